From an optimization exercise on the open Yosys and OpenROAD flow, aimed at small area; shortcuts taken in it are not production practice.
Where RTL was checked, it was by simulation tests only, not by an equivalence proof against the original.
The runs stand in the order in which they began. Some may have run side by side, so a run need not build on the results above it, and the first need not be the original design.
Not every run is shown, and edits may drop behaviour that the tests do not exercise.
Only the layout flow was run in run 1; the RTL was not checked for function there.
No activity file was given, so power comes from the tool's default toggle rates.

File: flow/design.v
module id_stage_pipe #(
  parameter int XLEN     = 32,
  parameter int NREG     = 32,
  parameter int STALL_CW = 16
) (
  input  logic                     clk,
  input  logic                     rst,
  input  logic                     if_valid,
  input  logic [31:0]              if_instr,
  input  logic [XLEN-1:0]          if_pc,
  output logic                     id_ready,
  input  logic                     ex_ready,
  input  logic                     flush,
  input  logic                     wb_en,
  input  logic [$clog2(NREG)-1:0]  wb_addr,
  input  logic [XLEN-1:0]          wb_data,
  output logic                     ex_valid,
  output logic [XLEN-1:0]          ex_pc,
  output logic [XLEN-1:0]          ex_rs_data,
  output logic [XLEN-1:0]          ex_rt_data,
  output logic [XLEN-1:0]          ex_imm,
  output logic [$clog2(NREG)-1:0]  ex_rd,
  output logic [5:0]               ex_func,
  output logic [2:0]               ex_alu_op,
  output logic                     ex_mem_read,
  output logic                     ex_mem_write,
  output logic                     ex_reg_write,
  output logic                     ex_mem_to_reg,
  output logic [STALL_CW-1:0]      stall_count
);
  localparam int AW = $clog2(NREG);
  logic [5:0]    opcode;
  logic [AW-1:0] rs_addr, rt_addr, rd_addr;
  assign opcode  = if_instr[31:26];
  assign rs_addr = if_instr[21 +: AW];
  assign rt_addr = if_instr[16 +: AW];
  assign rd_addr = if_instr[11 +: AW];
  logic unused_instr_bits;
  assign unused_instr_bits = ^if_instr[25:6];
  logic [NREG-1:1] wdec;    
  logic [NREG-1:1] sdec;    
  logic [NREG-1:1] tdec;    
  logic [NREG-1:1] vld;     
  logic [NREG-1:1] rdok;    
  logic [XLEN-1:0] regs [1:NREG-1];
  for (genvar i = 1; i < NREG; i++) begin : g_reg
    assign wdec[i] = wb_en && (wb_addr == AW'(i));
    assign sdec[i] = (rs_addr == AW'(i));
    assign tdec[i] = (rt_addr == AW'(i));
    assign rdok[i] = rst && vld[i] && !wdec[i];
    always_ff @(posedge clk) begin
      vld[i] <= rst && (vld[i] || wdec[i]);
    end
    always_ff @(posedge clk) begin
      if (wdec[i]) regs[i] <= wb_data;
    end
  end
  logic            byp_rs, byp_rt;
  logic [XLEN-1:0] rs_data, rt_data;
  assign byp_rs = rst && |(sdec & wdec);
  assign byp_rt = rst && |(tdec & wdec);
  always_comb begin
    rs_data = {XLEN{byp_rs}} & wb_data;
    rt_data = {XLEN{byp_rt}} & wb_data;
    for (int i = 1; i < NREG; i++) begin
      rs_data = rs_data | ({XLEN{sdec[i] && rdok[i]}} & regs[i]);
      rt_data = rt_data | ({XLEN{tdec[i] && rdok[i]}} & regs[i]);
    end
  end
  logic is_r, is_addi, is_lw, is_sw, is_beq;
  assign is_r    = (opcode == 6'h00);
  assign is_addi = (opcode == 6'h08);
  assign is_lw   = (opcode == 6'h23);
  assign is_sw   = (opcode == 6'h2B);
  assign is_beq  = (opcode == 6'h04);
  logic          dec_rw, dec_x, dec_y;
  logic [AW-1:0] dec_dest;
  assign dec_rw   = is_r | is_addi | is_lw;
  assign dec_x    = is_r | is_beq;
  assign dec_y    = is_lw | is_sw;
  assign dec_dest = is_r ? rd_addr : ((is_addi | is_lw) ? rt_addr : '0);
  logic          c_rw, c_x, c_y;
  logic [15:0]   ex_imm_r;
  assign ex_mem_read   = c_rw & c_y;
  assign ex_mem_to_reg = c_rw & c_y;
  assign ex_mem_write  = ~c_rw & c_y;
  assign ex_reg_write  = c_rw;
  assign ex_alu_op     = {1'b0, c_rw & c_x, ~c_rw & c_x};
  assign ex_imm        = {{16{ex_imm_r[15]}}, ex_imm_r};
  assign ex_func       = ex_imm_r[5:0];
  logic rt_is_src, load_use;
  assign rt_is_src = is_r | is_sw | is_beq;
  assign load_use  = ex_valid && ex_mem_read && (ex_rd != '0) && if_valid &&
                     ((ex_rd == rs_addr) || ((ex_rd == rt_addr) && rt_is_src));
  assign id_ready = rst && (flush || (ex_ready && !load_use));
  logic ld;
  assign ld = rst && !flush && ex_ready && !load_use;
  always_ff @(posedge clk) begin
    if (!rst || ld) begin
      ex_pc      <= rst ? if_pc : '0;
      ex_imm_r   <= rst ? if_instr[15:0] : '0;
      ex_rs_data <= rs_data;
      ex_rt_data <= rt_data;
      ex_rd      <= rst ? dec_dest : '0;
      c_rw       <= rst && dec_rw;
      c_x        <= rst && dec_x;
      c_y        <= rst && dec_y;
    end
  end
  always_ff @(posedge clk) begin
    if (!rst)                    ex_valid <= 1'b0;
    else if (flush)              ex_valid <= 1'b0;
    else if (ex_ready)           ex_valid <= if_valid && !load_use;
  end
  always_ff @(posedge clk) begin
    if (!rst)
      stall_count <= '0;
    else if (!flush && ex_ready && load_use && stall_count != '1)
      stall_count <= stall_count + STALL_CW'(1);
  end
endmodule
File: flow/run.sh
#!/bin/bash
# synth_recipe.tcl (not shown) runs the flow's synth.tcl, then flattens the netlist and writes it again
# the make line also repeats each setting of config.mk as NAME=value (left out here)
make -C /OpenROAD-flow-scripts/flow DESIGN_CONFIG=/design/flow/config.mk WORK_HOME=/design/flow/orfs CLKGATE_MAP_FILE= SYNTH_SCRIPT=/design/flow/synth_recipe.tcl finish
File: flow/config.mk
export PLATFORM = sky130hd
export DESIGN_NAME = id_stage_pipe
export DESIGN_NICKNAME = id_stage_pipe
export VERILOG_FILES = /design/flow/design.v
export SDC_FILE = /design/flow/constraint.sdc
export NUM_CORES = 4
export LEC_CHECK = 0
export CAP_MARGIN = 20
export CORE_MARGIN = 2
export CORE_UTILIZATION = 40
export SLEW_MARGIN = 20
File: flow/constraint.sdc
create_clock -name core_clock -period 5.0 [get_ports {clk}]
set_input_delay 1.0000 -clock core_clock [delete_from_list [all_inputs] [get_ports {clk}]]
set_output_delay 1.0000 -clock core_clock [all_outputs]
set_load 0.01 [all_outputs]
==> flow_metrics.env, run 1 <==
export IMPL_whs_ns=0.476
export IMPL_cts_hold_fix_buffers=0
export IMPL_hold_violations=0
export IMPL_finalCritPeriodShare_pct=93.5
export IMPL_synthesis_area_um2=49500
export IMPL_syn_num_nets=3486
export IMPL_io_pins=271
export IMPL_drt_iter0_markers=10200
export IMPL_fp_coreArea_um2=123000
export IMPL_seqPwrFrac_pct=52.1
export IMPL_cts_resized=0
export IMPL_post_dp_cell_area_um2=56300
export IMPL_first_global_vias=38500
export IMPL_synth_seq_cells=1160
export IMPL_fmax_mhz=214
export IMPL_max_slew_margin_pct=19.1
export IMPL_grtUsageTotal_pct=35.3
export IMPL_totalWireLength_um=230000
export IMPL_worstPathArrival_ns=5.14
export IMPL_p_per_area_nw_per_um2=350
export IMPL_cts_root_buf="clkbuf_16"
export IMPL_worst_skew_pair_late_latency_ns=0.76
export IMPL_io_buffers=269
export IMPL_vias=41100
export IMPL_die_area_um2=127000
export IMPL_grt_pass1_wl_um=311000
export IMPL_syn_area_per_cell_um2=14.7
export IMPL_grt_antenna_before_repair=7
export IMPL_final_cells=5492
export IMPL_path_class="in -> reg"
export IMPL_ant_nets=0
export IMPL_dp_hpwl_um=127000
export IMPL_drc=0
export IMPL_worstPathRequired_ns=5.47
export IMPL_slew_violations=0
export IMPL_start_kind="input port"
export IMPL_cp_end_kind="flip-flop"
export IMPL_p_leak_nw=18.8
export IMPL_cp_max_fo=19
export IMPL_synth_largest_area_cell="edfxtp_1"
export IMPL_skew_ns=0.0359
export IMPL_die_w_um=356
export IMPL_p_int_mw=16.4
export IMPL_max_cap_viol_count=0
export IMPL_cts_sinks=1160
export IMPL_final_common_cell="edfxtp_1"
export IMPL_p_sw_share_pct=22.2
export IMPL_grt_max_degree=72
export IMPL_wl_per_cell_um=41.9
export IMPL_min_period_ns=4.68
export IMPL_design_area_um2=60100
export IMPL_finalSetupViolCount=0
export IMPL_htreeDepth=3
export IMPL_status="complete, no violations"
export IMPL_place_inst=5266
export IMPL_cts_clk_slew_worst_paths_ns=0.06
export IMPL_globalplace_congestion=0.981
export IMPL_vdd_drop_max_mv=0.284
export IMPL_cts_max_path_buffers=3
export IMPL_initial_core_util_pct=40.1
export IMPL_synthArstFlopShare_pct=0
export IMPL_cts_made_buffers=121
export IMPL_gr_total_overflow=0
export IMPL_routed_via_density=7.48
export IMPL_final_cell_mix="edfxtp_1, a22oi_1, clkdlybuf4s50_1"
export IMPL_clkPwrFrac_pct=43.2
export IMPL_die_y_um=356
export IMPL_row_count=129
export IMPL_syn_inst=3378
export IMPL_cts_tree="built"
export IMPL_first_pass_iters=17
export IMPL_ys_seq_area_share_pct=69.4
export IMPL_rsz0062_at_grt="false"
export IMPL_synthTopCellsByArea="edfxtp_1, a22oi_1, a22o_1, a221oi_1, dfxtp_1"
export IMPL_drive_above_1_share_pct=15.0
export IMPL_comb_power_share_pct=4.8
export IMPL_area_delta_synth_final_pct=21.5
export IMPL_finalPower_mw=21.1
export IMPL_tightestPinTransition_ns=1.21
export IMPL_synth_edf_count=1112
export IMPL_ys_warn_count=2
export IMPL_switchingPower_mw=4.67
export IMPL_synth_top_area_share_pct=67.5
export IMPL_min_path_type="reg -> reg"
export IMPL_setup_tns_ns=0
export IMPL_ys_types=78
export IMPL_synthFlopType="edfxtp_1"
export IMPL_post_cts_buffers=0
export IMPL_nets=3860
## final cells by class
type | instances | area (um^2)
antenna | 3 | 7.51
clock buffer | 146 | 3160
clock inverter | 77 | 763
fill | 10500 | 63200
inverter | 44 | 165
multi-input combinational | 1886 | 14300
sequential | 1160 | 34400
tap | 1637 | 2050
timing repair buffer | 539 | 5350
## worst paths after layout
check,startpoint,end,slack (ns),depth (start not counted)
setup reg to reg,vld[3],ex_rt_data[2],1.74,8
hold / removal,vld[20],vld[20],0.48,2
hold reg to reg,vld[20],vld[20],0.48,2
setup / recovery,wb_addr[2],ex_rt_data[2],0.32,9
## flip-flops by register name, indices dropped and copies added, names as in the netlist
| register | flops |
|---|---|
| c_rw | 1 |
| c_x | 1 |
| c_y | 1 |
| ex_imm_r | 16 |
| ex_pc | 32 |
| ex_rd | 5 |
| ex_rs_data | 32 |
| ex_rt_data | 32 |
| ex_valid | 1 |
| regs | 992 |
| stall_count | 16 |
| vld | 31 |
## synthesized netlist by cell type (all sizes together), types with 30 or more instances
cell type	n
a2111oi	35
a221oi	132
a22oi	634
and2	53
nor2	115
dfxtp	48
o21ai	35
nor3	30
a22o	146
nand4	107
nor4	59
nand3	184
clkbuf	143
buf	145
o211ai	35
inv	43
a222oi	55
nand2	63
edfxtp	1112
## worst max-delay path: stages
cell	delay (ns)
clkdlybuf4s50_1	0.91
nand4bb_1	0.44
o2111a_2	0.79
a22o_1	0.39
a221oi_1	0.21
nand3_1	0.12
nor4_1	0.93
buf_4	0.24
o211ai_1	0.08
## routing by layer
layer / track usage, % / share of wire (%) / vias up / routed length (um)
li1: - / - / 15100 / -
met1: 45.5 / 34 / 20000 / 78800
met2: 51.0 / 41 / 4770 / 95200
met3: 12.9 / 17 / 1205 / 38700
met4: 20.5 / 7.6 / 11 / 17400
met5: 0.302 / 0.043 / - / 99
## cell families after synthesis
| family | Yosys count | share of synthesized area, % |
|---|---|---|
| flops | 1160 | 69.4 |
| buf+inv | 332 | 3.13 |
| xor+xnor | 20 | 0.354 |
| other cells | 1 | 0.00758 |
| fa+ha+maj | 1 | 0.0253 |
| compound gates | 1165 | 19.2 |
| simple gates | 698 | 7.83 |
| mux | 1 | 0.0202 |
## stage by stage
step / util (%) / setup WS, ns
floorplan: - / 0.533
detailed placement: 45.6 / -0.0733
global route: 48.8 / 0.250
finish: 48.8 / 0.324
global placement: 45.6 / -0.0818
CTS: 48.8 / 0.467
## power by group through the flow
stage | Sequential [mW] | Combinational [mW] | Clock [mW]
after global placement | 11.2 | 0.981 | 0
after floorplan | 11.2 | 0.289 | 0
after detailed placement | 11.2 | 0.985 | 0
final | 11.0 | 1.00 | 9.09
after CTS | 11.0 | 0.988 | 9.09
after global routing | 11.0 | 1.04 | 9.46
==> inputs of run 2 (changes only) <==
--- a/flow/design.v
+++ b/flow/design.v
@@ -61,9 +61,17 @@
   assign byp_rt = rst && |(tdec & wdec);
+  logic [NREG-1:0] ssel, tsel;    
+  assign ssel = {sdec & rdok, byp_rs};
+  assign tsel = {tdec & rdok, byp_rt};
+  logic [XLEN-1:0] rdat [NREG];
   always_comb begin
-    rs_data = {XLEN{byp_rs}} & wb_data;
-    rt_data = {XLEN{byp_rt}} & wb_data;
-    for (int i = 1; i < NREG; i++) begin
-      rs_data = rs_data | ({XLEN{sdec[i] && rdok[i]}} & regs[i]);
-      rt_data = rt_data | ({XLEN{tdec[i] && rdok[i]}} & regs[i]);
+    rdat[0] = wb_data;
+    for (int i = 1; i < NREG; i++) rdat[i] = regs[i];
+  end
+  for (genvar b = 0; b < XLEN; b++) begin : g_rd
+    logic [NREG-1:0] col;
+    for (genvar i = 0; i < NREG; i++) begin : g_col
+      assign col[i] = rdat[i][b];
     end
+    ao_sel32 u_rs (.d(col), .s(ssel), .y(rs_data[b]));
+    ao_sel32 u_rt (.d(col), .s(tsel), .y(rt_data[b]));
   end
@@ -121 +129,26 @@
 endmodule
+module aoi222 (
+  input  logic a0, b0, a1, b1, a2, b2,
+  output logic y
+);
+  assign y = ~((a0 & b0) | (a1 & b1) | (a2 & b2));
+endmodule
+module aoi22 (
+  input  logic a0, b0, a1, b1,
+  output logic y
+);
+  assign y = ~((a0 & b0) | (a1 & b1));
+endmodule
+module ao_sel32 (
+  input  logic [31:0] d,
+  input  logic [31:0] s,
+  output logic        y
+);
+  logic [10:0] n;
+  for (genvar g = 0; g < 10; g++) begin : g_aoi
+    aoi222 u (.a0(d[3*g]), .b0(s[3*g]), .a1(d[3*g+1]), .b1(s[3*g+1]),
+              .a2(d[3*g+2]), .b2(s[3*g+2]), .y(n[g]));
+  end
+  aoi22 u_last (.a0(d[30]), .b0(s[30]), .a1(d[31]), .b1(s[31]), .y(n[10]));
+  assign y = ~(&n);
+endmodule
--- a/flow/config.mk
+++ b/flow/config.mk
@@ -7,5 +7,11 @@
 export LEC_CHECK = 0
-export CAP_MARGIN = 20
+export CAP_MARGIN = 0
 export CORE_MARGIN = 2
 export CORE_UTILIZATION = 40
-export SLEW_MARGIN = 20
+export CTS_BUF_LIST = sky130_fd_sc_hd__clkbuf_8
+export CTS_CLUSTER_DIAMETER = 40
+export CTS_CLUSTER_SIZE = 16
+export PLACE_DENSITY = 0.45
+export SLEW_MARGIN = 0
+export SYNTH_HIERARCHICAL = 1
+export SYNTH_MINIMUM_KEEP_SIZE = 0
==> flow_metrics.env, run 2 <==
export IMPL_status="complete, no violations"
export IMPL_final_common_cell="edfxtp_1"
export IMPL_min_path_type="reg -> reg"
export IMPL_die_area_um2=119000
export IMPL_vdd_drop_max_mv=0.239
export IMPL_comb_power_share_pct=4.4
export IMPL_skew_ns=0.0471
export IMPL_worstPathArrival_ns=3.30
export IMPL_grt_max_degree=64
export IMPL_synth_seq_cells=1160
export IMPL_cts_sinks=1160
export IMPL_die_y_um=345
export IMPL_largest_register="regs"
export IMPL_gr_total_overflow=0
export IMPL_syn_area_per_cell_um2=17.1
export IMPL_nets=3394
export IMPL_drc=0
export IMPL_grtUsageTotal_pct=33.0
export IMPL_routed_via_density=7.19
export IMPL_slowest_stage="clkdlybuf4s50_1"
export IMPL_vias=35500
export IMPL_worst_skew_pair_late_latency_ns=0.88
export IMPL_min_period_ns=4.30
export IMPL_yosys_area_share_simple_pct=7.80
export IMPL_crit_top_cell="clkdlybuf4s50_1"
export IMPL_final_cell_mix="edfxtp_1, a222oi_1, clkdlybuf4s50_1"
export IMPL_whs_ns=0.469
export IMPL_cts_resized=0
export IMPL_syn_num_nets=2829
export IMPL_grt_pass1_wl_um=271000
export IMPL_synth_compound_area_share_pct=16.8
export IMPL_io_buffers=269
export IMPL_setup_tns_ns=0
export IMPL_synthFlopType="edfxtp_1"
export IMPL_post_dp_cell_area_um2=53300
export IMPL_ys_types=63
export IMPL_post_cts_buffers=0
export IMPL_finalCritPeriodShare_pct=85.9
export IMPL_yosys_area_share_adder_pct=0.0270
export IMPL_cp_max_fo=11
export IMPL_cp_end_kind="output pin"
export IMPL_cts_made_buffers=166
export IMPL_ys_seq_area_share_pct=74.0
export IMPL_cts_hold_fix_buffers=0
export IMPL_totalWireLength_um=200000
export IMPL_synth_largest_area_cell="edfxtp_1"
export IMPL_first_global_vias=34600
export IMPL_cts_root_buf="clkbuf_8"
export IMPL_synthArstFlopShare_pct=0
export IMPL_path_class="in -> out"
export IMPL_drive_above_1_share_pct=19.3
export IMPL_globalplace_congestion=0.894
export IMPL_ys_warn_count=9
export IMPL_final_cells=4942
export IMPL_nFillCells=9627
export IMPL_htreeDepth=4
export IMPL_p_per_area_nw_per_um2=358
export IMPL_synth_edf_count=1112
export IMPL_fp_coreArea_um2=115000
export IMPL_worst_slack_ns=0.704
export IMPL_wl_per_cell_um=40.5
export IMPL_die_w_um=345
export IMPL_synth_most_common_cell="edfxtp_1"
export IMPL_p_leak_nw=18.1
export IMPL_initial_core_util_pct=40.5
export IMPL_cts_clk_slew_worst_paths_ns=0.06
export IMPL_synth_top_area_share_pct=71.9
export IMPL_slew_violations=0
export IMPL_start_kind="input port"
export IMPL_multi_input_area_um2=12200
export IMPL_row_count=124
export IMPL_place_inst=4630
export IMPL_worstPathRequired_ns=4.00
export IMPL_synthTopCellsByCount="edfxtp_1, a222oi_1, nand4_1"
export IMPL_drt_iter0_markers=8088
export IMPL_fin_util_pct=49.8
export IMPL_first_pass_iters=15
export IMPL_ant_nets=0
export IMPL_area_delta_synth_final_pct=23.0
export IMPL_dpl_worst_slack_ns=0.0141
export IMPL_synthTopCellsByArea="edfxtp_1, a222oi_1, dfxtp_1, nand4_1, a22oi_2"
export IMPL_finalSetupViolCount=0
export IMPL_p_sw_share_pct=23.2
export IMPL_muxShareOfSynthArea_pct=0.0889
export IMPL_tightestPinTransition_ns=1.40
export IMPL_fmax_mhz=233
export IMPL_clkPwrFrac_pct=42.0
export IMPL_crit_chain="clkdlybuf4s50_1 -> buf_4 -> xnor2_1 -> nand4_1 -> nor4_4 -> o21ai_2 -> a21oi_1 -> nor2_1 -> clkdlybuf4s50_1"
export IMPL_grt_antenna_before_repair=11
export IMPL_synth_comb_area_leader="compound AO/OA/AOI/OAI gates"
export IMPL_design_area_um2=57100
export IMPL_syn_inst=2721
export IMPL_hold_violations=0
export IMPL_synthesis_area_um2=46400
export IMPL_max_cap_viol_count=0
export IMPL_dp_hpwl_um=115000
export IMPL_cts_tree="built"
export IMPL_slowest_delay_ns=0.74
export IMPL_max_slew_margin_pct=6.46
export IMPL_rsz0062_at_grt="false"
export IMPL_synthXorXnorAreaFrac_pct=0.321
export IMPL_p_int_mw=15.7
export IMPL_largest_register_ffs=992
export IMPL_cts_max_path_buffers=3
export IMPL_finalPower_mw=20.4
export IMPL_io_pins=271
export IMPL_seqCellArea_um2=34400
export IMPL_switchingPower_mw=4.74
export IMPL_seqPwrFrac_pct=53.6
[run 2: power groups by stage]
stage               combinational [mW]  sequential, mW  clock [mW]
finish                           0.898            10.9        8.58
global placement                 0.883            11.2           0
detailed placement               0.891            11.2           0
CTS                              0.894            10.9        8.70
global route                     0.944            11.0        9.12
floorplan                        0.243            11.2           0
[run 2: worst paths after layout]
check | from | to | slack [ns] | cells past startpoint
max | if_instr[17] | id_ready | 0.70 | 9
min | vld[29] | vld[29] | 0.47 | 2
max reg2reg | ex_rd[1] | ex_imm_r[13] | 2.02 | 7
min reg2reg | vld[29] | vld[29] | 0.47 | 2
[run 2: final cells by class]
class	count	share of cell area [%]
flip-flops and latches	1160	60.2
multi-input cells	1470	21.3
repair buffers	476	8.50
clock buffers	171	4.12
well taps	1512	3.31
clock inverters	137	2.49
inverters	12	0.0789
diodes	4	0.0175
[run 2: kinds of logic (layout without fill, tap and decap cells)]
| group | after synthesis | after routing |
|---|---|---|
| AO/OA/AOI/OAI | 797 | 797 |
| XOR/XNOR | 17 | 17 |
| adder cells (fa/ha/maj) | 1 | 1 |
| buffers and inverters | 91 | 796 |
| flip-flops | 1160 | 1160 |
| multiplexers | 4 | 4 |
| other | 1 | 5 |
| AND/OR/NAND/NOR | 650 | 650 |
[run 2: metal layers]
layer | global-route usage, % | vias up | routed length [um]
met1 | 43.4 | 18200 | 75400
met4 | 14.7 | 8 | 8920
li1 | - | 14000 | -
met3 | 9.74 | 462 | 25900
met5 | 0.801 | - | 131
met2 | 50.6 | 2868 | 89800
[run 2: worst max-delay path, delay by kind of cell]
family | cells | cell delay [ns]
simple gates | 3 | 0.51
xor+xnor | 1 | 0.11
buf+inv | 3 | 1.42
compound gates | 2 | 0.25
[run 2: per-module statistics from Yosys, one instance, submodules excluded]
| module | flops+latches | area, um^2 | copies in the design | cells |
|---|---|---|---|---|
| ao_sel32 | 0 | 23.8 | 64 | 4 |
| aoi22 | 0 | 12.5 | 64 | 1 |
| id_stage_pipe | 1160 | 37700 | 1 | 1761 |
| aoi222 | 0 | 10.0 | 640 | 1 |
==> inputs of run 3 (changes only) <==
==> flow/flow/run.sh (new file) <==
#!/bin/bash
# Standard ORFS layout, with two changes to how the layout is built:
#  - port buffers use the smallest buffer cell (buf_1) instead of ORFS's pick;
#  - clock tree synthesis uses clkbuf_8 with small sink clusters and adds no
#    dummy loads.
set -euo pipefail
bash standard.sh \
  BUFFER_PORTS_ARGS="-buffer_cell sky130_fd_sc_hd__buf_1" \
  CTS_ARGS="-sink_clustering_enable -repair_clock_nets -dont_use_dummy_load -buf_list sky130_fd_sc_hd__clkbuf_8 -sink_clustering_size 16 -sink_clustering_max_diameter 40" \
  finish > standard.log 2>&1
==> flow/standard.sh (new file) <==
#!/bin/bash
# synth_recipe.tcl (not shown) runs the flow's synth.tcl, then flattens the netlist and writes it again
# the make line also repeats each setting of config.mk as NAME=value (left out here)
make -C /OpenROAD-flow-scripts/flow DESIGN_CONFIG=/design/flow/config.mk WORK_HOME=/design/flow/orfs CLKGATE_MAP_FILE= SYNTH_SCRIPT=/design/flow/synth_recipe.tcl "${@:-finish}"
--- a/flow/config.mk
+++ b/flow/config.mk
@@ -10,5 +10,2 @@
 export CORE_UTILIZATION = 40
-export CTS_BUF_LIST = sky130_fd_sc_hd__clkbuf_8
-export CTS_CLUSTER_DIAMETER = 40
-export CTS_CLUSTER_SIZE = 16
 export PLACE_DENSITY = 0.45
removed: flow/run.sh
==> flow_metrics.env, run 3 <==
export IMPL_synth_largest_area_cell="edfxtp_1"
export IMPL_nets=3376
export IMPL_drive_above_1_share_pct=16.2
export IMPL_min_path_type="in -> reg"
export IMPL_synthTopCellsByArea="edfxtp_1, a222oi_1, dfxtp_1, nand4_1, a22oi_2"
export IMPL_hold_violations=0
export IMPL_wl_per_cell_um=42.6
export IMPL_setup_tns_ns=0
export IMPL_cts_hold_fix_buffers=0
export IMPL_final_cell_mix="edfxtp_1, a222oi_1, buf_1"
export IMPL_first_pass_iters=12
export IMPL_grt_max_degree=39
export IMPL_routed_via_density=7.41
export IMPL_cp_end_kind="output pin"
export IMPL_synth_seq_cells=1160
export IMPL_largest_register_ffs=992
export IMPL_grt_antenna_before_repair=4
export IMPL_cts_sinks=1160
export IMPL_worstPathRequired_ns=4.00
export IMPL_rsz0062_at_grt="false"
export IMPL_fmax_mhz=228
export IMPL_critPathBufInv=3
export IMPL_p_leak_nw=16.5
export IMPL_finalCritPeriodShare_pct=87.8
export IMPL_ys_seq_area_share_pct=74.0
export IMPL_status="complete, no violations"
export IMPL_synth_most_common_cell="edfxtp_1"
export IMPL_synth_top_area_share_pct=71.9
export IMPL_crit_top_cell="buf_1"
export IMPL_vdd_drop_max_mv=0.219
export IMPL_post_cts_buffers=0
export IMPL_largest_register="regs"
export IMPL_ys_types=63
export IMPL_row_count=124
export IMPL_globalplace_congestion=0.903
export IMPL_syn_inst=2721
export IMPL_max_cap_viol_count=0
export IMPL_path_class="in -> out"
export IMPL_totalWireLength_um=204000
export IMPL_tightestPinTransition_ns=1.14
export IMPL_syn_area_per_cell_um2=17.1
export IMPL_finalSetupViolCount=0
export IMPL_final_common_cell="edfxtp_1"
export IMPL_slowest_stage="o21ai_2"
export IMPL_cts_clk_slew_worst_paths_ns=0.06
export IMPL_synthTopCellsByCount="edfxtp_1, a222oi_1, nand4_1"
export IMPL_cts_max_path_buffers=3
export IMPL_worstPathArrival_ns=3.39
export IMPL_p_per_area_nw_per_um2=334
export IMPL_ys_warn_count=9
export IMPL_cts_made_buffers=163
export IMPL_die_area_um2=119000
export IMPL_die_w_um=345
export IMPL_path_delay_family="compound AO/OA/AOI/OAI gates"
export IMPL_ant_nets=0
export IMPL_start_kind="input port"
export IMPL_gr_total_overflow=0
export IMPL_first_global_vias=34400
export IMPL_dp_hpwl_um=112000
export IMPL_die_y_um=345
export IMPL_synthesis_area_um2=46400
export IMPL_synth_edf_count=1112
export IMPL_synthFlopType="edfxtp_1"
export IMPL_crit_chain="buf_1 -> buf_4 -> xnor2_1 -> nand4_1 -> nor4_4 -> o21ai_2 -> a21oi_1 -> nor2_1 -> buf_1"
export IMPL_cp_max_fo=31
export IMPL_slew_violations=0
export IMPL_min_period_ns=4.39
export IMPL_vias=35400
export IMPL_cts_resized=0
export IMPL_cts_tree="built"
export IMPL_grt_pass1_wl_um=274000
export IMPL_max_slew_margin_pct=24.3
export IMPL_worst_slack_ns=0.608
export IMPL_drt_iter0_markers=7774
export IMPL_worst_skew_pair_late_latency_ns=0.88
export IMPL_io_buffers=269
export IMPL_cts_root_buf="clkbuf_8"
export IMPL_drc=0
export IMPL_synthArstFlopShare_pct=0
export IMPL_fp_coreArea_um2=115000
export IMPL_grtUsageTotal_pct=33.7
export IMPL_syn_num_nets=2829
export IMPL_slowest_delay_ns=0.82
export IMPL_initial_core_util_pct=40.5
export IMPL_dpl_worst_slack_ns=0.343
export IMPL_io_pins=271
export IMPL_htreeDepth=4
export IMPL_area_delta_synth_final_pct=15.0
export IMPL_skew_ns=0.0862
export IMPL_whs_ns=0.392
[run 3: cell counts after synthesis]
No cell type changed its count.
[run 3: kinds of logic (layout without fill, tap and decap cells)]
group	after synthesis	count (layout)	share of synthesized area [%]
flip-flops	1160	1160	74.0
AO/OA/AOI/OAI	797	797	16.8
AND/OR/NAND/NOR	650	650	7.80
buffers and inverters	91	636	0.949
XOR/XNOR	17	17	0.321
multiplexers	4	4	0.0889
adder cells (fa/ha/maj)	1	1	0.0269
other	1	2	0.00808
[run 3: per-layer routing]
metal  wire length, um  GRT usage, %  vias up
li1                  -             -    13800
met1             76300          44.6    18200
met5                13             0        -
met2             91700          51.8     2963
met3             25800          8.77      510
met4              9960          15.9        2
[run 3: stage by stage]
step           utilization (%)  total power [mW]  cell area, um^2  cells
4_1_cts                   46.6              17.9            53400   4778
3_3_place_gp              44.6              11.8            51200   4615
3_5_place_dp              44.6              11.9            51200   4615
2_1_floorplan                -              11.4            46500   2721
5_1_grt                   46.6              18.4            53400   4779
6_report                  46.6              17.9            53400   4779
[run 3: area by class of cell]
class	instances	area, um^2
repair buffers	461	2700
clock buffers	163	2240
well taps	1512	1890
fillers	10100	61200
inverters	12	46.3
diodes	1	2.50
flip-flops and latches	1160	34400
multi-input cells	1470	12200
[run 3: worst reg2reg max path, cell delays in order, from the launching register on]
cell      delay, ns
edfxtp_1       0.47
xnor2_1        0.17
nand4_1        0.18
nor4_4         0.07
o21ai_2        0.82
nand2_1        0.31
nand2_8        0.38
buf_4          0.42
[run 3: worst paths after layout]
check | start | endpoint | slack [ns] | depth (start not counted)
worst min register to register | vld[18] | vld[18] | 0.47 | 2
worst min-delay path | flush | ex_valid | 0.39 | 2
worst max-delay path | if_instr[17] | id_ready | 0.61 | 9
worst max register to register | ex_rd[0] | ex_rs_data[12] | 1.84 | 7
[run 3: modules after synthesis (local to each module, per instance)]
module	flops+latches	area (um^2)
ao_sel32	0	23.8
aoi222	0	10.0
aoi22	0	12.5
id_stage_pipe	1160	37700
[run 3: where the power goes]
part	internal (mW)	leakage, nW	switching [mW]
registers	10.8	10.6	0.113
clock network	2.87	1.17	3.32
logic	0.182	4.77	0.526
total	13.9	16.5	3.96
==> inputs of run 4 (changes only) <==
--- a/flow/flow/run.sh
+++ b/flow/flow/run.sh
@@ -8,3 +8,3 @@
   BUFFER_PORTS_ARGS="-buffer_cell sky130_fd_sc_hd__buf_1" \
-  CTS_ARGS="-sink_clustering_enable -repair_clock_nets -dont_use_dummy_load -buf_list sky130_fd_sc_hd__clkbuf_8 -sink_clustering_size 16 -sink_clustering_max_diameter 40" \
+  CTS_ARGS="-sink_clustering_enable -repair_clock_nets -dont_use_dummy_load -buf_list sky130_fd_sc_hd__clkbuf_8 -sink_clustering_size 16 -sink_clustering_max_diameter 80" \
   finish > standard.log 2>&1
==> flow_metrics.env, run 4 <==
export IMPL_syn_area_per_cell_um2=17.1
export IMPL_reg2reg_depth=7
export IMPL_cts_resized=0
export IMPL_r2r_slack_ns=1.83
export IMPL_status="complete, no violations"
export IMPL_first_pass_iters=13
export IMPL_area_delta_synth_final_pct=12.7
export IMPL_synth_largest_area_cell="edfxtp_1"
export IMPL_final_cells=4704
export IMPL_synthArstFlopShare_pct=0
export IMPL_crit_end="id_ready"
export IMPL_synth_top_area_share_pct=71.9
export IMPL_max_slew_margin_pct=22.1
export IMPL_worstPathRequired_ns=4.00
export IMPL_gr_total_overflow=0
export IMPL_synthFlopType="edfxtp_1"
export IMPL_cts_made_buffers=85
export IMPL_worst_skew_pair_late_latency_ns=0.80
export IMPL_fmax_mhz=228
export IMPL_synth_most_common_cell="edfxtp_1"
export IMPL_syn_num_nets=2829
export IMPL_synthTopCellsByArea="edfxtp_1, a222oi_1, dfxtp_1, nand4_1, a22oi_2"
export IMPL_grtUsageTotal_pct=33.5
export IMPL_rsz0062_at_grt="false"
export IMPL_drt_iter0_markers=7961
export IMPL_nFillCells=10100
export IMPL_cts_max_path_buffers=3
export IMPL_grt_pass1_wl_um=273000
export IMPL_final_cell_mix="edfxtp_1, a222oi_1, buf_1"
export IMPL_comb_power_share_pct=4.4
export IMPL_synth_seq_cells=1160
export IMPL_initial_core_util_pct=40.5
export IMPL_dp_hpwl_um=112000
export IMPL_ys_warn_count=9
export IMPL_switchingPower_mw=3.67
export IMPL_vias=35000
export IMPL_final_common_cell="edfxtp_1"
export IMPL_io_pins=271
export IMPL_cp_max_fo=31
export IMPL_die_y_um=345
export IMPL_die_w_um=345
export IMPL_dr_wl_met2_um=91300
export IMPL_worstPathArrival_ns=3.38
export IMPL_drive_above_1_share_pct=14.2
export IMPL_p_sw_share_pct=22.6
export IMPL_path_class="in -> out"
export IMPL_ys_types=63
export IMPL_worst_slack_ns=0.623
export IMPL_largest_register="regs"
export IMPL_die_area_um2=119000
export IMPL_cts_hold_fix_buffers=0
export IMPL_io_buffers=269
export IMPL_wl_per_cell_um=43.2
export IMPL_seqPwrFrac_pct=67.5
export IMPL_row_count=124
export IMPL_cts_root_buf="clkbuf_8"
export IMPL_cts_clk_slew_worst_paths_ns=0.08
export IMPL_met3_length_um=25000
export IMPL_p_leak_nw=15.9
export IMPL_synth_edf_count=1112
export IMPL_finalCritPeriodShare_pct=87.5
export IMPL_fp_coreArea_um2=115000
export IMPL_skew_ns=0.0885
export IMPL_setup_tns_ns=0
export IMPL_clkPwrFrac_pct=28.1
export IMPL_start_kind="input port"
export IMPL_drc=0
export IMPL_critPathLaunch="if_instr[17]"
export IMPL_largest_register_ffs=992
export IMPL_totalWireLength_um=203000
export IMPL_p_per_area_nw_per_um2=310
export IMPL_cp_end_kind="output pin"
export IMPL_vdd_drop_max_mv=0.171
export IMPL_htreeDepth=3
export IMPL_wl_met1_um=76900
export IMPL_r2r_start="ex_rd[0]"
export IMPL_max_cap_viol_count=0
export IMPL_p_int_mw=12.5
export IMPL_ant_nets=0
export IMPL_nets=3298
export IMPL_cts_tree="built"
export IMPL_globalplace_congestion=0.903
export IMPL_synthTopCellsByCount="edfxtp_1, a222oi_1, nand4_1"
export IMPL_grt_max_degree=39
export IMPL_syn_inst=2721
export IMPL_finalSetupViolCount=0
export IMPL_routed_via_density=7.44
export IMPL_first_global_vias=33600
export IMPL_min_period_ns=4.38
export IMPL_route_top_layer_used="met5"
export IMPL_post_cts_buffers=0
export IMPL_whs_ns=0.479
export IMPL_hold_violations=0
export IMPL_grt_antenna_before_repair=10
export IMPL_tightestPinTransition_ns=1.17
export IMPL_dpl_worst_slack_ns=0.343
export IMPL_slew_violations=0
export IMPL_ys_seq_area_share_pct=74.0
export IMPL_r2r_end="ex_rs_data[12]"
export IMPL_fin_util_pct=45.7
export IMPL_cts_sinks=1160
export IMPL_place_inst=4615
export IMPL_whs_path_depth=2
export IMPL_synthesis_area_um2=46400
export IMPL_min_path_type="reg -> reg"
[run 4: how the worst min path moves through the flow]
stage	from	to	slack (ns)
finish	vld[14]	vld[14]	0.48
global route	flush	ex_valid	0.46
CTS	flush	ex_valid	0.43
detailed placement	vld[14]	vld[14]	0.46
global placement	vld[18]	vld[18]	0.44
floorplan	vld[10]	vld[10]	0.43
[run 4: cells by family (layout without fill, tap and decap cells)]
| family | count (synthesis) | count (layout) | share of synthesized area (%) |
|---|---|---|---|
| DFF | 1160 | 1160 | 74.0 |
| other | 1 | 5 | 0.00808 |
| AOI/OAI and AO/OA | 797 | 797 | 16.8 |
| muxes | 4 | 4 | 0.0889 |
| and+or+nand+nor | 650 | 650 | 7.80 |
| xor gates and xnor gates | 17 | 17 | 0.321 |
| buffers and inverters | 91 | 558 | 0.949 |
| adders and majority gates | 1 | 1 | 0.0269 |
[run 4: worst max-delay path: stages]
cell and delay (ns):
buf_1 0.54, buf_4 0.24, xnor2_1 0.08, nand4_1 0.16
nor4_4 0.07, o21ai_2 0.81, a21oi_1 0.18, nor2_1 0.13
buf_1 0.16
[run 4: metal layers]
layer / global-route usage, % / up-vias
met5: 0 / -
met4: 14.5 / 10
met3: 7.93 / 490
met2: 51.9 / 2802
met1: 45.1 / 18100
li1: - / 13600
[run 4: per-module statistics from Yosys, one instance, submodules excluded]
module | flip-flops and latches | cell area [um^2] | times used | cells
ao_sel32 | 0 | 23.8 | 64 | 4
aoi222 | 0 | 10.0 | 640 | 1
id_stage_pipe | 1160 | 37700 | 1 | 1761
aoi22 | 0 | 12.5 | 64 | 1
[run 4: final cells by class]
cell class	instances	area (um^2)	area share, %
flip-flops and latches	1160	34400	65.6
diodes	4	10.0	0.0191
inverters	12	46.3	0.0884
well taps	1512	1890	3.61
clock buffers	85	1170	2.23
multi-input cells	1470	12200	23.3
repair buffers	461	2700	5.16
[run 4: per-stage QoR]
step                      area (um^2)  total power [mW]
after global routing            52300              16.7
after global placement          51200              11.8
final                           52300              16.2
after CTS                       52300              16.3
after detailed placement        51200              11.9
after floorplan                 46500              11.4
[run 4: power groups by stage]
stage	registers (mW)	logic (mW)	clock network, mW
after CTS	10.9	0.702	4.65
after global placement	11.2	0.690	0
after detailed placement	11.2	0.700	0
after floorplan	11.2	0.243	0
after global routing	11.0	0.753	4.95
final	10.9	0.709	4.55
==> inputs of run 5 (changes only) <==
--- a/flow/design.v
+++ b/flow/design.v
@@ -39,13 +39,24 @@
   assign unused_instr_bits = ^if_instr[25:6];
+  logic [3:0]      w_hi, s_hi, t_hi;
+  logic [7:0]      w_lo, s_lo, t_lo;
   logic [NREG-1:1] wdec;    
-  logic [NREG-1:1] sdec;    
-  logic [NREG-1:1] tdec;    
   logic [NREG-1:1] vld;     
   logic [NREG-1:1] rdok;    
+  logic [NREG-1:0] ssel, tsel;    
   logic [XLEN-1:0] regs [1:NREG-1];
+  for (genvar k = 0; k < 4; k++) begin : g_hi
+    assign w_hi[k] = wb_en && (wb_addr[4:3] == 2'(k));
+    assign s_hi[k] = (rs_addr[4:3] == 2'(k));
+    assign t_hi[k] = (rt_addr[4:3] == 2'(k));
+  end
+  for (genvar k = 0; k < 8; k++) begin : g_lo
+    assign w_lo[k] = (wb_addr[2:0] == 3'(k));
+    assign s_lo[k] = (rs_addr[2:0] == 3'(k));
+    assign t_lo[k] = (rt_addr[2:0] == 3'(k));
+  end
   for (genvar i = 1; i < NREG; i++) begin : g_reg
-    assign wdec[i] = wb_en && (wb_addr == AW'(i));
-    assign sdec[i] = (rs_addr == AW'(i));
-    assign tdec[i] = (rt_addr == AW'(i));
+    and2g u_wd (.a(w_hi[i/8]), .b(w_lo[i%8]), .y(wdec[i]));
     assign rdok[i] = rst && vld[i] && !wdec[i];
+    and3g u_sd (.a(s_hi[i/8]), .b(s_lo[i%8]), .c(rdok[i]), .y(ssel[i]));
+    and3g u_td (.a(t_hi[i/8]), .b(t_lo[i%8]), .c(rdok[i]), .y(tsel[i]));
     always_ff @(posedge clk) begin
@@ -57,9 +68,8 @@
   end
-  logic            byp_rs, byp_rt;
+  logic byp_rs_a, byp_rt_a;
+  assign byp_rs_a = rst && wb_en && (rs_addr != '0);
+  assign byp_rt_a = rst && wb_en && (rt_addr != '0);
+  and2g u_bs (.a(byp_rs_a), .b(wb_addr == rs_addr), .y(ssel[0]));
+  and2g u_bt (.a(byp_rt_a), .b(wb_addr == rt_addr), .y(tsel[0]));
   logic [XLEN-1:0] rs_data, rt_data;
-  assign byp_rs = rst && |(sdec & wdec);
-  assign byp_rt = rst && |(tdec & wdec);
-  logic [NREG-1:0] ssel, tsel;    
-  assign ssel = {sdec & rdok, byp_rs};
-  assign tsel = {tdec & rdok, byp_rt};
   logic [XLEN-1:0] rdat [NREG];
@@ -129,2 +139,14 @@
 endmodule
+module and2g (
+  input  logic a, b,
+  output logic y
+);
+  assign y = a & b;
+endmodule
+module and3g (
+  input  logic a, b, c,
+  output logic y
+);
+  assign y = a & b & c;
+endmodule
 module aoi222 (
==> flow_metrics.env, run 5 <==
export IMPL_drive_above_1_share_pct=12.6
export IMPL_gr_total_overflow=0
export IMPL_ys_warn_count=9
export IMPL_synthFlopType="edfxtp_1"
export IMPL_cts_sinks=1160
export IMPL_p_per_area_nw_per_um2=313
export IMPL_skew_ns=0.0866
export IMPL_seqPwrFrac_pct=68.3
export IMPL_crit_chain="buf_1 -> xnor2_1 -> nand4_1 -> nor4_4 -> nor2_1 -> a211oi_1 -> o21ai_0 -> buf_1"
export IMPL_clkPwrFrac_pct=28.3
export IMPL_cts_max_path_buffers=3
export IMPL_vdd_drop_max_mv=0.189
export IMPL_synth_most_common_cell="edfxtp_1"
export IMPL_p_leak_nw=16.1
export IMPL_max_slew_margin_pct=18.7
export IMPL_comb_power_share_pct=3.4
export IMPL_slew_violations=0
export IMPL_die_y_um=343
export IMPL_cts_made_buffers=83
export IMPL_crit_top_cell="buf_1"
export IMPL_syn_area_per_cell_um2=17.5
export IMPL_drc=0
export IMPL_nFillCells=10200
export IMPL_grt_max_degree=93
export IMPL_fmax_mhz=243
export IMPL_post_cts_buffers=0
export IMPL_vias=33800
export IMPL_hold_violations=0
export IMPL_setup_tns_ns=0
export IMPL_cts_tree="built"
export IMPL_wl_per_cell_um=42.1
export IMPL_routed_via_density=7.37
export IMPL_first_global_vias=33100
export IMPL_nets=3180
export IMPL_reg2reg_depth=4
export IMPL_fp_coreArea_um2=114000
export IMPL_largest_register_ffs=992
export IMPL_largest_register="regs"
export IMPL_cts_clk_slew_worst_paths_ns=0.11
export IMPL_r2r_slack_ns=1.70
export IMPL_row_count=124
export IMPL_critPathBufInv=2
export IMPL_p_int_mw=12.4
export IMPL_htreeDepth=3
export IMPL_cts_hold_fix_buffers=0
export IMPL_grt_pass1_wl_um=261000
export IMPL_synth_edf_count=1112
export IMPL_switchingPower_mw=3.55
export IMPL_synth_seq_cells=1160
export IMPL_p_sw_share_pct=22.2
export IMPL_die_w_um=343
export IMPL_syn_inst=2633
export IMPL_totalWireLength_um=193000
export IMPL_r2r_end="ex_rt_data[9]"
export IMPL_max_cap_viol_count=0
export IMPL_finalCritPeriodShare_pct=82.3
export IMPL_synthTopCellsByCount="edfxtp_1, a222oi_1, nand4_1"
export IMPL_final_common_cell="edfxtp_1"
export IMPL_worstPathRequired_ns=4.00
export IMPL_synth_largest_area_cell="edfxtp_1"
export IMPL_worst_skew_pair_late_latency_ns=0.80
export IMPL_syn_num_nets=2741
export IMPL_cp_max_fo=11
export IMPL_ys_seq_area_share_pct=74.7
export IMPL_cp_depth=8
export IMPL_whs_ns=0.486
export IMPL_synthesis_area_um2=46000
export IMPL_io_pins=271
export IMPL_whs_endpoint="vld[21]"
export IMPL_cts_root_buf="clkbuf_8"
export IMPL_start_kind="input port"
export IMPL_synthTopCellsByArea="edfxtp_1, a222oi_1, dfxtp_1, nand4_1, a22oi_2"
export IMPL_synth_top_area_share_pct=72.6
export IMPL_die_area_um2=118000
export IMPL_drt_iter0_markers=7997
export IMPL_globalplace_congestion=0.906
export IMPL_whs_path_depth=2
export IMPL_final_cell_mix="edfxtp_1, a222oi_1, buf_1"
export IMPL_min_from="vld[21]"
export IMPL_path_class="in -> out"
export IMPL_r2r_start="ex_rd[1]"
export IMPL_initial_core_util_pct=40.3
export IMPL_worstPathArrival_ns=3.12
export IMPL_min_path_type="reg -> reg"
export IMPL_slowest_stage="buf_1"
export IMPL_first_pass_iters=10
export IMPL_cts_resized=0
export IMPL_io_buffers=269
export IMPL_ant_nets=0
export IMPL_tightestPinTransition_ns=1.21
export IMPL_status="complete, no violations"
export IMPL_dp_hpwl_um=111000
export IMPL_cp_end_kind="output pin"
export IMPL_grt_antenna_before_repair=2
export IMPL_grtUsageTotal_pct=32.1
export IMPL_area_delta_synth_final_pct=11.0
export IMPL_slowest_delay_ns=0.48
export IMPL_path_delay_family="buffers and inverters"
export IMPL_rsz0062_at_grt="false"
export IMPL_finalSetupViolCount=0
export IMPL_synthArstFlopShare_pct=0
export IMPL_ys_types=50
export IMPL_min_period_ns=4.12
## run 5: worst max path at each step
stage | startpoint | endpoint | slack (ns)
2_1_floorplan | if_instr[23] | c_rw | 0.82
3_3_place_gp | wb_addr[0] | ex_rt_data[28] | 0.55
3_5_place_dp | wb_addr[0] | ex_rt_data[28] | 0.53
4_1_cts | if_instr[16] | id_ready | 0.90
5_1_grt | if_instr[18] | id_ready | 0.72
6_report | if_instr[16] | id_ready | 0.88
## run 5: layer usage
layer,global-route usage (%),wire length (um)
met3,10.0,26300
met2,47.8,83400
met5,0.361,57
met4,15.5,10300
met1,42.6,73000
## run 5: worst min-delay path: stages, from the launching register on
cell	delay, ns
dfxtp_1	0.35
nor2_1	0.05
nor2_1	0.07
## run 5: power groups by stage
stage	Clock [mW]	Combinational (mW)	Sequential, mW
6_report	4.53	0.538	10.9
2_1_floorplan	0	0.173	11.1
3_5_place_dp	0	0.533	11.1
3_3_place_gp	0	0.526	11.1
5_1_grt	4.93	0.577	10.9
4_1_cts	4.64	0.535	10.9
## run 5: per-module statistics from Yosys (local to each module, per instance)
| module | times used | cells inside | flops+latches | area (um^2) |
|---|---|---|---|---|
| and2g | 33 | 1 | 0 | 6.26 |
| and3g | 62 | 1 | 0 | 6.26 |
| ao_sel32 | 64 | 4 | 0 | 23.8 |
| aoi22 | 64 | 1 | 0 | 12.5 |
| aoi222 | 640 | 1 | 0 | 10.0 |
| id_stage_pipe | 1 | 1578 | 1160 | 36700 |
## run 5: area by class of cell
cell class              count  area (um^2)  share of cell area, %
diodes                      1         2.50                0.00490
clock buffers              83         1140                   2.24
inverters                   5         18.8                 0.0368
multi-input cells        1416        11500                   22.4
flip-flops and latches   1160        34400                   67.3
well taps                1512         1890                   3.70
repair buffers            406         2200                   4.32
## run 5: through the flow
stage                     util (%)  total power, mW  cells  worst slack (ns)  cell area (um^2)
after global routing          44.7             16.4   4583             0.721             51100
after global placement        43.7             11.7   4499             0.546             49900
after CTS                     44.7             16.1   4582             0.899             51100
final                         44.7             16.0   4583             0.885             51100
after floorplan                  -             11.3   2633             0.824             46000
after detailed placement      43.7             11.7   4499             0.526             49900
## run 5: cells by family after synthesis
family,Yosys count,share of synthesized area [%]
AOI/OAI and AO/OA,743,16.2
adders and majority gates,1,0.0272
xor gates and xnor gates,21,0.400
and+or+nand+nor,646,7.86
other,1,0.00815
buffers and inverters,57,0.683
muxes,4,0.0871
DFF,1160,74.7
==> inputs of run 6 (changes only) <==
--- a/flow/config.mk
+++ b/flow/config.mk
@@ -10,2 +10,3 @@
 export CORE_UTILIZATION = 40
+export GPL_TIMING_DRIVEN = 0
 export PLACE_DENSITY = 0.45
==> flow_metrics.env, run 6 <==
export IMPL_slowest_stage="and2_4"
export IMPL_grtUsageTotal_pct=32.4
export IMPL_fin_util_pct=45.3
export IMPL_area_delta_synth_final_pct=12.5
export IMPL_clkPwrFrac_pct=28.4
export IMPL_cts_root_buf="clkbuf_8"
export IMPL_finalCritPeriodShare_pct=95.3
export IMPL_final_common_cell="edfxtp_1"
export IMPL_row_count=124
export IMPL_cp_max_fo=34
export IMPL_wl_per_cell_um=42.8
export IMPL_worstPathArrival_ns=5.25
export IMPL_synth_top_area_share_pct=72.6
export IMPL_whs_path_depth=2
export IMPL_p_sw_share_pct=22.2
export IMPL_grt_pass1_wl_um=261000
export IMPL_synthFlopType="edfxtp_1"
export IMPL_rsz0062_at_grt="false"
export IMPL_htreeDepth=3
export IMPL_worstPathRequired_ns=5.48
export IMPL_whs_ns=0.490
export IMPL_syn_num_nets=2741
export IMPL_cp_depth=9
export IMPL_skew_ns=0.0630
export IMPL_cts_made_buffers=83
export IMPL_p_per_area_nw_per_um2=309
export IMPL_io_pins=271
export IMPL_path_delay_family="simple AND/OR/NAND/NOR gates"
export IMPL_final_cell_mix="edfxtp_1, a222oi_1, buf_1"
export IMPL_ant_nets=0
export IMPL_ys_warn_count=9
export IMPL_drive_above_1_share_pct=11.8
export IMPL_vdd_drop_max_mv=0.199
export IMPL_largest_register_ffs=992
export IMPL_gr_total_overflow=0
export IMPL_slowest_delay_ns=0.97
export IMPL_finalSetupViolCount=0
export IMPL_cts_sinks=1160
export IMPL_cts_clk_slew_worst_paths_ns=0.12
export IMPL_routed_via_density=7.41
export IMPL_slew_violations=0
export IMPL_switchingPower_mw=3.55
export IMPL_dpl_worst_slack_ns=-0.313
export IMPL_drc=0
export IMPL_die_y_um=343
export IMPL_vias=33900
export IMPL_dp_hpwl_um=115000
export IMPL_totalWireLength_um=196000
export IMPL_die_area_um2=118000
export IMPL_crit_chain="buf_1 -> nor3b_1 -> and2_4 -> nor2_1 -> and3_2 -> buf_12 -> a222oi_1 -> nand4_1 -> or3_1"
export IMPL_syn_area_per_cell_um2=17.5
export IMPL_dr_wl_met2_um=83900
export IMPL_globalplace_congestion=0.824
export IMPL_worst_skew_pair_late_latency_ns=0.80
export IMPL_initial_core_util_pct=40.3
export IMPL_ys_types=50
export IMPL_die_w_um=343
export IMPL_nets=3163
export IMPL_setup_tns_ns=0
export IMPL_synthTopCellsByArea="edfxtp_1, a222oi_1, dfxtp_1, nand4_1, a22oi_2"
export IMPL_path_class="in -> reg"
export IMPL_p_leak_nw=16.1
export IMPL_worst_slack_ns=0.234
export IMPL_comb_power_share_pct=3.4
export IMPL_fmax_mhz=210
export IMPL_max_slew_margin_pct=7.06
export IMPL_cp_end_kind="flip-flop"
export IMPL_synthTopCellsByCount="edfxtp_1, a222oi_1, nand4_1"
export IMPL_syn_inst=2633
export IMPL_route_top_layer_used="met5"
export IMPL_drt_iter0_markers=8270
export IMPL_synth_most_common_cell="edfxtp_1"
export IMPL_synth_seq_cells=1160
export IMPL_post_dp_cell_area_um2=50600
export IMPL_tightestPinTransition_ns=1.39
export IMPL_ys_seq_area_share_pct=74.7
export IMPL_min_period_ns=4.77
export IMPL_reg2reg_depth=8
export IMPL_io_buffers=260
export IMPL_critPathBufInv=2
export IMPL_cts_resized=0
export IMPL_met3_length_um=27100
export IMPL_synthesis_area_um2=46000
export IMPL_first_global_vias=32800
export IMPL_min_path_type="reg -> reg"
export IMPL_wl_met1_um=74800
export IMPL_start_kind="input port"
export IMPL_cts_tree="built"
export IMPL_post_cts_buffers=0
export IMPL_synthArstFlopShare_pct=0
export IMPL_status="complete, no violations"
export IMPL_cts_hold_fix_buffers=0
export IMPL_hold_violations=0
export IMPL_design_area_um2=51700
export IMPL_max_cap_viol_count=0
export IMPL_largest_register="regs"
export IMPL_cts_max_path_buffers=3
export IMPL_fp_coreArea_um2=114000
export IMPL_synth_edf_count=1112
export IMPL_synth_largest_area_cell="edfxtp_1"
export IMPL_grt_max_degree=35
export IMPL_grt_antenna_before_repair=6
export IMPL_seqPwrFrac_pct=68.1
export IMPL_p_int_mw=12.4
export IMPL_first_pass_iters=10
[run 6: modules after synthesis (local to each module, per instance)]
module         cells inside  copies in the design
and3g                     1                    62
and2g                     1                    33
aoi22                     1                    64
id_stage_pipe          1578                     1
ao_sel32                  4                    64
aoi222                    1                   640
[run 6: final cells by class]
class	instances	area [um^2]
fill	10000	62400
timing repair buffer	337	2540
buffer	52	295
multi-input combinational	1416	11500
clock buffer	83	1140
sequential	1160	34400
inverter	5	18.8
antenna	4	10.0
tap	1512	1890
[run 6: metrics by stage]
stage                     cells  power, mW
after global placement     4405       11.6
after detailed placement   4481       11.7
after global routing       4567       16.4
final                      4569       16.0
after floorplan            2633       11.3
after CTS                  4564       16.1
[run 6: per-layer routing]
layer,up-vias,GRT usage (%)
met5,-,0.561
met4,2,14.1
met3,522,9.18
met2,2873,48.1
met1,17300,44.5
li1,13100,-
[run 6: logic make-up after synthesis]
group           after synthesis  share of synthesized area [%]
buf+inv                      57                          0.683
compound gates              743                           16.2
other cells                   1                        0.00815
xor+xnor                     21                          0.400
simple gates                646                           7.86
flops                      1160                           74.7
fa+ha+maj                     1                         0.0272
mux                           4                         0.0871
[run 6: power groups by stage]
| stage | registers, mW | clock network [mW] | logic, mW |
|---|---|---|---|
| 2_1_floorplan | 11.1 | 0 | 0.173 |
| 3_3_place_gp | 11.1 | 0 | 0.512 |
| 3_5_place_dp | 11.1 | 0 | 0.546 |
| 4_1_cts | 10.9 | 4.62 | 0.547 |
| 5_1_grt | 10.9 | 4.93 | 0.591 |
| 6_report | 10.9 | 4.54 | 0.551 |
[run 6: final timing paths]
check,from,endpoint,slack [ns]
max,wb_en,ex_rs_data[23],0.23
min,vld[12],vld[12],0.49
max reg2reg,ex_rd[1],ex_rs_data[24],2.09
min reg2reg,vld[12],vld[12],0.49
[run 6: worst reg2reg max path, delay by kind of cell, from the launching register on]
family / cells / cell delay (ns)
AOI/OAI and AO/OA: 2 / 0.81
and+or+nand+nor: 3 / 0.60
DFF: 1 / 0.51
buffers and inverters: 2 / 0.49
xor gates and xnor gates: 1 / 0.18
==> inputs of run 7 (changes only) <==
--- a/flow/config.mk
+++ b/flow/config.mk
@@ -10,4 +10,3 @@
 export CORE_UTILIZATION = 40
-export GPL_TIMING_DRIVEN = 0
-export PLACE_DENSITY = 0.45
+export PLACE_DENSITY = 0.6
 export SLEW_MARGIN = 0
==> flow_metrics.env, run 7 <==
export IMPL_status="finished with violations"
export IMPL_violatedChecks="max-capacitance violations, max-slew violations"
export IMPL_start_kind="input port"
export IMPL_cts_sinks=1160
export IMPL_r2r_slack_ns=2.07
export IMPL_die_y_um=343
export IMPL_p_leak_nw=16.2
export IMPL_grt_antenna_before_repair=7
export IMPL_syn_num_nets=2741
export IMPL_area_delta_synth_final_pct=11.6
export IMPL_r2r_end="ex_rs_data[29]"
export IMPL_fmax_mhz=245
export IMPL_min_period_ns=4.09
export IMPL_grt_util_met1_pct=36.6
export IMPL_max_slew_margin_pct=-1.60
export IMPL_final_common_cell="edfxtp_1"
export IMPL_first_pass_iters=14
export IMPL_synthTopCellsByArea="edfxtp_1, a222oi_1, dfxtp_1, nand4_1, a22oi_2"
export IMPL_drt_iter0_markers=8679
export IMPL_htreeDepth=3
export IMPL_ys_types=50
export IMPL_synthFlopType="edfxtp_1"
export IMPL_slew_violations=16
export IMPL_tightestPinTransition_ns=1.52
export IMPL_globalRouteMet3Util_pct=10.2
export IMPL_grtUsageTotal_pct=29.2
export IMPL_synth_largest_area_cell="edfxtp_1"
export IMPL_synth_seq_cells=1160
export IMPL_ant_nets=0
export IMPL_row_count=124
export IMPL_worstPathArrival_ns=3.09
export IMPL_syn_area_per_cell_um2=17.5
export IMPL_crit_top_cell="buf_1"
export IMPL_first_global_vias=33700
export IMPL_clkPwrFrac_pct=28.2
export IMPL_cts_resized=0
export IMPL_rsz0062_at_grt="false"
export IMPL_finalSetupViolCount=0
export IMPL_place_inst=4513
export IMPL_cts_max_path_buffers=3
export IMPL_nFillCells=10000
export IMPL_comb_power_share_pct=3.4
export IMPL_critPathLaunch="if_instr[16]"
export IMPL_wl_per_cell_um=38.5
export IMPL_finalCritPeriodShare_pct=81.8
export IMPL_io_pins=271
export IMPL_synth_most_common_cell="edfxtp_1"
export IMPL_cp_max_fo=11
export IMPL_setup_tns_ns=0
export IMPL_final_cell_mix="edfxtp_1, a222oi_1, buf_1"
export IMPL_die_area_um2=118000
export IMPL_skew_ns=0.109
export IMPL_r2r_start="vld[21]"
export IMPL_crit_end="id_ready"
export IMPL_vdd_drop_max_mv=0.268
export IMPL_max_cap_viol_count=1
export IMPL_cts_root_buf="clkbuf_8"
export IMPL_p_per_area_nw_per_um2=311
export IMPL_io_buffers=269
export IMPL_gr_total_overflow=0
export IMPL_worst_skew_pair_late_latency_ns=0.79
export IMPL_slowest_delay_ns=0.48
export IMPL_totalWireLength_um=177000
export IMPL_p_int_mw=12.5
export IMPL_drc=0
export IMPL_seqPwrFrac_pct=68.4
export IMPL_die_w_um=343
export IMPL_drive_above_1_share_pct=11.3
export IMPL_synthArstFlopShare_pct=0
export IMPL_hold_violations=0
export IMPL_grt_pass1_wl_um=245000
export IMPL_cts_tree="built"
export IMPL_crit_chain="buf_1 -> xnor2_1 -> nand4_1 -> nor4_4 -> nor2_1 -> a211oi_1 -> o21ai_0 -> buf_1"
export IMPL_p_sw_share_pct=21.9
export IMPL_reg2reg_depth=7
export IMPL_worstPathRequired_ns=4.00
export IMPL_switchingPower_mw=3.50
export IMPL_finalPower_mw=16.0
export IMPL_cts_hold_fix_buffers=0
export IMPL_vias=34000
export IMPL_cp_end_kind="output pin"
export IMPL_multi_input_area_um2=11400
export IMPL_routed_via_density=7.39
export IMPL_post_cts_buffers=0
export IMPL_dp_hpwl_um=104000
export IMPL_cts_clk_slew_worst_paths_ns=0.09
export IMPL_synth_top_area_share_pct=72.6
export IMPL_fp_coreArea_um2=114000
export IMPL_seqCellArea_um2=34400
export IMPL_grt_busiest_layer="met2"
export IMPL_initial_core_util_pct=40.3
export IMPL_synthesis_area_um2=46000
export IMPL_met2_usage_pct=45.0
export IMPL_grt_max_degree=83
export IMPL_path_class="in -> out"
export IMPL_cts_made_buffers=85
export IMPL_final_cells=4604
export IMPL_slowest_stage="buf_1"
export IMPL_ys_seq_area_share_pct=74.7
export IMPL_synth_edf_count=1112
export IMPL_largest_register="regs"
export IMPL_syn_inst=2633
export IMPL_largest_register_ffs=992
export IMPL_ys_warn_count=9
export IMPL_nets=3197
export IMPL_globalplace_congestion=0.944
export IMPL_min_path_type="reg -> reg"
export IMPL_synthTopCellsByCount="edfxtp_1, a222oi_1, nand4_1"
-- run 7: final cells by class --
cell class | count | area share, %
sequential | 1160 | 66.9
multi-input combinational | 1416 | 22.2
timing repair buffer | 421 | 4.81
tap | 1512 | 3.69
clock buffer | 85 | 2.28
inverter | 5 | 0.0366
antenna | 5 | 0.0244
-- run 7: per-stage QoR --
step	util [%]	setup WS (ns)	hold WS (ns)	area, um^2
2_1_floorplan	-	0.824	0.441	46000
3_3_place_gp	43.9	0.617	0.450	50100
3_5_place_dp	43.9	0.536	0.460	50100
4_1_cts	44.9	0.909	0.467	51300
5_1_grt	44.9	0.763	0.504	51300
6_report	44.9	0.912	0.478	51300
-- run 7: routing by layer --
| metal | vias up | share of wire, % |
|---|---|---|
| li1 | 13200 | - |
| met1 | 17000 | 34 |
| met2 | 3234 | 45 |
| met3 | 561 | 15 |
| met4 | 10 | 5.1 |
| met5 | - | 0.034 |
-- run 7: cell families (layout without fill, tap and decap cells) --
kind of cell	after synthesis	in the layout	synth area share, %
adder cells (fa/ha/maj)	1	1	0.0272
AND/OR/NAND/NOR	646	646	7.86
AO/OA/AOI/OAI	743	743	16.2
buffers and inverters	57	511	0.683
other	1	6	0.00815
flip-flops	1160	1160	74.7
multiplexers	4	4	0.0871
XOR/XNOR	21	21	0.400
-- run 7: worst max-delay path: cells and delay by family --
kind,cells,cell delay [ns]
AO/OA/AOI/OAI,2,0.68
XOR/XNOR,1,0.19
AND/OR/NAND/NOR,3,0.57
buffers and inverters,2,0.64
-- run 7: worst min-delay path by stage --
stage                start     endpoint  slack (ns)  cells past startpoint
2_1_floorplan      vld[10]      vld[10]        0.44                      2
3_3_place_gp       vld[25]      vld[25]        0.45                      2
3_5_place_dp       vld[25]      vld[25]        0.46                      2
4_1_cts        if_instr[2]  ex_imm_r[2]        0.47                      2
5_1_grt             vld[1]       vld[1]        0.50                      2
6_report           vld[25]      vld[25]        0.48                      2
-- run 7: power groups by stage --
stage / sequential [mW] / combinational, mW / clock (mW)
finish: 10.9 / 0.547 / 4.50
global route: 10.9 / 0.575 / 4.83
CTS: 10.9 / 0.534 / 4.53
detailed placement: 11.1 / 0.533 / 0
global placement: 11.1 / 0.517 / 0
floorplan: 11.1 / 0.173 / 0
-- run 7: Yosys stat by module, one instance, submodules excluded --
module	flip-flops and latches	times used	area (um^2)
id_stage_pipe	1160	1	36700
ao_sel32	0	64	23.8
aoi22	0	64	12.5
aoi222	0	640	10.0
and2g	0	33	6.26
and3g	0	62	6.26
==> inputs of run 8 (changes only) <==
--- a/flow/config.mk
+++ b/flow/config.mk
@@ -9,3 +9,3 @@
 export CORE_MARGIN = 2
-export CORE_UTILIZATION = 40
+export CORE_UTILIZATION = 50
 export PLACE_DENSITY = 0.6
==> flow_metrics.env, run 8 <==
export IMPL_status="complete, no violations"
export IMPL_grt_pass1_wl_um=241000
export IMPL_cts_clk_slew_worst_paths_ns=0.08
export IMPL_finalPower_mw=15.9
export IMPL_whs_path_depth=2
export IMPL_seqPwrFrac_pct=68.8
export IMPL_finalCritPeriodShare_pct=81.0
export IMPL_min_path_type="reg -> reg"
export IMPL_fp_coreArea_um2=91400
export IMPL_routed_via_density=8.00
export IMPL_syn_area_per_cell_um2=17.5
export IMPL_largest_register_ffs=992
export IMPL_final_common_cell="edfxtp_1"
export IMPL_rsz0062_at_grt="false"
export IMPL_p_per_area_nw_per_um2=316
export IMPL_first_global_vias=33300
export IMPL_grt_antenna_before_repair=9
export IMPL_io_pins=271
export IMPL_worstPathArrival_ns=3.05
export IMPL_switchingPower_mw=3.45
export IMPL_first_pass_iters=13
export IMPL_final_cell_mix="edfxtp_1, a222oi_1, buf_1"
export IMPL_syn_num_nets=2741
export IMPL_grtUsageTotal_pct=36.3
export IMPL_syn_inst=2633
export IMPL_htreeDepth=3
export IMPL_totalWireLength_um=175000
export IMPL_clkPwrFrac_pct=27.8
export IMPL_r2r_slack_ns=2.11
export IMPL_cts_tree="built"
export IMPL_ant_nets=0
export IMPL_start_kind="input port"
export IMPL_reg2reg_depth=7
export IMPL_io_buffers=269
export IMPL_nFillCells=7237
export IMPL_fmax_mhz=247
export IMPL_synth_seq_cells=1160
export IMPL_p_int_mw=12.4
export IMPL_area_delta_synth_final_pct=9.31
export IMPL_cts_resized=0
export IMPL_cts_root_buf="clkbuf_8"
export IMPL_grt_max_degree=67
export IMPL_ys_types=50
export IMPL_initial_core_util_pct=50.3
export IMPL_setup_tns_ns=0
export IMPL_synth_most_common_cell="edfxtp_1"
export IMPL_synthTopCellsByArea="edfxtp_1, a222oi_1, dfxtp_1, nand4_1, a22oi_2"
export IMPL_synthFlopType="edfxtp_1"
export IMPL_row_count=111
export IMPL_cts_made_buffers=82
export IMPL_synthTopCellsByCount="edfxtp_1, a222oi_1, nand4_1"
export IMPL_seqCellArea_um2=34400
export IMPL_nets=3146
export IMPL_synth_edf_count=1112
export IMPL_skew_ns=0.0529
export IMPL_p_leak_nw=15.9
export IMPL_hold_violations=0
export IMPL_synthesis_area_um2=46000
export IMPL_largest_register="regs"
export IMPL_synthArstFlopShare_pct=0
export IMPL_cts_hold_fix_buffers=0
export IMPL_gr_total_overflow=0
export IMPL_wl_per_cell_um=41.5
export IMPL_vias=33800
export IMPL_fin_util_pct=55.0
export IMPL_drc=0
export IMPL_drive_above_1_share_pct=11.0
export IMPL_die_y_um=307
export IMPL_slew_violations=0
export IMPL_cp_max_fo=11
export IMPL_synth_largest_area_cell="edfxtp_1"
export IMPL_cp_end_kind="output pin"
export IMPL_max_slew_margin_pct=5.49
export IMPL_post_cts_buffers=0
export IMPL_drt_iter0_markers=8795
export IMPL_max_cap_viol_count=0
export IMPL_cts_sinks=1160
export IMPL_ys_warn_count=9
export IMPL_cts_max_path_buffers=3
export IMPL_r2r_end="ex_rs_data[20]"
export IMPL_worstPathRequired_ns=4.00
export IMPL_tightestPinTransition_ns=1.42
export IMPL_path_class="in -> out"
export IMPL_synth_top_area_share_pct=72.6
export IMPL_globalplace_congestion=0.897
export IMPL_multi_input_area_um2=11400
export IMPL_comb_power_share_pct=3.4
export IMPL_r2r_start="vld[23]"
export IMPL_finalSetupViolCount=0
export IMPL_dp_hpwl_um=91100
export IMPL_vdd_drop_max_mv=0.169
export IMPL_die_w_um=307
export IMPL_min_period_ns=4.05
export IMPL_p_sw_share_pct=21.7
export IMPL_ys_seq_area_share_pct=74.7
export IMPL_die_area_um2=94400
export IMPL_worst_skew_pair_late_latency_ns=0.75
export IMPL_whs_endpoint="vld[30]"
export IMPL_min_from="vld[30]"
-- run 8: cell types whose count changed in the layout (fill, tap and decap cells not counted), sizes merged --
cell	before	now
buf	420	372
clkbuf	86	83
-- run 8: power by group through the flow --
stage | registers [mW] | logic, mW | clock network [mW]
floorplan | 11.1 | 0.173 | 0
global placement | 11.1 | 0.512 | 0
detailed placement | 11.1 | 0.526 | 0
CTS | 10.9 | 0.527 | 4.43
global route | 10.9 | 0.568 | 4.75
finish | 10.9 | 0.539 | 4.41
-- run 8: cells by family (layout without fill, tap and decap cells) --
kind of cell    count (synthesis)  count (layout)  share of synthesized area (%)
compound gates                743             743                           16.2
xor+xnor                       21              21                          0.400
fa+ha+maj                       1               1                         0.0272
buf+inv                        57             460                          0.683
flops                        1160            1160                           74.7
mux                             4               4                         0.0871
other cells                     1               6                        0.00815
simple gates                  646             646                           7.86
-- run 8: how the worst max path moves through the flow --
| stage | cells past startpoint | start | end | slack, ns |
|---|---|---|---|---|
| finish | 8 | if_instr[18] | id_ready | 0.95 |
| global route | 8 | if_instr[16] | id_ready | 0.80 |
| CTS | 8 | if_instr[18] | id_ready | 0.94 |
| detailed placement | 9 | wb_addr[4] | ex_rs_data[20] | 0.76 |
| global placement | 9 | wb_addr[2] | ex_rt_data[26] | 0.81 |
| floorplan | 6 | if_instr[23] | c_rw | 0.82 |
-- run 8: layer usage --
layer,track usage [%],vias up,share of wire [%]
met5,0.310,-,0.049
met4,17.4,10,5.2
met3,12.5,628,16
met2,54.4,3343,44
met1,47.6,16800,35
li1,-,13100,-
-- run 8: worst max-delay path: stages --
cell and delay, ns:
buf_1 0.48, xnor2_1 0.19, nand4_1 0.18, nor4_4 0.35, nor2_1 0.07, a211oi_1 0.45, o21ai_0 0.17, buf_1 0.15
-- run 8: per-stage QoR --
stage | instance area (um^2) | hold WS (ns) | worst slack, ns | std cells
after CTS | 50300 | 0.482 | 0.945 | 4222
after detailed placement | 49100 | 0.462 | 0.763 | 4140
after global placement | 49100 | 0.450 | 0.807 | 4140
final | 50300 | 0.476 | 0.948 | 4227
after floorplan | 46000 | 0.441 | 0.824 | 2633
after global routing | 50300 | 0.511 | 0.801 | 4224
-- run 8: area by class of cell --
cell class / instances / area share [%]
Clock buffer: 82 / 2.24
Tap cell: 1186 / 2.95
Inverter: 5 / 0.0373
Sequential cell: 1160 / 68.3
Antenna cell: 5 / 0.0249
Timing Repair Buffer: 373 / 3.64
Multi-Input combinational cell: 1416 / 22.8
-- run 8: modules after synthesis (local to each module, per instance) --
| module | times used | flops+latches | cell area, um^2 |
|---|---|---|---|
| id_stage_pipe | 1 | 1160 | 36700 |
| ao_sel32 | 64 | 0 | 23.8 |
| aoi22 | 64 | 0 | 12.5 |
| aoi222 | 640 | 0 | 10.0 |
| and2g | 33 | 0 | 6.26 |
| and3g | 62 | 0 | 6.26 |
==> inputs of run 9 (changes only) <==
--- a/flow/config.mk
+++ b/flow/config.mk
@@ -9,4 +9,4 @@
 export CORE_MARGIN = 2
-export CORE_UTILIZATION = 50
-export PLACE_DENSITY = 0.6
+export CORE_UTILIZATION = 56
+export PLACE_DENSITY = 0.66
 export SLEW_MARGIN = 0
==> flow_metrics.env, run 9 <==
export IMPL_finalSetupViolCount=0
export IMPL_final_common_cell="edfxtp_1"
export IMPL_ys_warn_count=9
export IMPL_tightestPinTransition_ns=1.31
export IMPL_worstPathArrival_ns=3.14
export IMPL_setup_tns_ns=0
export IMPL_nFillCells=5946
export IMPL_dp_hpwl_um=92200
export IMPL_path_class="in -> out"
export IMPL_drt_iter0_markers=8959
export IMPL_cts_made_buffers=82
export IMPL_ys_seq_area_share_pct=74.7
export IMPL_initial_core_util_pct=56.3
export IMPL_worstPathRequired_ns=4.00
export IMPL_synthArstFlopShare_pct=0
export IMPL_cts_hold_fix_buffers=0
export IMPL_area_delta_synth_final_pct=9.73
export IMPL_die_area_um2=84400
export IMPL_synth_edf_count=1112
export IMPL_cts_tree="built"
export IMPL_max_slew_margin_pct=12.9
export IMPL_status="complete, no violations"
export IMPL_gr_total_overflow=0
export IMPL_cp_max_fo=11
export IMPL_switchingPower_mw=3.40
export IMPL_p_sw_share_pct=21.5
export IMPL_cts_root_buf="clkbuf_8"
export IMPL_grt_max_degree=121
export IMPL_row_count=105
export IMPL_cts_max_path_buffers=3
export IMPL_p_int_mw=12.4
export IMPL_synthTopCellsByCount="edfxtp_1, a222oi_1, nand4_1"
export IMPL_nets=3184
export IMPL_vias=34100
export IMPL_clkPwrFrac_pct=27.6
export IMPL_finalPower_mw=15.8
export IMPL_skew_ns=0.101
export IMPL_min_path_type="reg -> reg"
export IMPL_first_pass_iters=14
export IMPL_globalplace_congestion=0.894
export IMPL_cts_resized=0
export IMPL_totalWireLength_um=171000
export IMPL_worst_skew_pair_late_latency_ns=0.76
export IMPL_grt_antenna_before_repair=8
export IMPL_seqPwrFrac_pct=69.0
export IMPL_synth_most_common_cell="edfxtp_1"
export IMPL_synth_largest_area_cell="edfxtp_1"
export IMPL_wl_per_cell_um=41.2
export IMPL_die_y_um=291
export IMPL_htreeDepth=3
export IMPL_max_cap_viol_count=0
export IMPL_io_pins=271
export IMPL_rsz0062_at_grt="false"
export IMPL_cts_clk_slew_worst_paths_ns=0.10
export IMPL_finalCritPeriodShare_pct=82.9
export IMPL_drive_above_1_share_pct=10.8
export IMPL_hold_violations=0
export IMPL_syn_area_per_cell_um2=17.5
export IMPL_routed_via_density=8.23
export IMPL_die_w_um=291
export IMPL_fp_coreArea_um2=81700
export IMPL_cts_sinks=1160
export IMPL_final_cell_mix="edfxtp_1, a222oi_1, buf_1"
export IMPL_cp_end_kind="output pin"
export IMPL_synth_top_area_share_pct=72.6
export IMPL_fmax_mhz=241
export IMPL_synth_seq_cells=1160
export IMPL_slew_violations=0
export IMPL_start_kind="input port"
export IMPL_ant_nets=0
export IMPL_comb_power_share_pct=3.4
export IMPL_synthesis_area_um2=46000
export IMPL_min_period_ns=4.14
export IMPL_synthTopCellsByArea="edfxtp_1, a222oi_1, dfxtp_1, nand4_1, a22oi_2"
export IMPL_synthFlopType="edfxtp_1"
export IMPL_p_leak_nw=16.1
export IMPL_post_cts_buffers=0
export IMPL_ys_types=50
export IMPL_syn_num_nets=2741
export IMPL_vdd_drop_max_mv=0.290
export IMPL_largest_register="regs"
export IMPL_grt_pass1_wl_um=237000
export IMPL_grtUsageTotal_pct=39.5
export IMPL_syn_inst=2633
export IMPL_io_buffers=269
export IMPL_first_global_vias=33500
export IMPL_p_per_area_nw_per_um2=313
export IMPL_largest_register_ffs=992
export IMPL_drc=0
-- run 9: cell counts after synthesis --
No cell type changed its count.
-- run 9: critical path: stages --
cell and delay, ns:
buf_1 0.55, xnor2_1 0.19, nand4_1 0.19, nor4_4 0.33
nor2_1 0.09, a211oi_1 0.46, o21ai_0 0.19, buf_1 0.16
-- run 9: area by class of cell --
cell class / instances / area (um^2) / share of cell area (%)
diodes: 6 / 15.0 / 0.0298
clock buffers: 82 / 1130 / 2.24
inverters: 5 / 18.8 / 0.0372
multi-input cells: 1416 / 11400 / 22.6
flip-flops and latches: 1160 / 34400 / 68.1
well taps: 1070 / 1340 / 2.65
repair buffers: 411 / 2220 / 4.39
-- run 9: cell families after synthesis --
group                      synth area share (%)
DFF                                        74.7
other                                   0.00815
muxes                                    0.0871
buffers and inverters                     0.683
AOI/OAI and AO/OA                          16.2
and+or+nand+nor                            7.86
adders and majority gates                0.0272
xor gates and xnor gates                  0.400
-- run 9: final timing paths --
check | to | startpoint | cells after the start | slack, ns
setup / recovery | id_ready | if_instr[18] | 8 | 0.86
hold reg to reg | vld[13] | vld[13] | 2 | 0.48
hold / removal | vld[13] | vld[13] | 2 | 0.48
setup reg to reg | ex_rs_data[2] | ex_rd[1] | 7 | 2.17
-- run 9: modules after synthesis (local to each module, per instance) --
module         copies in the design  area, um^2  flops+latches  cells inside
and2g                            33        6.26              0             1
and3g                            62        6.26              0             1
ao_sel32                         64        23.8              0             4
aoi22                            64        12.5              0             1
aoi222                          640        10.0              0             1
id_stage_pipe                     1       36700           1160          1578
-- run 9: layer usage --
layer  vias up  part of all wire, %  GRT usage (%)
met4         4                  6.0           20.1
li1      13100                    -              -
met2      3712                   43           58.4
met5         -                0.012          0.340
met3       712                   19           15.0
met1     16600                   32           51.4
-- run 9: power by group through the flow --
stage	clock, mW	combinational (mW)	sequential, mW
floorplan	0	0.173	11.1
global placement	0	0.505	11.1
detailed placement	0	0.520	11.1
CTS	4.34	0.520	10.9
global route	4.68	0.561	10.9
finish	4.36	0.537	10.9
-- run 9: per-stage QoR --
step                      setup WS [ns]  cells  hold WS, ns  cell area, um^2  util, %
final                             0.855   4150        0.485            50500     61.8
after global routing              0.724   4148        0.509            50500     61.8
after CTS                         0.899   4144        0.483            50400     61.7
after detailed placement          0.762   4062        0.460            49300     60.4
after global placement            0.859   4062        0.450            49300     60.4
after floorplan                   0.824   2633        0.441            46000        -
==> inputs of run 10 (changes only) <==
==> flow/flow/run.sh (replaced) <==
#!/bin/bash
# Standard ORFS layout (standard synthesis), with these changes to how the
# layout is built:
#  - port buffers use the smallest buffer cell (buf_1) instead of ORFS's pick;
#  - clock tree synthesis uses clkbuf_8 leaf clusters of up to 16 sinks and
#    adds no dummy loads;
#  - after global routing, gates off the critical paths are downsized
#    (ORFS's RECOVER_POWER step, on all paths).
set -euo pipefail
bash standard.sh \
  BUFFER_PORTS_ARGS="-buffer_cell sky130_fd_sc_hd__buf_1" \
  CTS_ARGS="-sink_clustering_enable -repair_clock_nets -dont_use_dummy_load -buf_list sky130_fd_sc_hd__clkbuf_8 -sink_clustering_size 16 -sink_clustering_max_diameter 80" \
  RECOVER_POWER=100 \
  finish > standard.log 2>&1
--- a/flow/config.mk
+++ b/flow/config.mk
@@ -9,4 +9,4 @@
 export CORE_MARGIN = 2
-export CORE_UTILIZATION = 56
-export PLACE_DENSITY = 0.66
+export CORE_UTILIZATION = 50
+export PLACE_DENSITY = 0.6
 export SLEW_MARGIN = 0
==> flow_metrics.env, run 10 <==
export IMPL_status="finished with violations"
export IMPL_violatedChecks="max-capacitance violations, max-slew violations"
export IMPL_min_path_type="reg -> reg"
export IMPL_initial_core_util_pct=50.3
export IMPL_cts_max_path_buffers=3
export IMPL_synthTopCellsByArea="edfxtp_1, a222oi_1, dfxtp_1, nand4_1, a22oi_2"
export IMPL_p_per_area_nw_per_um2=317
export IMPL_tightestPinTransition_ns=3.77
export IMPL_cts_tree="built"
export IMPL_grtUsageTotal_pct=36.3
export IMPL_comb_power_share_pct=3.3
export IMPL_syn_inst=2633
export IMPL_largest_register="regs"
export IMPL_die_w_um=307
export IMPL_grt_pass1_wl_um=241000
export IMPL_min_period_ns=4.58
export IMPL_cp_end_kind="flip-flop"
export IMPL_ys_seq_area_share_pct=74.7
export IMPL_vdd_drop_max_mv=0.167
export IMPL_min_from="vld[30]"
export IMPL_cts_resized=0
export IMPL_syn_num_nets=2741
export IMPL_synthTopCellsByCount="edfxtp_1, a222oi_1, nand4_1"
export IMPL_row_count=111
export IMPL_worstPathRequired_ns=5.27
export IMPL_synth_most_common_cell="edfxtp_1"
export IMPL_drive_above_1_share_pct=8.73
export IMPL_dp_hpwl_um=91100
export IMPL_cts_hold_fix_buffers=0
export IMPL_finalPower_mw=15.9
export IMPL_totalWireLength_um=176000
export IMPL_setup_tns_ns=0
export IMPL_p_leak_nw=15.6
export IMPL_cts_clk_slew_worst_paths_ns=0.09
export IMPL_drc=0
export IMPL_synthFlopType="edfxtp_1"
export IMPL_hold_violations=0
export IMPL_final_cells=4229
export IMPL_path_class="in -> reg"
export IMPL_routed_via_density=8.04
export IMPL_ys_warn_count=9
export IMPL_slew_violations=1206
export IMPL_whs_path_depth=2
export IMPL_ant_nets=0
export IMPL_place_inst=4140
export IMPL_synth_edf_count=1112
export IMPL_nets=3146
export IMPL_r2r_slack_ns=0.86
export IMPL_max_cap_viol_count=36
export IMPL_cts_made_buffers=82
export IMPL_io_pins=271
export IMPL_synthesis_area_um2=46000
export IMPL_nFillCells=7305
export IMPL_syn_area_per_cell_um2=17.5
export IMPL_skew_ns=0.0467
export IMPL_finalCritPeriodShare_pct=91.6
export IMPL_grt_max_degree=67
export IMPL_synthArstFlopShare_pct=0
export IMPL_io_buffers=269
export IMPL_area_delta_synth_final_pct=8.71
export IMPL_finalSetupViolCount=0
export IMPL_fp_coreArea_um2=91400
export IMPL_cts_sinks=1160
export IMPL_p_int_mw=12.4
export IMPL_final_cell_mix="edfxtp_1, a222oi_1, buf_1"
export IMPL_cp_max_fo=33
export IMPL_r2r_end="ex_rs_data[30]"
export IMPL_reg2reg_depth=4
export IMPL_die_y_um=307
export IMPL_cts_root_buf="clkbuf_8"
export IMPL_max_slew_margin_pct=-151
export IMPL_worst_skew_pair_late_latency_ns=0.74
export IMPL_first_global_vias=33300
export IMPL_largest_register_ffs=992
export IMPL_synth_top_area_share_pct=72.6
export IMPL_switchingPower_mw=3.44
export IMPL_rsz0062_at_grt="false"
export IMPL_synth_largest_area_cell="edfxtp_1"
export IMPL_globalplace_congestion=0.897
export IMPL_vias=34000
export IMPL_gr_total_overflow=0
export IMPL_p_sw_share_pct=21.7
export IMPL_first_pass_iters=14
export IMPL_fmax_mhz=218
export IMPL_synth_seq_cells=1160
export IMPL_drt_iter0_markers=8827
export IMPL_htreeDepth=3
export IMPL_seqPwrFrac_pct=68.9
export IMPL_grt_antenna_before_repair=9
export IMPL_die_area_um2=94400
export IMPL_worstPathArrival_ns=4.85
export IMPL_clkPwrFrac_pct=27.8
export IMPL_ys_types=50
export IMPL_post_cts_buffers=0
export IMPL_r2r_start="ex_rd[1]"
export IMPL_start_kind="input port"
export IMPL_whs_endpoint="vld[30]"
export IMPL_final_common_cell="edfxtp_1"
export IMPL_wl_per_cell_um=41.5
[run 10: power by group through the flow]
stage | Combinational (mW) | Clock, mW | Sequential (mW)
after floorplan | 0.173 | 0 | 11.1
after global placement | 0.512 | 0 | 11.1
after detailed placement | 0.526 | 0 | 11.1
after CTS | 0.527 | 4.43 | 10.9
after global routing | 0.551 | 4.75 | 10.9
final | 0.522 | 4.40 | 10.9
[run 10: final cells by class]
type / count / area (um^2) / area share (%)
sequential: 1160 / 34400 / 68.7
multi-input combinational: 1416 / 11400 / 22.8
timing repair buffer: 373 / 1590 / 3.18
tap: 1186 / 1480 / 2.97
clock buffer: 82 / 1130 / 2.26
inverter: 5 / 18.8 / 0.0375
antenna: 7 / 17.5 / 0.0350
[run 10: per-module statistics from Yosys, one instance, submodules excluded]
module	area, um^2	flops+latches	cells
ao_sel32	23.8	0	4
aoi222	10.0	0	1
id_stage_pipe	36700	1160	1578
aoi22	12.5	0	1
and3g	6.26	0	1
and2g	6.26	0	1
[run 10: cells by family after synthesis]
family | Yosys count | synth area share, %
flops | 1160 | 74.7
mux | 4 | 0.0871
simple gates | 646 | 7.86
xor+xnor | 21 | 0.400
fa+ha+maj | 1 | 0.0272
buf+inv | 57 | 0.683
compound gates | 743 | 16.2
other cells | 1 | 0.00815
[run 10: worst max path at each step]
stage,startpoint,end,slack (ns)
2_1_floorplan,if_instr[23],c_rw,0.82
3_5_place_dp,wb_addr[4],ex_rs_data[20],0.76
4_1_cts,if_instr[18],id_ready,0.94
5_1_grt,if_instr[21],ex_pc[20],0.42
6_report,wb_en,regs[3][5],0.42
3_3_place_gp,wb_addr[2],ex_rt_data[26],0.81
[run 10: layer usage]
layer	global-route usage, %	vias to the layer above	share of wire, %
met5	0.310	-	0.049
met4	17.4	8	5.4
met3	12.5	667	16
met2	54.4	3310	44
met1	47.6	16900	35
li1	-	13100	-
[run 10: critical path, cell delays in order]
cell,delay [ns]
buf_1,0.17
nor3b_1,0.79
and2_0,0.30
clkbuf_1,2.53
[run 10: through the flow]
stage	setup WS, ns	hold WS (ns)	utilization [%]	area [um^2]
3_3_place_gp	0.807	0.450	53.8	49100
2_1_floorplan	0.824	0.441	-	46000
3_5_place_dp	0.763	0.462	53.8	49100
4_1_cts	0.945	0.482	55.0	50300
6_report	0.419	0.477	54.7	50000
5_1_grt	0.424	0.511	54.7	50000
==> inputs of run 11 (changes only) <==
==> flow/flow/run.sh (replaced) <==
#!/bin/bash
# Standard ORFS layout (standard synthesis), with these changes to how the
# layout is built:
#  - before global placement, flow/downsize.tcl gives the single-load a22oi_2
#    gates the smallest size (a22oi_1);
#  - port buffers use the smallest buffer cell (buf_1) instead of ORFS's pick;
#  - clock tree synthesis uses clkbuf_8 leaf clusters of up to 16 sinks and
#    adds no dummy loads.
set -euo pipefail
bash standard.sh \
  PRE_GLOBAL_PLACE_TCL="$PWD/flow/downsize.tcl" \
  BUFFER_PORTS_ARGS="-buffer_cell sky130_fd_sc_hd__buf_1" \
  CTS_ARGS="-sink_clustering_enable -repair_clock_nets -dont_use_dummy_load -buf_list sky130_fd_sc_hd__clkbuf_8 -sink_clustering_size 16 -sink_clustering_max_diameter 80" \
  finish > standard.log 2>&1
==> flow/flow/downsize.tcl (new file) <==
# Before global placement: the read-port AND-OR-INVERT gates that synthesis
# mapped to a22oi_2 each drive a single gate input, so they take the
# smallest size of the same cell (a22oi_1).
set n 0
foreach inst [get_cells -hierarchical *] {
  if {[get_property $inst ref_name] ne "sky130_fd_sc_hd__a22oi_2"} { continue }
  set out [get_pins -of_objects $inst -filter "direction==output"]
  set loads [get_pins -of_objects [get_nets -of_objects $out] -filter "direction==input"]
  if {[llength $loads] <= 2} {
    replace_cell $inst sky130_fd_sc_hd__a22oi_1
    incr n
  }
}
puts "downsize: $n a22oi_2 cells replaced by a22oi_1"
==> flow_metrics.env, run 11 <==
export IMPL_cts_sinks=1160
export IMPL_cts_made_buffers=82
export IMPL_synth_largest_area_cell="edfxtp_1"
export IMPL_setup_tns_ns=0
export IMPL_synthXorXnorAreaFrac_pct=0.400
export IMPL_nets=3173
export IMPL_p_per_area_nw_per_um2=317
export IMPL_worstPathRequired_ns=4.00
export IMPL_htreeDepth=3
export IMPL_ant_nets=0
export IMPL_start_kind="input port"
export IMPL_globalplace_congestion=0.924
export IMPL_p_sw_share_pct=21.8
export IMPL_drive_above_1_share_pct=9.79
export IMPL_first_global_vias=33400
export IMPL_die_w_um=307
export IMPL_switchingPower_mw=3.45
export IMPL_nFillCells=7238
export IMPL_fp_coreArea_um2=91400
export IMPL_cts_root_buf="clkbuf_8"
export IMPL_min_path_type="reg -> reg"
export IMPL_final_cell_mix="edfxtp_1, a222oi_1, buf_1"
export IMPL_design_area_um2=50100
export IMPL_seqPwrFrac_pct=68.8
export IMPL_largest_register_ffs=992
export IMPL_comb_power_share_pct=3.4
export IMPL_grtUsageTotal_pct=36.2
export IMPL_synthTopCellsByArea="edfxtp_1, a222oi_1, dfxtp_1, nand4_1, a22oi_2"
export IMPL_synthFlopType="edfxtp_1"
export IMPL_worstPathArrival_ns=3.09
export IMPL_area_delta_synth_final_pct=8.98
export IMPL_min_period_ns=4.09
export IMPL_worst_skew_pair_late_latency_ns=0.79
export IMPL_ys_seq_area_share_pct=74.7
export IMPL_die_area_um2=94400
export IMPL_dp_hpwl_um=95800
export IMPL_cts_resized=0
export IMPL_skew_ns=0.116
export IMPL_synth_compound_area_share_pct=16.2
export IMPL_ys_types=50
export IMPL_io_buffers=269
export IMPL_cp_end_kind="output pin"
export IMPL_fin_util_pct=54.8
export IMPL_rsz0062_at_grt="false"
export IMPL_cts_tree="built"
export IMPL_cts_hold_fix_buffers=0
export IMPL_yosys_area_share_adder_pct=0.0272
export IMPL_gr_total_overflow=0
export IMPL_syn_inst=2633
export IMPL_clkPwrFrac_pct=27.8
export IMPL_drc=0
export IMPL_totalWireLength_um=175000
export IMPL_max_slew_margin_pct=10.4
export IMPL_io_pins=271
export IMPL_path_class="in -> out"
export IMPL_synth_seq_cells=1160
export IMPL_initial_core_util_pct=50.3
export IMPL_max_cap_viol_count=0
export IMPL_tightestPinTransition_ns=1.34
export IMPL_muxShareOfSynthArea_pct=0.0871
export IMPL_finalCritPeriodShare_pct=81.8
export IMPL_synthArstFlopShare_pct=0
export IMPL_yosys_area_share_simple_pct=7.86
export IMPL_wl_per_cell_um=41.1
export IMPL_first_pass_iters=13
export IMPL_status="complete, no violations"
export IMPL_vias=34100
export IMPL_ys_warn_count=9
export IMPL_vdd_drop_max_mv=0.177
export IMPL_synthTopCellsByCount="edfxtp_1, a222oi_1, nand4_1"
export IMPL_hold_violations=0
export IMPL_synth_top_area_share_pct=72.6
export IMPL_fmax_mhz=245
export IMPL_grt_pass1_wl_um=242000
export IMPL_finalSetupViolCount=0
export IMPL_grt_antenna_before_repair=13
export IMPL_drt_iter0_markers=8826
export IMPL_synthesis_area_um2=46000
export IMPL_cts_max_path_buffers=3
export IMPL_row_count=111
export IMPL_routed_via_density=8.02
export IMPL_largest_register="regs"
export IMPL_syn_num_nets=2741
export IMPL_synth_edf_count=1112
export IMPL_die_y_um=307
export IMPL_synth_comb_area_leader="compound AO/OA/AOI/OAI gates"
export IMPL_cts_clk_slew_worst_paths_ns=0.09
export IMPL_slew_violations=0
export IMPL_whs_ns=0.477
export IMPL_post_cts_buffers=0
export IMPL_grt_max_degree=84
export IMPL_cp_max_fo=11
export IMPL_p_leak_nw=16.0
export IMPL_final_common_cell="edfxtp_1"
export IMPL_syn_area_per_cell_um2=17.5
export IMPL_synth_most_common_cell="edfxtp_1"
export IMPL_post_dp_cell_area_um2=49000
export IMPL_p_int_mw=12.4
run 11: final timing paths:
| kind | startpoint | endpoint | slack [ns] | depth (start not counted) |
|---|---|---|---|---|
| worst max-delay path | if_instr[18] | id_ready | 0.91 | 8 |
| worst min register to register | vld[10] | vld[10] | 0.48 | 2 |
| worst max register to register | vld[24] | ex_rs_data[8] | 2.22 | 7 |
| worst min-delay path | vld[10] | vld[10] | 0.48 | 2 |
run 11: per-stage QoR:
stage | total power, mW | cells | setup slack, ns
after floorplan | 11.3 | 2633 | 0.824
after global placement | 11.6 | 4167 | 0.695
after detailed placement | 11.7 | 4167 | 0.633
after CTS | 15.9 | 4249 | 0.968
after global routing | 16.3 | 4251 | 0.762
final | 15.9 | 4256 | 0.912
run 11: power groups by stage:
stage          logic (mW)  clock network, mW  registers (mW)
2_1_floorplan       0.173                  0            11.1
6_report            0.542               4.41            10.9
3_3_place_gp        0.513                  0            11.1
3_5_place_dp        0.529                  0            11.1
5_1_grt             0.568               4.77            10.9
4_1_cts             0.529               4.42            10.9
run 11: final cells by class:
| type | count | area (um^2) | share of cell area, % |
|---|---|---|---|
| Tap cell | 1186 | 1480 | 2.96 |
| Timing Repair Buffer | 400 | 2010 | 4.00 |
| Multi-Input combinational cell | 1416 | 11100 | 22.2 |
| Antenna cell | 7 | 17.5 | 0.0349 |
| Sequential cell | 1160 | 34400 | 68.5 |
| Inverter | 5 | 18.8 | 0.0374 |
| Clock buffer | 82 | 1130 | 2.25 |
run 11: cells by family after synthesis:
family                   after synthesis
adder cells (fa/ha/maj)                1
AO/OA/AOI/OAI                        743
multiplexers                           4
flip-flops                          1160
XOR/XNOR                              21
other                                  1
AND/OR/NAND/NOR                      646
buffers and inverters                 57
run 11: layer usage:
metal	share of wire [%]	wire (um)	up-vias	GRT usage (%)
met4	5.4	9390	12	17.6
met1	34	59900	17100	46.3
met3	15	27100	652	12.2
met2	45	78500	3266	55.6
met5	0.044	77	-	0
li1	-	-	13100	-
run 11: modules after synthesis (local to each module, per instance):
module	area, um^2	flops+latches	times used
aoi22	12.5	0	64
ao_sel32	23.8	0	64
id_stage_pipe	36700	1160	1
and2g	6.26	0	33
and3g	6.26	0	62
aoi222	10.0	0	640
run 11: worst max-delay path: stages:
cell      delay, ns
buf_1          0.49
xnor2_1        0.18
nand4_1        0.19
nor4_4         0.34
nor2_1         0.07
a211oi_1       0.47
o21ai_0        0.19
buf_1          0.16
==> inputs of run 12 (changes only) <==
--- a/flow/design.v
+++ b/flow/design.v
@@ -44,3 +44,3 @@
   logic [NREG-1:1] rdok;    
-  logic [NREG-1:0] ssel, tsel;    
+  logic [NREG-1:0] ssel_lo, tsel_lo, ssel_hi, tsel_hi;   
   logic [XLEN-1:0] regs [1:NREG-1];
@@ -59,4 +59,6 @@
     assign rdok[i] = rst && vld[i] && !wdec[i];
-    and3g u_sd (.a(s_hi[i/8]), .b(s_lo[i%8]), .c(rdok[i]), .y(ssel[i]));
-    and3g u_td (.a(t_hi[i/8]), .b(t_lo[i%8]), .c(rdok[i]), .y(tsel[i]));
+    and3g u_sd0 (.a(s_hi[i/8]), .b(s_lo[i%8]), .c(rdok[i]), .y(ssel_lo[i]));
+    and3g u_sd1 (.a(s_hi[i/8]), .b(s_lo[i%8]), .c(rdok[i]), .y(ssel_hi[i]));
+    and3g u_td0 (.a(t_hi[i/8]), .b(t_lo[i%8]), .c(rdok[i]), .y(tsel_lo[i]));
+    and3g u_td1 (.a(t_hi[i/8]), .b(t_lo[i%8]), .c(rdok[i]), .y(tsel_hi[i]));
     always_ff @(posedge clk) begin
@@ -71,4 +73,9 @@
   assign byp_rt_a = rst && wb_en && (rt_addr != '0);
-  and2g u_bs (.a(byp_rs_a), .b(wb_addr == rs_addr), .y(ssel[0]));
-  and2g u_bt (.a(byp_rt_a), .b(wb_addr == rt_addr), .y(tsel[0]));
+  logic byp_rs_b, byp_rt_b;
+  assign byp_rs_b = (wb_addr == rs_addr);
+  assign byp_rt_b = (wb_addr == rt_addr);
+  and2g u_bs0 (.a(byp_rs_a), .b(byp_rs_b), .y(ssel_lo[0]));
+  and2g u_bs1 (.a(byp_rs_a), .b(byp_rs_b), .y(ssel_hi[0]));
+  and2g u_bt0 (.a(byp_rt_a), .b(byp_rt_b), .y(tsel_lo[0]));
+  and2g u_bt1 (.a(byp_rt_a), .b(byp_rt_b), .y(tsel_hi[0]));
   logic [XLEN-1:0] rs_data, rt_data;
@@ -84,4 +91,9 @@
     end
-    ao_sel32 u_rs (.d(col), .s(ssel), .y(rs_data[b]));
-    ao_sel32 u_rt (.d(col), .s(tsel), .y(rt_data[b]));
+    if (b < XLEN/2) begin : g_lo_half
+      ao_sel32 u_rs (.d(col), .s(ssel_lo), .y(rs_data[b]));
+      ao_sel32 u_rt (.d(col), .s(tsel_lo), .y(rt_data[b]));
+    end else begin : g_hi_half
+      ao_sel32 u_rs (.d(col), .s(ssel_hi), .y(rs_data[b]));
+      ao_sel32 u_rt (.d(col), .s(tsel_hi), .y(rt_data[b]));
+    end
   end
==> flow_metrics.env, run 12 <==
export IMPL_ys_seq_area_share_pct=74.0
export IMPL_cp_max_fo=11
export IMPL_cts_root_buf="clkbuf_8"
export IMPL_critPathLaunch="if_instr[16]"
export IMPL_vias=33700
export IMPL_rsz0062_at_grt="false"
export IMPL_worst_slack_ns=0.775
export IMPL_dpl_worst_slack_ns=0.484
export IMPL_cts_resized=0
export IMPL_hold_violations=0
export IMPL_gr_total_overflow=0
export IMPL_min_period_ns=4.23
export IMPL_min_from="vld[11]"
export IMPL_r2r_slack_ns=2.15
export IMPL_grt_antenna_before_repair=12
export IMPL_min_path_type="reg -> reg"
export IMPL_largest_register_ffs=992
export IMPL_slew_violations=0
export IMPL_p_leak_nw=16.1
export IMPL_die_w_um=309
export IMPL_synthesis_area_um2=46400
export IMPL_row_count=111
export IMPL_status="complete, no violations"
export IMPL_p_per_area_nw_per_um2=316
export IMPL_io_pins=271
export IMPL_synthTopCellsByArea="edfxtp_1, a222oi_1, dfxtp_1, nand4_1, and3_1"
export IMPL_syn_num_nets=2805
export IMPL_synth_seq_cells=1160
export IMPL_first_pass_iters=15
export IMPL_grt_pass1_wl_um=226000
export IMPL_cts_sinks=1160
export IMPL_whs_endpoint="vld[11]"
export IMPL_r2r_start="vld[15]"
export IMPL_cts_tree="built"
export IMPL_totalWireLength_um=164000
export IMPL_whs_ns=0.484
export IMPL_cp_end_kind="output pin"
export IMPL_ys_types=50
export IMPL_syn_area_per_cell_um2=17.2
export IMPL_final_cell_mix="edfxtp_1, a222oi_1, buf_1"
export IMPL_synthFlopType="edfxtp_1"
export IMPL_ant_nets=0
export IMPL_cts_clk_slew_worst_paths_ns=0.10
export IMPL_synthArstFlopShare_pct=0
export IMPL_largest_register="regs"
export IMPL_fp_coreArea_um2=91800
export IMPL_nets=3191
export IMPL_syn_inst=2697
export IMPL_max_slew_margin_pct=13.4
export IMPL_post_cts_buffers=0
export IMPL_whs_path_depth=2
export IMPL_grt_max_degree=121
export IMPL_ys_warn_count=9
export IMPL_area_delta_synth_final_pct=8.23
export IMPL_max_cap_viol_count=0
export IMPL_final_common_cell="edfxtp_1"
export IMPL_finalSetupViolCount=0
export IMPL_setup_tns_ns=0
export IMPL_globalplace_congestion=1.02
export IMPL_grtUsageTotal_pct=33.4
export IMPL_tightestPinTransition_ns=1.30
export IMPL_dp_hpwl_um=98300
export IMPL_first_global_vias=32100
export IMPL_cts_hold_fix_buffers=0
export IMPL_io_buffers=269
export IMPL_vdd_drop_max_mv=0.198
export IMPL_drt_iter0_markers=9238
export IMPL_synthTopCellsByCount="edfxtp_1, a222oi_1, nand4_1"
export IMPL_cts_max_path_buffers=3
export IMPL_drive_above_1_share_pct=6.95
export IMPL_die_area_um2=95200
export IMPL_synth_edf_count=1112
export IMPL_synth_top_area_share_pct=72.0
export IMPL_initial_core_util_pct=50.5
export IMPL_routed_via_density=7.77
export IMPL_drc=0
export IMPL_skew_ns=0.0647
export IMPL_worstPathArrival_ns=3.23
export IMPL_wl_per_cell_um=37.8
export IMPL_path_class="in -> out"
export IMPL_worst_skew_pair_late_latency_ns=0.76
export IMPL_r2r_end="ex_rt_data[29]"
export IMPL_worstPathRequired_ns=4.00
export IMPL_fmax_mhz=237
export IMPL_die_y_um=309
export IMPL_finalCritPeriodShare_pct=84.5
export IMPL_start_kind="input port"
export IMPL_synth_most_common_cell="edfxtp_1"
export IMPL_reg2reg_depth=6
export IMPL_htreeDepth=3
export IMPL_synth_largest_area_cell="edfxtp_1"
export IMPL_cts_made_buffers=82
## run 12: cell count changes after synthesis, sizes merged
cell | previous run | this run
and3 | 67 | 129
and2 | 86 | 88
## run 12: layout make-up
type	instances	area, um^2
antenna	7	17.5
clock buffer	82	1130
fill	7246	41600
inverter	5	18.8
multi-input combinational	1480	11500
sequential	1160	34400
tap	1243	1560
timing repair buffer	354	1670
## run 12: where the power goes
part           switching, mW  internal (mW)  total (mW)
logic                  0.458          0.128       0.586
registers              0.102           10.8        10.9
clock network           2.90           1.47        4.38
total                   3.46           12.4        15.9
## run 12: worst max path at each step
stage,end,slack (ns),cells after the start
final,id_ready,0.77,8
after global routing,id_ready,0.64,8
after CTS,id_ready,0.81,8
after detailed placement,ex_rt_data[29],0.48,9
after global placement,ex_rt_data[29],0.48,9
after floorplan,c_rw,0.82,6
## run 12: critical path: stages
cell      delay, ns
buf_1          0.59
xnor2_1        0.20
nand4_1        0.19
nor4_4         0.34
nor2_1         0.08
a211oi_1       0.46
o21ai_0        0.19
buf_1          0.16
## run 12: cells by family after synthesis
group                      count (synthesis)  share of synthesized area, %
other                                      1                       0.00808
AOI/OAI and AO/OA                        743                          16.1
xor gates and xnor gates                  21                         0.396
DFF                                     1160                          74.0
muxes                                      4                        0.0863
and+or+nand+nor                          710                          8.66
adders and majority gates                  1                        0.0270
buffers and inverters                     57                         0.677
## run 12: routing by layer
metal  GRT usage (%)  routed length, um  up-vias
li1                -                  -    13300
met1            45.6              59200    16800
met2            49.9              71400     3108
met3            11.8              27200      453
met4            11.2               5800        4
met5               0                 22        -
## run 12: Yosys stat by module, one instance, submodules excluded
module | times used | cells inside | cell area (um^2)
and2g | 35 | 1 | 6.26
aoi222 | 640 | 1 | 10.0
ao_sel32 | 64 | 4 | 23.8
aoi22 | 64 | 1 | 12.5
id_stage_pipe | 1 | 1578 | 36700
and3g | 124 | 1 | 6.26
## run 12: stage by stage
step / std cells / power, mW / area (um^2) / utilization (%)
5_1_grt: 4327 / 16.3 / 50200 / 54.7
2_1_floorplan: 2697 / 11.3 / 46400 / -
3_3_place_gp: 4242 / 11.7 / 49100 / 53.4
4_1_cts: 4324 / 15.9 / 50200 / 54.7
3_5_place_dp: 4242 / 11.7 / 49100 / 53.4
6_report: 4331 / 15.9 / 50200 / 54.7

==> static timing again, ports no longer ideal <==
The results above use ideal ports. As a check the final layouts listed here were re-extracted and re-timed, cells and wires unchanged. Step 1: set_driving_cell puts a clkbuf_16 on clk and a buf_2 on each other input, an assumption about the parent block. Step 2 times the ports against the registers' clock, not the clock port: input delays grow and output delays shrink by t, the midpoint of the rising clock arrivals with the driver on. a / b / c = no drivers / after step 1 / after step 2; a / b = the first two.
run | t, ns | setup WS [ns] | clock arrival spread, ns
run 1 | 0.806 | 0.324 / 0.366 / -0.440 | 0.047 / 0.047
run 2 | 0.932 | 0.704 / 0.670 / -0.115 | 0.048 / 0.048
run 3 | 0.916 | 0.608 / 0.578 / 0.241 | 0.092 / 0.091
run 4 | 0.828 | 0.623 / 0.592 / 0.238 | 0.092 / 0.092
run 5 | 0.828 | 0.885 / 0.857 / 0.299 | 0.087 / 0.086
run 6 | 0.831 | 0.234 / 0.236 / -0.595 | 0.075 / 0.075
run 7 | 0.798 | 0.912 / 0.882 / 0.346 | 0.108 / 0.109
run 8 | 0.786 | 0.948 / 0.921 / 0.571 | 0.055 / 0.054
run 9 | 0.772 | 0.855 / 0.823 / 0.481 | 0.103 / 0.103
run 10 | 0.786 | 0.419 / 0.436 / -0.349 | 0.049 / 0.049
run 11 | 0.798 | 0.912 / 0.882 / 0.562 | 0.123 / 0.123
run 12 | 0.791 | 0.775 / 0.739 / 0.143 | 0.072 / 0.073
For run 6, which loses most, drivers alone change the setup slack by +0.002 ns; drivers and shift together by -0.829 ns.
